This design comes from an exercise in tuning for a short achievable clock period and few clock cycles per item on the open sky130 flow, not from production work. RTL that was checked went through simulation tests only; none was proved equivalent to the original. The runs stand in the order in which they began. Some may have run side by side, so a run need not build on the results above it, and the first need not be the original design. The series may have gaps, and a smaller design here may also do less where the tests do not look. Function not checked in run 2: the RTL went through the layout flow alone. Power figures rest on the tool's default switching activity, not on a simulated workload.

**flow/constraint.sdc**
```tcl
create_clock -name core_clock -period 9.0 [get_ports {CLK}]
set_input_delay 1.8000 -clock core_clock [delete_from_list [all_inputs] [get_ports {CLK}]]
set_output_delay 1.8000 -clock core_clock [all_outputs]
set_load 0.01 [all_outputs]
```
**flow/run.sh**
```bash
#!/bin/bash
# synth_recipe.tcl (not shown) runs the flow's synth.tcl, then flattens the netlist and writes it again
# the make line also repeats each setting of config.mk as NAME=value (left out here)
make -C /OpenROAD-flow-scripts/flow DESIGN_CONFIG=/design/flow/config.mk WORK_HOME=/design/flow/orfs CLKGATE_MAP_FILE= SYNTH_SCRIPT=/design/flow/synth_recipe.tcl finish
```
**flow/config.mk**
```make
export PLATFORM = sky130hd
export DESIGN_NAME = dcache_top
export DESIGN_NICKNAME = dcache_top
export VERILOG_FILES = /design/flow/design.v
export SDC_FILE = /design/flow/constraint.sdc
export NUM_CORES = 4
export LEC_CHECK = 0
export CAP_MARGIN = 20
export CORE_MARGIN = 2
export CORE_UTILIZATION = 40
export SLEW_MARGIN = 20
```
**flow/design.v**
```verilog
package mem_bus_pkg;
    localparam int WORD_W = 32;
    typedef logic [WORD_W-1:0] word_t;
endpackage
package cache_cfg_pkg;
    localparam int NUM_SETS    = 8;
    localparam int NUM_WAYS    = 2;
    localparam int BLOCK_WORDS = 2;
    localparam int IDX_W     = 3;
    localparam int BLKOFF_W  = 1;
    localparam int BYTEOFF_W = 2;
    localparam int TAG_W     = 32 - IDX_W - BLKOFF_W - BYTEOFF_W;
    localparam int NUM_FRAMES = NUM_SETS * NUM_WAYS;
    localparam int FRAME_W    = $clog2(NUM_FRAMES);
    localparam logic [FRAME_W-1:0] LAST_FRAME = FRAME_W'(NUM_FRAMES - 1);
    typedef struct packed {
        logic [TAG_W-1:0]     tag;
        logic [IDX_W-1:0]     idx;
        logic [BLKOFF_W-1:0]  blkoff;
        logic [BYTEOFF_W-1:0] byteoff;
    } cache_addr_t;
    typedef struct packed {
        logic                              valid;
        logic                              dirty;
        logic [TAG_W-1:0]                  tag;
        logic [BLOCK_WORDS-1:0][32-1:0]    data;
    } cache_frame_t;
endpackage
module cache_store (
    input  logic                                CLK,
    input  logic                                nRST,
    input  logic                                dmem_ren,
    input  logic                                dmem_wen,
    input  mem_bus_pkg::word_t                  dmem_addr,
    input  mem_bus_pkg::word_t                  dmem_store,
    input  logic                                fill_we,
    input  logic [cache_cfg_pkg::BLKOFF_W-1:0]  fill_word,
    input  mem_bus_pkg::word_t                  fill_data,
    input  logic                                fill_done,
    input  logic [cache_cfg_pkg::FRAME_W-1:0]   flush_sel,
    input  logic                                flush_clean,
    output mem_bus_pkg::word_t                  dmem_load,
    output logic                                dhit,
    output logic                                miss,
    output cache_cfg_pkg::cache_frame_t         victim,
    output cache_cfg_pkg::cache_frame_t         flush_frame
);
    localparam int WORD_IDX_W = cache_cfg_pkg::FRAME_W + cache_cfg_pkg::BLKOFF_W;
    cache_cfg_pkg::cache_addr_t             addr;
    logic [cache_cfg_pkg::NUM_WAYS-1:0]     hit_way;
    logic                                   hit_any;
    logic                                   hw;
    logic                                   req;
    logic                                   wr_hit;
    logic                                   rpl_way;
    logic [cache_cfg_pkg::IDX_W-1:0]        flush_set;
    logic                                   flush_way;
    logic [cache_cfg_pkg::FRAME_W-1:0]      hit_frame;
    logic [cache_cfg_pkg::FRAME_W-1:0]      rpl_frame;
    logic [cache_cfg_pkg::NUM_FRAMES-1:0]   valid_q;
    logic [cache_cfg_pkg::NUM_FRAMES-1:0]   dirty_q;
    logic [cache_cfg_pkg::NUM_SETS-1:0]     lru_q;
    logic [cache_cfg_pkg::TAG_W-1:0] tag_q  [cache_cfg_pkg::NUM_FRAMES];
    mem_bus_pkg::word_t              data_q [cache_cfg_pkg::NUM_FRAMES * cache_cfg_pkg::BLOCK_WORDS];
    assign addr    = cache_cfg_pkg::cache_addr_t'(dmem_addr);
    assign req     = dmem_ren || dmem_wen;
    assign rpl_way = lru_q[addr.idx];
    always_comb begin
        for (int w = 0; w < cache_cfg_pkg::NUM_WAYS; w++) begin
            hit_way[w] = valid_q[{w[0], addr.idx}] && (tag_q[{w[0], addr.idx}] == addr.tag);
        end
    end
    assign hit_any   = |hit_way;
    assign hw        = hit_way[1];
    assign dhit      = req && hit_any;
    assign miss      = req && !hit_any;
    assign wr_hit    = dmem_wen && hit_any;
    assign hit_frame = {hw, addr.idx};
    assign rpl_frame = {rpl_way, addr.idx};
    assign dmem_load = data_q[{hit_frame, addr.blkoff}];
    assign flush_set = flush_sel[cache_cfg_pkg::IDX_W-1:0];
    assign flush_way = flush_sel[cache_cfg_pkg::FRAME_W-1];
    always_comb begin
        victim.valid = valid_q[rpl_frame];
        victim.dirty = dirty_q[rpl_frame];
        victim.tag   = tag_q[rpl_frame];
        for (int b = 0; b < cache_cfg_pkg::BLOCK_WORDS; b++) begin
            victim.data[b] = data_q[{rpl_frame, b[cache_cfg_pkg::BLKOFF_W-1:0]}];
        end
        flush_frame.valid = valid_q[flush_sel];
        flush_frame.dirty = dirty_q[flush_sel];
        flush_frame.tag   = tag_q[flush_sel];
        for (int b = 0; b < cache_cfg_pkg::BLOCK_WORDS; b++) begin
            flush_frame.data[b] = data_q[{flush_sel, b[cache_cfg_pkg::BLKOFF_W-1:0]}];
        end
    end
    always_ff @(posedge CLK) begin
        if (wr_hit) begin
            data_q[{hit_frame, addr.blkoff}] <= dmem_store;
        end
        if (fill_we) begin
            data_q[{rpl_frame, fill_word}] <= fill_data;
        end
        if (fill_done) begin
            tag_q[rpl_frame] <= addr.tag;
        end
    end
    always_ff @(posedge CLK, negedge nRST) begin
        if (!nRST) begin
            valid_q <= '0;
            dirty_q <= '0;
            lru_q   <= '0;
        end else begin
            if (wr_hit) begin
                dirty_q[hit_frame] <= 1'b1;
            end
            if (dhit) begin
                lru_q[addr.idx] <= !hw;
            end
            if (fill_done) begin
                valid_q[rpl_frame] <= 1'b1;
                dirty_q[rpl_frame] <= 1'b0;
            end
            if (flush_clean) begin
                dirty_q[{flush_way, flush_set}] <= 1'b0;
            end
        end
    end
endmodule
module miss_engine (
    input  logic                                CLK,
    input  logic                                nRST,
    input  logic                                miss,
    input  mem_bus_pkg::word_t                  dmem_addr,
    input  cache_cfg_pkg::cache_frame_t         victim,
    output logic                                fill_we,
    output logic [cache_cfg_pkg::BLKOFF_W-1:0]  fill_word,
    output mem_bus_pkg::word_t                  fill_data,
    output logic                                fill_done,
    output logic                                bus_cyc,
    output logic                                bus_stb,
    output logic                                bus_we,
    output mem_bus_pkg::word_t                  bus_adr,
    output mem_bus_pkg::word_t                  bus_dat_w,
    input  mem_bus_pkg::word_t                  bus_dat_r,
    input  logic                                bus_ack
);
    typedef enum logic [2:0] {
        IDLE,
        WB0,
        WB1,
        FILL0,
        FILL1
    } state_t;
    state_t                                 state;
    state_t                                 nxt_state;
    cache_cfg_pkg::cache_addr_t             addr;
    cache_cfg_pkg::cache_addr_t             req_addr;
    logic [cache_cfg_pkg::BLKOFF_W-1:0]     word_sel;
    logic                                   wb_phase;
    assign addr = cache_cfg_pkg::cache_addr_t'(dmem_addr);
    always_ff @(posedge CLK, negedge nRST) begin
        if (!nRST) begin
            state <= IDLE;
        end else begin
            state <= nxt_state;
        end
    end
    always_comb begin
        nxt_state = state;
        case (state)
            IDLE: begin
                if (miss) begin
                    nxt_state = victim.dirty ? WB0 : FILL0;
                end
            end
            WB0:     if (bus_ack) nxt_state = WB1;
            WB1:     if (bus_ack) nxt_state = FILL0;
            FILL0:   if (bus_ack) nxt_state = FILL1;
            FILL1:   if (bus_ack) nxt_state = IDLE;
            default: nxt_state = IDLE;
        endcase
    end
    assign wb_phase = (state == WB0) || (state == WB1);
    assign word_sel = (state == WB1) || (state == FILL1);
    always_comb begin
        req_addr        = '0;
        req_addr.idx    = addr.idx;
        req_addr.blkoff = word_sel;
        req_addr.tag    = wb_phase ? victim.tag : addr.tag;
    end
    assign bus_cyc   = (state != IDLE);
    assign bus_stb   = (state != IDLE);
    assign bus_we    = wb_phase;
    assign bus_adr   = mem_bus_pkg::word_t'(req_addr);
    assign bus_dat_w = victim.data[word_sel];
    assign fill_we   = ((state == FILL0) || (state == FILL1)) && bus_ack;
    assign fill_word = word_sel;
    assign fill_data = bus_dat_r;
    assign fill_done = (state == FILL1) && bus_ack;
endmodule
module flush_engine (
    input  logic                                CLK,
    input  logic                                nRST,
    input  logic                                halt,
    input  cache_cfg_pkg::cache_frame_t         flush_frame,
    output logic [cache_cfg_pkg::FRAME_W-1:0]   flush_sel,
    output logic                                flush_clean,
    output logic                                flushed,
    output logic                                bus_cyc,
    output logic                                bus_stb,
    output logic                                bus_we,
    output mem_bus_pkg::word_t                  bus_adr,
    output mem_bus_pkg::word_t                  bus_dat_w,
    input  mem_bus_pkg::word_t                  bus_dat_r,
    input  logic                                bus_ack
);
    typedef enum logic [1:0] {
        IDLE,
        SCAN,
        WR0,
        WR1
    } state_t;
    state_t                                 state;
    logic [cache_cfg_pkg::FRAME_W-1:0]      cnt;
    logic                                   last;
    logic [cache_cfg_pkg::BLKOFF_W-1:0]     word_sel;
    cache_cfg_pkg::cache_addr_t             wr_addr;
    assign last = (cnt == cache_cfg_pkg::LAST_FRAME);
    always_ff @(posedge CLK, negedge nRST) begin
        if (!nRST) begin
            state   <= IDLE;
            cnt     <= '0;
            flushed <= 1'b0;
        end else begin
            case (state)
                IDLE: if (halt && !flushed) state <= SCAN;
                SCAN: begin
                    if (flush_frame.dirty) begin
                        state <= WR0;
                    end else if (last) begin
                        state   <= IDLE;
                        flushed <= 1'b1;
                    end else begin
                        cnt <= cnt + 1'b1;
                    end
                end
                WR0: if (bus_ack) state <= WR1;
                WR1: begin
                    if (bus_ack && last) begin
                        state   <= IDLE;
                        flushed <= 1'b1;
                    end else if (bus_ack) begin
                        state <= SCAN;
                        cnt   <= cnt + 1'b1;
                    end
                end
                default: state <= IDLE;
            endcase
        end
    end
    assign word_sel = (state == WR1);
    always_comb begin
        wr_addr        = '0;
        wr_addr.tag    = flush_frame.tag;
        wr_addr.idx    = cnt[cache_cfg_pkg::IDX_W-1:0];
        wr_addr.blkoff = word_sel;
    end
    assign bus_cyc     = (state == WR0) || (state == WR1);
    assign bus_stb     = (state == WR0) || (state == WR1);
    assign bus_we      = 1'b1;
    assign bus_adr     = mem_bus_pkg::word_t'(wr_addr);
    assign bus_dat_w   = flush_frame.data[word_sel];
    assign flush_sel   = cnt;
    assign flush_clean = (state == WR1) && bus_ack;
endmodule
module bus_arbiter (
    input  logic               CLK,
    input  logic               nRST,
    input  mem_bus_pkg::word_t wb_dat_r,
    input  logic               wb_ack,
    output logic               wb_cyc,
    output logic               wb_stb,
    output logic               wb_we,
    output mem_bus_pkg::word_t wb_adr,
    output mem_bus_pkg::word_t wb_dat_w,
    input  logic               miss_cyc,
    input  logic               miss_stb,
    input  logic               miss_we,
    input  mem_bus_pkg::word_t miss_adr,
    input  mem_bus_pkg::word_t miss_dat_w,
    output mem_bus_pkg::word_t miss_dat_r,
    output logic               miss_ack,
    input  logic               flush_cyc,
    input  logic               flush_stb,
    input  logic               flush_we,
    input  mem_bus_pkg::word_t flush_adr,
    input  mem_bus_pkg::word_t flush_dat_w,
    output mem_bus_pkg::word_t flush_dat_r,
    output logic               flush_ack
);
    logic gnt_miss;
    logic gnt_flush;
    logic nxt_gnt_miss;
    logic nxt_gnt_flush;
    always_comb begin
        nxt_gnt_miss  = gnt_miss;
        nxt_gnt_flush = gnt_flush;
        if (!(gnt_miss && miss_cyc) && !(gnt_flush && flush_cyc)) begin
            nxt_gnt_miss  = miss_cyc;
            nxt_gnt_flush = !miss_cyc && flush_cyc;
        end
    end
    always_ff @(posedge CLK, negedge nRST) begin
        if (!nRST) begin
            gnt_miss  <= 1'b0;
            gnt_flush <= 1'b0;
        end else begin
            gnt_miss  <= nxt_gnt_miss;
            gnt_flush <= nxt_gnt_flush;
        end
    end
    always_comb begin
        wb_cyc   = 1'b0;
        wb_stb   = 1'b0;
        wb_we    = 1'b0;
        wb_adr   = '0;
        wb_dat_w = '0;
        if (gnt_miss) begin
            wb_cyc   = miss_cyc;
            wb_stb   = miss_stb;
            wb_we    = miss_we;
            wb_adr   = miss_adr;
            wb_dat_w = miss_dat_w;
        end else if (gnt_flush) begin
            wb_cyc   = flush_cyc;
            wb_stb   = flush_stb;
            wb_we    = flush_we;
            wb_adr   = flush_adr;
            wb_dat_w = flush_dat_w;
        end
    end
    assign miss_dat_r  = wb_dat_r;
    assign flush_dat_r = wb_dat_r;
    assign miss_ack    = wb_ack && gnt_miss;
    assign flush_ack   = wb_ack && gnt_flush;
endmodule
module dcache_top (
    input  logic               CLK,
    input  logic               nRST,
    input  logic               dmem_ren,
    input  logic               dmem_wen,
    input  mem_bus_pkg::word_t dmem_addr,
    input  mem_bus_pkg::word_t dmem_store,
    input  logic               halt,
    input  mem_bus_pkg::word_t wb_dat_r,
    input  logic               wb_ack,
    output mem_bus_pkg::word_t dmem_load,
    output logic               dhit,
    output logic               flushed,
    output logic               wb_cyc,
    output logic               wb_stb,
    output logic               wb_we,
    output mem_bus_pkg::word_t wb_adr,
    output mem_bus_pkg::word_t wb_dat_w
);
    logic                                   miss;
    cache_cfg_pkg::cache_frame_t            victim;
    cache_cfg_pkg::cache_frame_t            flush_frame;
    logic                                   fill_we;
    logic [cache_cfg_pkg::BLKOFF_W-1:0]     fill_word;
    mem_bus_pkg::word_t                     fill_data;
    logic                                   fill_done;
    logic [cache_cfg_pkg::FRAME_W-1:0]      flush_sel;
    logic                                   flush_clean;
    logic                                   miss_cyc;
    logic                                   miss_stb;
    logic                                   miss_we;
    mem_bus_pkg::word_t                     miss_adr;
    mem_bus_pkg::word_t                     miss_dat_w;
    mem_bus_pkg::word_t                     miss_dat_r;
    logic                                   miss_ack;
    logic                                   flush_cyc;
    logic                                   flush_stb;
    logic                                   flush_we;
    mem_bus_pkg::word_t                     flush_adr;
    mem_bus_pkg::word_t                     flush_dat_w;
    mem_bus_pkg::word_t                     flush_dat_r;
    logic                                   flush_ack;
    cache_store i_store (
        .CLK         (CLK),
        .nRST        (nRST),
        .dmem_ren    (dmem_ren),
        .dmem_wen    (dmem_wen),
        .dmem_addr   (dmem_addr),
        .dmem_store  (dmem_store),
        .fill_we     (fill_we),
        .fill_word   (fill_word),
        .fill_data   (fill_data),
        .fill_done   (fill_done),
        .flush_sel   (flush_sel),
        .flush_clean (flush_clean),
        .dmem_load   (dmem_load),
        .dhit        (dhit),
        .miss        (miss),
        .victim      (victim),
        .flush_frame (flush_frame)
    );
    miss_engine i_miss (
        .CLK       (CLK),
        .nRST      (nRST),
        .miss      (miss),
        .dmem_addr (dmem_addr),
        .victim    (victim),
        .fill_we   (fill_we),
        .fill_word (fill_word),
        .fill_data (fill_data),
        .fill_done (fill_done),
        .bus_cyc     (miss_cyc),
        .bus_stb     (miss_stb),
        .bus_we      (miss_we),
        .bus_adr     (miss_adr),
        .bus_dat_w   (miss_dat_w),
        .bus_dat_r   (miss_dat_r),
        .bus_ack     (miss_ack)
    );
    flush_engine i_flush (
        .CLK         (CLK),
        .nRST        (nRST),
        .halt        (halt),
        .flush_frame (flush_frame),
        .flush_sel   (flush_sel),
        .flush_clean (flush_clean),
        .flushed     (flushed),
        .bus_cyc     (flush_cyc),
        .bus_stb     (flush_stb),
        .bus_we      (flush_we),
        .bus_adr     (flush_adr),
        .bus_dat_w   (flush_dat_w),
        .bus_dat_r   (flush_dat_r),
        .bus_ack     (flush_ack)
    );
    bus_arbiter i_arb (
        .CLK       (CLK),
        .nRST      (nRST),
        .wb_dat_r  (wb_dat_r),
        .wb_ack    (wb_ack),
        .wb_cyc    (wb_cyc),
        .wb_stb    (wb_stb),
        .wb_we     (wb_we),
        .wb_adr    (wb_adr),
        .wb_dat_w  (wb_dat_w),
        .miss_cyc    (miss_cyc),
        .miss_stb    (miss_stb),
        .miss_we     (miss_we),
        .miss_adr    (miss_adr),
        .miss_dat_w  (miss_dat_w),
        .miss_dat_r  (miss_dat_r),
        .miss_ack    (miss_ack),
        .flush_cyc    (flush_cyc),
        .flush_stb    (flush_stb),
        .flush_we     (flush_we),
        .flush_adr    (flush_adr),
        .flush_dat_w  (flush_dat_w),
        .flush_dat_r  (flush_dat_r),
        .flush_ack    (flush_ack)
    );
endmodule
```
==> results.ini, run 1 <==
[status]
outcome = finished clean

[cells_and_area]
area_delta_synth_final_pct = 12.77
layout.filler_cells = 19590
design.final.nets = 5591
layout-drive-gt1-share_pct = 49.55

[routing]
antenna_violating_nets_post_route = 0
num_vias = 60060
first_pass_detailed_route_iteration_total = 6
routed_wl_um = 344000
drc = 0
vias_per_cell = 6.945
detail_route.wl_per_cell_um = 39.78
drt_iter0_markers = 9520

[cts]
postCtsSetupRepairBufs = 0
cts_repair_resize_count = 0
clock_tree.buffer_depth = 3
clk_transition_reported_paths_ns = 0.06
tritoncts_buffers = 173
number_of_buffers_inserted_by_hold_repair_at_cts = 0
htree_num_levels = 4
clkLatencyLatePin_ns = 0.87
cts_sinks = 1492
cts_tree = done
clk_root_buffer_cell = clkbuf_16

[floorplan]
die_area_um2 = 232800
initial_cell_density_of_the_core_pct = 40.25
die_width_um = 482.4
rows = 175
height_of_the_die_um = 482.4
coreArea_um2 = 227500
design.portCount = 203

[worst_hold_path]
holdCritStartpoint = i_store.valid_q[7]
hp-class = register to register

[setup_path]
required_time_worst_endpoint_ns = 7.20
timing.critical_path.to_type = output port
worst-path-max-fanout = 38
worst_r2r_path_depth = 10
cp-endpoint = dmem_load[0]
crit-reg2reg-capture = i_store.data_q[11][30]
setup_slack_of_the_worst_register_to_register_path_ns = 4.01
cpMaxStageDelayCell = or4_1
cp_cell_sequence = buf_8 > buf_4 > nor2b_1 > a22oi_1 > a21oi_1 > o211ai_1 > or4_1 > nor4b_4 > buf_12 > mux4_2 > nand2_1 > o221ai_1 > clkdlybuf4s50_1
cp.arrival_ns = 6.52
worstSetupStartpointType = primary input
crit_type = primary input to output port
cpPeakStageDelay_ns = 0.65
reg2reg_launch_point = i_store.tag_q[7][11]
startpoint = dmem_addr[3]

[placed_design]
place_hpwl_um = 192900
routabilityCongestion = 0.8446
dp_slack_ns = 0.7086
buffer_ports.inserted = 198

[timing]
setup_violations = 0
timing.max_slew.rel_slack_pct = 17.06
report.final.hold_viol_count = 0
rsz0062_at_grt = false
final.setup.tns_ns = 0
post-route-min-period_ns = 8.321
fin_worst_skew_ns = 0.06720
timing.final.ws_setup_ns = 0.6791
timing.final.crit_share_pct = 92.45
max_freq_mhz = 120.2
worst_pin_slew_ns = 1.244
finalMaxSlewViolations = 0

[global_routing]
first_global_vias = 59000
grt_max_degree = 132
most_used_routing_layer = met2
grt_antenna_before_repair = 29
grt_total_usage_pct = 29.32
groute.layer.met1.usage_pct = 39.82
use_met3_pct = 7.865
met2_usage_pct = 44.32
grt_remaining_overflow = 0
grt_first_pass_wirelength_um = 477600

[logic_synthesis]
yosysSeqAreaShare_pct = 48.65
yosys_warnings = 4
yosys_register_bits = 1492
synth_edf_count = 1440
yosysMostFrequentCell = edfxtp_1
synthCells = 5525
syn_area_per_cell_um2 = 16.57
synth.area.top_cells = edfxtp_1 47%, mux4_2 26%, mux2_2 13%, mux2i_1 2.6%, clkbuf_1 1.8%
post_synth_most_frequent_cells = 1440 x edfxtp_1, 1071 x mux4_2, 1065 x mux2_2
netlist.top_cell.by_area = edfxtp_1
synth_cell_types = 69
netlist_area_um2 = 91560
postSynth.topFlopCell = edfxtp_1
post-synth-top-area-fraction_pct = 47.23
synth_async_sr_flop_share_pct = 3.485

[power_and_ir_drop]
power.sequential.fraction_pct = 36.1
irDropWorstVdd_mv = 0.2548
power.share.clock_pct = 31.8
netSwitchingFraction_pct = 31.89
p_int_mw = 15.15
power_per_cell_area_nw_per_um2 = 215.3
p_switching_mw = 7.091
leakagePower_nw = 32.93
comb_power_share_pct = 32.1

[job]
drv.max_cap_violation_count = 0

-- critical path, delay by kind of cell --
| kind | cells | cell delay (ns) |
|---|---|---|
| buf+inv | 4 | 1.67 |
| compound gates | 4 | 0.87 |
| simple gates | 4 | 1.50 |
| mux | 1 | 0.54 |
-- worst min-delay path by stage --
stage                              end  slack (ns)  cells after the start
finish              i_store.valid_q[7]        0.46                      1
global route        i_store.valid_q[9]        0.48                      1
CTS                 i_store.valid_q[9]        0.47                      1
detailed placement  i_store.valid_q[3]        0.45                      1
global placement    i_store.valid_q[9]        0.45                      1
floorplan             i_store.lru_q[0]        0.43                      2
-- power by group through the flow --
stage | Clock [mW] | Sequential [mW] | Combinational (mW)
after floorplan | 0 | 7.89 | 4.79
after global placement | 0 | 8.16 | 7.07
after detailed placement | 0 | 8.17 | 7.10
after CTS | 7.15 | 8.02 | 7.12
after global routing | 7.42 | 8.04 | 7.47
final | 7.07 | 8.03 | 7.13
-- routing by layer --
metal,routed length [µm],vias to the layer above
met5,166,-
met4,16360,20
met3,40830,823
met2,155700,4119
met1,131000,32090
li1,-,23010
-- flip-flops by register name, summed over array words and instances, names as in the netlist, named ones only --
register and flops:
i_arb.gnt_flush 1, i_arb.gnt_miss 1, i_flush.cnt 4, i_flush.flushed 1
i_flush.state 1, i_miss.state 3, i_store.data_q 1024, i_store.dirty_q 16
i_store.lru_q 8, i_store.tag_q 416, i_store.valid_q 16
-- stage by stage --
| step | cells | hold slack, ns | power, mW | utilization [%] | area, µm² |
|---|---|---|---|---|---|
| 2_1_floorplan | 5526 | 0.4336 | 12.68 | - | 91570 |
| 3_3_place_gp | 8308 | 0.4463 | 15.23 | 42.95 | 97710 |
| 3_5_place_dp | 8309 | 0.4509 | 15.27 | 42.96 | 97740 |
| 4_1_cts | 8626 | 0.4666 | 22.29 | 45.43 | 103400 |
| 5_1_grt | 8637 | 0.4763 | 22.93 | 45.38 | 103200 |
| 6_report | 8649 | 0.4640 | 22.24 | 45.39 | 103300 |
-- layout make-up --
cell class	instances	area, µm²	share of cell area, %
flip-flops and latches	1492	44560	43.15
clock buffers	214	4483	4.342
multi-input cells	3371	45120	43.70
inverters	11	46.29	0.04483
well taps	3009	3765	3.646
diodes	21	52.55	0.05089
repair buffers	428	4110	3.980
clock inverters	103	1125	1.089
-- cell usage in the layout (no fill, tap or decap), types with 48 or more instances in the layout --
master,netlist,final
dfrtp_1,52,48
a211oi_1,50,50
buf_4,12,185
nand2_1,201,184
mux4_2,1071,1069
mux2_2,1065,1065
mux2i_1,235,235
edfxtp_1,1440,1440
o21ai_0,105,88
clkbuf_16,0,173
clkdlybuf4s50_1,0,159
a21oi_1,119,118
nor2_1,114,83
-- cells by family after synthesis --
family          after synthesis  synth area share, %
simple gates                478                2.513
mux                        2373                42.03
compound gates              453                3.122
other cells                   1             0.004095
xor+xnor                     53               0.5070
fa+ha+maj                    12               0.1640
buf+inv                     663                3.009
flops                      1492                48.65
Testbench counts, summed over its fixed seeds: cycles 23,370, accesses 4,800.
==> inputs of run 2 (changes only) <==
==> flow/design.v (replaced) <==
package mem_bus_pkg;
    localparam int WORD_W = 32;
    typedef logic [WORD_W-1:0] word_t;
endpackage
package cache_cfg_pkg;
    localparam int NUM_SETS    = 8;
    localparam int NUM_WAYS    = 2;
    localparam int BLOCK_WORDS = 2;
    localparam int IDX_W     = 3;
    localparam int BLKOFF_W  = 1;
    localparam int BYTEOFF_W = 2;
    localparam int TAG_W     = 32 - IDX_W - BLKOFF_W - BYTEOFF_W;
    localparam int NUM_FRAMES = NUM_SETS * NUM_WAYS;
    localparam int FRAME_W    = $clog2(NUM_FRAMES);
    localparam logic [FRAME_W-1:0] LAST_FRAME = FRAME_W'(NUM_FRAMES - 1);
    typedef struct packed {
        logic [TAG_W-1:0]     tag;
        logic [IDX_W-1:0]     idx;
        logic [BLKOFF_W-1:0]  blkoff;
        logic [BYTEOFF_W-1:0] byteoff;
    } cache_addr_t;
    typedef struct packed {
        logic                              valid;
        logic                              dirty;
        logic [TAG_W-1:0]                  tag;
        logic [BLOCK_WORDS-1:0][32-1:0]    data;
    } cache_frame_t;
endpackage
module dcache_top (
    input  logic               CLK,
    input  logic               nRST,
    input  logic               dmem_ren,
    input  logic               dmem_wen,
    input  mem_bus_pkg::word_t dmem_addr,
    input  mem_bus_pkg::word_t dmem_store,
    input  logic               halt,
    input  mem_bus_pkg::word_t wb_dat_r,
    input  logic               wb_ack,
    output mem_bus_pkg::word_t dmem_load,
    output logic               dhit,
    output logic               flushed,
    output logic               wb_cyc,
    output logic               wb_stb,
    output logic               wb_we,
    output mem_bus_pkg::word_t wb_adr,
    output mem_bus_pkg::word_t wb_dat_w
);
    localparam int NWB = 2;               
    localparam int PW  = $clog2(NWB);
    logic [15:0] valid_q;
    logic [15:0] dirty_q;
    logic [7:0]  lru_q;                   
    logic [25:0] tag_q  [16];
    logic [31:0] data_q [32];
    logic        dhit_q;
    logic [31:0] load_q;
    logic        p_wen;
    logic [3:0]  p_frame;
    logic        p_blk;
    logic [31:0] p_store;
    logic        acc_q;
    logic [25:0] acc_tag;
    logic        f_busy;
    logic        f_cnt;                   
    logic [3:0]  f_frame;
    logic [1:0]  f_have;                  
    logic        stb_q;
    logic        we_q;
    logic [31:0] adr_q;
    logic [31:0] dat_q;
    logic        src_fl;                  
    logic [28:0] wb_a  [NWB];
    logic [31:0] wb_d0 [NWB];
    logic [31:0] wb_d1 [NWB];
    logic [PW-1:0] wb_head;
    logic [PW-1:0] wb_tail;
    logic [PW:0]   wb_cnt;
    logic          wb_word;
    logic        fl_word;
    logic [3:0]  fl_sel;
    logic        flushed_q;
    logic        req;
    logic        ev;
    logic [2:0]  idx;
    logic        blk;
    logic [25:0] tag;
    logic        m0;
    logic        m1;
    logic        hit;
    logic [3:0]  hframe;
    logic [3:0]  vframe;
    logic        pend;
    logic        rd_ack;
    logic        wr_ack;
    logic        fwd;
    logic [31:0] hdata;
    logic        vdirty;
    logic        hazard;
    logic        fill_free;
    logic        bus_free;
    logic        can_acc;
    logic        accept;
    logic        ld_done;
    logic        st_done;
    assign req    = dmem_ren || dmem_wen;
    assign ev     = req && !dhit_q && !acc_q;
    assign idx    = dmem_addr[5:3];
    assign blk    = dmem_addr[2];
    assign tag    = dmem_addr[31:6];
    assign m0     = valid_q[{1'b0, idx}] && (tag_q[{1'b0, idx}] == tag);
    assign m1     = valid_q[{1'b1, idx}] && (tag_q[{1'b1, idx}] == tag);
    assign hit    = m0 || m1;
    assign hframe = {m1, idx};
    assign vframe = {lru_q[idx], idx};
    assign pend   = f_busy && (hframe == f_frame) && !f_have[blk];
    assign rd_ack = stb_q && !we_q && wb_ack;
    assign wr_ack = stb_q && we_q && wb_ack;
    assign fwd    = rd_ack && (adr_q[2] == blk);
    assign hdata  = m1 ? data_q[{1'b1, idx, blk}] : data_q[{1'b0, idx, blk}];
    assign vdirty = dirty_q[vframe];
    always_comb begin
        hazard = 1'b0;
        for (int i = 0; i < NWB; i++) begin
            if ((PW+1)'(i) < wb_cnt && wb_a[PW'(wb_head + PW'(i))] == dmem_addr[31:3]) begin
                hazard = 1'b1;
            end
        end
    end
    assign fill_free = !f_busy || (f_cnt && rd_ack);
    assign bus_free  = !stb_q || wb_ack;
    assign can_acc   = fill_free && bus_free && !(vdirty && wb_cnt == (PW+1)'(NWB)) && !hazard;
    assign accept    = ev && !hit && can_acc;
    assign ld_done   = dmem_ren && ((ev && hit && (!pend || fwd)) || (acc_q && rd_ack));
    assign st_done   = ev && dmem_wen && (hit || can_acc);
    logic          wb_pop;
    logic          wb_push;
    logic [PW-1:0] head_n;
    logic          word_n;
    logic [PW:0]   cnt_after_pop;
    assign wb_pop        = wr_ack && !src_fl && wb_word;
    assign wb_push       = acc_q && dirty_q[f_frame];
    assign head_n        = wb_pop ? PW'(wb_head + 1'b1) : wb_head;
    assign word_n        = (wr_ack && !src_fl) ? !wb_word : wb_word;
    assign cnt_after_pop = wb_cnt - (PW+1)'(wb_pop);
    logic [15:0] dirty_n;
    logic        fl_clear;
    logic [3:0]  fl_pick;
    logic        fl_any;
    assign fl_clear = wr_ack && src_fl && fl_word;
    always_comb begin
        dirty_n = dirty_q;
        if (fl_clear) dirty_n[fl_sel] = 1'b0;
        fl_pick = '0;
        fl_any  = 1'b0;
        for (int f = 15; f >= 0; f--) begin
            if (dirty_n[f]) begin
                fl_pick = 4'(f);
                fl_any  = 1'b1;
            end
        end
    end
    logic        n_stb;
    logic        n_we;
    logic [31:0] n_adr;
    logic [31:0] n_dat;
    logic        n_src_fl;
    logic        n_fl_word;
    logic [3:0]  n_fl_sel;
    logic        flush_go;
    assign n_fl_word = (wr_ack && src_fl) ? !fl_word : fl_word;
    assign n_fl_sel  = n_fl_word ? fl_sel : fl_pick;
    assign flush_go = halt && !f_busy && (cnt_after_pop == '0) && !wb_push;
    always_comb begin
        n_stb     = stb_q;
        n_we      = we_q;
        n_adr     = adr_q;
        n_dat     = dat_q;
        n_src_fl  = src_fl;
        if (!stb_q || wb_ack) begin
            n_stb = 1'b0;
            if (f_busy && !f_cnt && rd_ack) begin
                n_stb = 1'b1;
                n_we  = 1'b0;
                n_adr = adr_q ^ 32'd4;
            end else if (accept) begin
                n_stb = 1'b1;
                n_we  = 1'b0;
                n_adr = {dmem_addr[31:3], blk ^ dmem_wen, 2'b00};
            end else if (!(f_busy && !fill_free) && cnt_after_pop != '0) begin
                n_stb    = 1'b1;
                n_we     = 1'b1;
                n_src_fl = 1'b0;
                n_adr    = {wb_a[head_n], word_n, 2'b00};
                n_dat    = word_n ? wb_d1[head_n] : wb_d0[head_n];
            end else if (flush_go && fl_any) begin
                n_stb     = 1'b1;
                n_we      = 1'b1;
                n_src_fl  = 1'b1;
                n_adr     = {tag_q[n_fl_sel], n_fl_sel[2:0], n_fl_word, 2'b00};
                n_dat     = data_q[{n_fl_sel, n_fl_word}];
            end
        end
    end
    always_ff @(posedge CLK, negedge nRST) begin
        if (!nRST) begin
            dhit_q    <= 1'b0;
            acc_q     <= 1'b0;
            f_busy    <= 1'b0;
            f_cnt     <= 1'b0;
            f_have    <= 2'b00;
            f_frame   <= '0;
            stb_q     <= 1'b0;
            we_q      <= 1'b0;
            src_fl    <= 1'b0;
            fl_word   <= 1'b0;
            fl_sel    <= '0;
            wb_head   <= '0;
            wb_tail   <= '0;
            wb_cnt    <= '0;
            wb_word   <= 1'b0;
            valid_q   <= '0;
            dirty_q   <= '0;
            lru_q     <= '0;
            flushed_q <= 1'b0;
        end else begin
            dhit_q <= ld_done || st_done;
            acc_q  <= accept;
            stb_q   <= n_stb;
            we_q    <= n_we;
            src_fl  <= n_src_fl;
            fl_word <= n_fl_word;
            fl_sel  <= n_fl_sel;
            if (rd_ack) begin
                f_have[adr_q[2]] <= 1'b1;
                if (f_cnt) f_busy <= 1'b0;
                f_cnt <= 1'b1;
            end
            if (accept) begin
                f_busy  <= 1'b1;
                f_cnt   <= 1'b0;
                f_frame <= vframe;
                f_have  <= 2'b00;
            end
            wb_word <= word_n;
            wb_head <= head_n;
            if (wb_push) wb_tail <= PW'(wb_tail + 1'b1);
            wb_cnt <= cnt_after_pop + (PW+1)'(wb_push);
            if (acc_q) begin
                valid_q[f_frame] <= 1'b1;
                dirty_q[f_frame] <= 1'b0;
            end
            if (fl_clear) dirty_q[fl_sel] <= 1'b0;
            if (dhit_q) begin
                lru_q[p_frame[2:0]] <= !p_frame[3];
                if (p_wen) begin
                    dirty_q[p_frame] <= 1'b1;
                    if (f_busy && p_frame == f_frame) f_have[p_blk] <= 1'b1;
                end
            end
            if (halt && !n_stb && !f_busy && cnt_after_pop == '0 && !wb_push && !fl_any) begin
                flushed_q <= 1'b1;
            end
        end
    end
    always_ff @(posedge CLK) begin
        adr_q   <= n_adr;
        dat_q   <= n_dat;
        load_q  <= (acc_q || pend) ? wb_dat_r : hdata;
        if (!dhit_q) begin
            p_wen   <= dmem_wen;
            p_frame <= acc_q ? f_frame : hit ? hframe : vframe;
            p_blk   <= blk;
            p_store <= dmem_store;
        end
        if (accept) acc_tag <= tag;
        if (acc_q) tag_q[f_frame] <= acc_tag;
        if (wb_push) begin
            wb_a[wb_tail]  <= {tag_q[f_frame], f_frame[2:0]};
            wb_d0[wb_tail] <= data_q[{f_frame, 1'b0}];
            wb_d1[wb_tail] <= data_q[{f_frame, 1'b1}];
        end
        if (rd_ack && !f_have[adr_q[2]]) data_q[{f_frame, adr_q[2]}] <= wb_dat_r;
        if (dhit_q && p_wen) data_q[{p_frame, p_blk}] <= p_store;
    end
    assign dhit     = dhit_q;
    assign dmem_load = load_q;
    assign flushed  = flushed_q;
    assign wb_cyc   = stb_q;
    assign wb_stb   = stb_q;
    assign wb_we    = we_q;
    assign wb_adr   = adr_q;
    assign wb_dat_w = dat_q;
endmodule
==> run 2 against run 1 <==
Against the previous run: still clean; register-to-register slack lost 1.4 ns; synthesized area grew 19%; sequential cell count grew 356; largest cell class is now registers.
==> results.ini, run 2 <==
[logic_synthesis]
syn_area_per_cell_um2 = 13.78
post_synth_most_frequent_cells = 1752 x edfxtp_1, 1027 x mux2_2, 924 x mux2i_1
synth_async_sr_flop_share_pct = 3.463
synthCells = 7887
synth_cell_types = 88
netlist.top_cell.by_area = edfxtp_1
yosys_register_bits = 1848
synth.area.top_cells = edfxtp_1 48%, mux4_2 13%, mux2_2 11%, mux2i_1 8.5%, clkbuf_1 2.1%
postSynth.topFlopCell = edfxtp_1
synth_edf_count = 1752
netlist_area_um2 = 108700
yosysSeqAreaShare_pct = 50.47
yosysMostFrequentCell = edfxtp_1
yosys_warnings = 1
post-synth-top-area-fraction_pct = 48.41

[global_routing]
first_global_vias = 77630
groute.layer.met1.usage_pct = 40.92
grt_remaining_overflow = 0
use_met3_pct = 9.078
most_used_routing_layer = met2
met2_usage_pct = 47.38
grt_max_degree = 143
grt_first_pass_wirelength_um = 620400
grt_antenna_before_repair = 33
grt_total_usage_pct = 31.77

[placed_design]
place_hpwl_um = 254000
buffer_ports.inserted = 198
routabilityCongestion = 0.9153
dp_slack_ns = 1.393
dpl.cell_count = 11010

[routing]
routed_wl_um = 453200
antenna_violating_nets_post_route = 0
num_vias = 80950
detail_route.wl_per_cell_um = 39.69
first_pass_detailed_route_iteration_total = 9
drt_iter0_markers = 12890
vias_per_cell = 7.089
drc = 0

[cts]
clk_root_buffer_cell = clkbuf_16
clkLatencyLatePin_ns = 0.95
cts_tree = done
tritoncts_buffers = 215
number_of_buffers_inserted_by_hold_repair_at_cts = 0
htree_num_levels = 4
postCtsSetupRepairBufs = 0
clk_transition_reported_paths_ns = 0.06
clock_tree.buffer_depth = 4
cts_sinks = 1848
cts_repair_resize_count = 0

[power_and_ir_drop]
irDropWorstVdd_mv = 0.5638
leakagePower_nw = 39.90
power_per_cell_area_nw_per_um2 = 311.6

[timing]
finalMaxSlewViolations = 0
timing.final.crit_share_pct = 77.55
timing.final.ws_setup_ns = 2.020
timing.max_slew.rel_slack_pct = 17.38
post-route-min-period_ns = 6.980
setup_violations = 0
report.final.hold_viol_count = 0
rsz0062_at_grt = false
worst_pin_slew_ns = 1.239
whs_ns = 0.4703
final.setup.tns_ns = 0
fin_worst_skew_ns = 0.09832
max_freq_mhz = 143.3

[setup_path]
setup_slack_of_the_worst_register_to_register_path_ns = 2.64
crit_type = primary input to register
timing.critical_path.buf_inv = 3
worst-path-max-fanout = 66
cp.arrival_ns = 7.71
worst_r2r_path_depth = 14
cp_top_delay_family = compound AO/OA/AOI/OAI gates
required_time_worst_endpoint_ns = 9.74
cp_num_cells = 15
cp_cell_sequence = clkdlybuf4s50_1 > and4_1 > ha_4 > or3b_1 > a2111oi_0 > o22ai_1 > nor4_2 > o41a_2 > buf_4 > buf_4 > nand2_1 > nand3_1 > a21oi_1 > a2111oi_0 > a32o_1
cpMaxStageDelayCell = buf_4
cpPeakStageDelay_ns = 0.71
timing.critical_path.to_type = register
worstSetupStartpointType = primary input

[worst_hold_path]
worstHoldPathCells = 1
hp-class = register to register

[cells_and_area]
area_delta_synth_final_pct = 12.01
design.final.nets = 7779
leading_cell_type_in_the_layout_fill_and_taps_excluded = edfxtp_1
largest_register_ff_count = 1024
registers.top_by_ff_count = data_q
most-common-layout-cells = 1752 x edfxtp_1, 1027 x mux2_2, 924 x mux2i_1
reg.largest.list = data_q (1024), tag_q (416)
layout.filler_cells = 23790
layout-drive-gt1-share_pct = 30.84
finish.utilization_pct = 45.00
layout.cells.non_filler = 11420

[floorplan]
height_of_the_die_um = 525.2
coreArea_um2 = 270500
initial_cell_density_of_the_core_pct = 40.17
rows = 191
die_width_um = 525.2
design.portCount = 203
die_area_um2 = 275900

[status]
outcome = finished clean

[job]
drv.max_cap_violation_count = 0

## run 2: changes by cell type in the layout (fill, tap and decap cells not counted), sizes merged, moves of 101 or more
cell	before	now
mux2i	235	924
mux4	1071	650
nand2	201	592
edfxtp	1440	1752
o221ai	23	224
o21ai	106	260
o22ai	57	201
a21oi	119	249
nand3	29	132
nor3	13	114
## run 2: path summary, 6_finish.rpt
kind	from	end
max	wb_ack	adr_q[8]
min	valid_q[5]	valid_q[5]
max reg2reg	fl_sel[1]	adr_q[29]
min reg2reg	valid_q[5]	valid_q[5]
max in group asynchronous	nRST	f_frame[2]
min in group asynchronous	nRST	wb_tail
## run 2: final cells by class
type	instances	area (µm²)	share of cell area, %
flip-flops and latches	1848	54870	45.08
multi-input cells	5134	51240	42.10
clock buffers	273	5793	4.759
well taps	3570	4467	3.669
repair buffers	418	3730	3.064
clock inverters	120	1410	1.158
inverters	41	177.7	0.1460
diodes	15	37.54	0.03084
## run 2: report_power, final
group / internal (mW) / total [mW] / switching (mW)
Combinational: 5.58 / 16.6 / 11.0
Clock: 5.35 / 9.17 / 3.82
Sequential: 10.9 / 12.2 / 1.23
Total: 21.9 / 37.9 / 16.1
## run 2: logic make-up (layout without fill, tap and decap cells)
kind of cell,Yosys count,in the layout,synth area share [%]
flip-flops,1848,1848,50.47
AO/OA/AOI/OAI,1249,1249,7.773
AND/OR/NAND/NOR,1139,1139,4.565
buffers and inverters,906,852,3.339
other,1,17,0.003451
XOR/XNOR,124,124,0.9994
multiplexers,2601,2601,32.63
adder cells (fa/ha/maj),19,19,0.2188
## run 2: through the flow
| stage | instance area (µm²) | power [mW] |
|---|---|---|
| after floorplan | 108700 | 21.33 |
| after global routing | 121700 | 38.74 |
| after global placement | 114500 | 28.04 |
| final | 121700 | 37.94 |
| after detailed placement | 114500 | 28.23 |
| after CTS | 121700 | 37.31 |
## run 2: layer usage
metal,vias to the layer above,wire (µm)
met5,-,95
met4,14,32670
met3,1733,61330
met2,7053,196600
met1,40880,162400
li1,31270,-
==> inputs of run 3 (changes only) <==
==> flow/design.v (replaced) <==
package mem_bus_pkg;
    localparam int WORD_W = 32;
    typedef logic [WORD_W-1:0] word_t;
endpackage
package cache_cfg_pkg;
    localparam int NUM_SETS    = 8;
    localparam int NUM_WAYS    = 2;
    localparam int BLOCK_WORDS = 2;
    localparam int IDX_W     = 3;
    localparam int BLKOFF_W  = 1;
    localparam int BYTEOFF_W = 2;
    localparam int TAG_W     = 32 - IDX_W - BLKOFF_W - BYTEOFF_W;
    localparam int NUM_FRAMES = NUM_SETS * NUM_WAYS;
    localparam int FRAME_W    = $clog2(NUM_FRAMES);
    localparam logic [FRAME_W-1:0] LAST_FRAME = FRAME_W'(NUM_FRAMES - 1);
    typedef struct packed {
        logic [TAG_W-1:0]     tag;
        logic [IDX_W-1:0]     idx;
        logic [BLKOFF_W-1:0]  blkoff;
        logic [BYTEOFF_W-1:0] byteoff;
    } cache_addr_t;
    typedef struct packed {
        logic                              valid;
        logic                              dirty;
        logic [TAG_W-1:0]                  tag;
        logic [BLOCK_WORDS-1:0][32-1:0]    data;
    } cache_frame_t;
endpackage
module dcache_top (
    input  logic               CLK,
    input  logic               nRST,
    input  logic               dmem_ren,
    input  logic               dmem_wen,
    input  mem_bus_pkg::word_t dmem_addr,
    input  mem_bus_pkg::word_t dmem_store,
    input  logic               halt,
    input  mem_bus_pkg::word_t wb_dat_r,
    input  logic               wb_ack,
    output mem_bus_pkg::word_t dmem_load,
    output logic               dhit,
    output logic               flushed,
    output logic               wb_cyc,
    output logic               wb_stb,
    output logic               wb_we,
    output mem_bus_pkg::word_t wb_adr,
    output mem_bus_pkg::word_t wb_dat_w
);
    localparam int NWB = 4;               
    logic [15:0] valid_q;
    logic [15:0] dirty_q;
    logic [7:0]  lru_q;                   
    logic [25:0] tag_q  [16];
    logic [31:0] data_q [32];
    logic        dhit_q;
    logic [31:0] load_q;
    logic        p_wen;
    logic [3:0]  p_frame;
    logic        p_blk;
    logic [31:0] p_store;
    logic        acc_q;
    logic [25:0] acc_tag;
    logic        f_busy;
    logic [3:0]  f_frame;
    logic [1:0]  f_have;                  
    logic        stb_q;
    logic        we_q;
    logic [31:0] adr_q;
    logic [31:0] dat_q;
    logic        k_rd1;                   
    logic        k_rd2;                   
    logic        k_wb;                    
    logic        k_fl;                    
    logic [NWB-1:0] wv;
    logic [28:0]    wb_a  [NWB];
    logic [31:0]    wb_d0 [NWB];
    logic [31:0]    wb_d1 [NWB];
    logic           wb_word;              
    logic        fl_word;
    logic [3:0]  fl_sel;
    logic        flushed_q;
    logic        req;
    logic        ev;
    logic [2:0]  idx;
    logic        blk;
    logic [25:0] tag;
    logic [15:0] fmatch;
    logic        m0;
    logic        m1;
    logic        hit;
    logic [3:0]  vframe;
    logic        pend0;
    logic        pend1;
    logic        rd_ack;
    logic        fwd;
    logic        vdirty;
    logic        hazard;
    logic        can_bus;
    logic        can_acc;
    logic        accept;
    logic        ld_done;
    logic        st_done;
    logic [31:0] d0;
    logic [31:0] d1;
    assign req    = dmem_ren || dmem_wen;
    assign ev     = req && !dhit_q && !acc_q;
    assign idx    = dmem_addr[5:3];
    assign blk    = dmem_addr[2];
    assign tag    = dmem_addr[31:6];
    always_comb begin
        for (int f = 0; f < 16; f++) begin
            fmatch[f] = valid_q[f] && (tag_q[f] == tag);
        end
    end
    assign m0     = fmatch[{1'b0, idx}];
    assign m1     = fmatch[{1'b1, idx}];
    assign hit    = m0 || m1;
    assign vframe = {lru_q[idx], idx};
    assign vdirty = dirty_q[vframe];
    assign d0     = data_q[{1'b0, idx, blk}];
    assign d1     = data_q[{1'b1, idx, blk}];
    logic [31:0] ld0;
    logic [31:0] ld1;
    assign ld0 = (acc_q || pend0) ? wb_dat_r : d0;
    assign ld1 = (acc_q || pend1) ? wb_dat_r : d1;
    assign pend0  = f_busy && (f_frame == {1'b0, idx}) && !f_have[blk];
    assign pend1  = f_busy && (f_frame == {1'b1, idx}) && !f_have[blk];
    assign rd_ack = wb_ack && (k_rd1 || k_rd2);
    assign fwd    = rd_ack && (adr_q[2] == blk);
    always_comb begin
        hazard = 1'b0;
        for (int i = 0; i < NWB; i++) begin
            if (wv[i] && wb_a[i] == dmem_addr[31:3]) hazard = 1'b1;
        end
    end
    logic miss_q;                         
    logic hazard_q;
    logic wr_avail;
    logic first_slot;
    logic acc_first;
    logic acc_wait;
    assign can_bus    = !stb_q || (wb_ack && !k_rd1);
    assign wr_avail   = stb_q ? a_v : i_v;
    assign first_slot = ev && !miss_q && can_bus && !wr_avail;
    assign acc_first  = first_slot && !hit && !(vdirty && wv[NWB-1]) && !hazard;
    assign acc_wait   = ev && miss_q && can_bus && !(vdirty && wv[NWB-1]) && !hazard_q;
    assign accept     = acc_first || acc_wait;
    assign ld_done = dmem_ren && ((ev && ((m0 && (!pend0 || fwd)) || (m1 && (!pend1 || fwd))))
                                  || (acc_q && rd_ack));
    assign st_done = dmem_wen && ((ev && hit) || accept);
    logic        halt_q;
    logic        halt_q2;
    logic [15:0] fmask;
    logic [3:0]  fsel_q;
    logic        fsel_v;
    logic [3:0]  f_pick;
    logic        f_any;
    logic [31:0] c_adr;
    logic [31:0] c_d0;
    logic [31:0] c_d1;
    logic [31:0] fl_d1;
    always_comb begin
        f_pick = '0;
        f_any  = 1'b0;
        for (int f = 15; f >= 0; f--) begin
            if (fmask[f]) begin
                f_pick = 4'(f);
                f_any  = 1'b1;
            end
        end
    end
    assign c_adr = {tag_q[fsel_q], fsel_q[2:0], 1'b0, 2'b00};
    assign c_d0  = data_q[{fsel_q, 1'b0}];
    assign c_d1  = data_q[{fsel_q, 1'b1}];
    logic        i_v;
    logic        i_wb;
    logic [31:0] i_adr;
    logic [31:0] i_dat;
    logic        i_fword;
    logic [3:0]  i_fsel;
    always_comb begin
        i_v     = 1'b0;
        i_wb    = 1'b0;
        i_adr   = {wb_a[0], wb_word, 2'b00};
        i_dat   = wb_word ? wb_d1[0] : wb_d0[0];
        i_fword = 1'b0;
        i_fsel  = fsel_q;
        if (wv[0]) begin
            i_v  = 1'b1;
            i_wb = 1'b1;
        end else if (halt_q2 && fsel_v) begin
            i_v   = 1'b1;
            i_adr = c_adr;
            i_dat = c_d0;
        end
    end
    logic        a_v;
    logic        a_rd;
    logic        a_wb;
    logic        a_fl;
    logic [31:0] a_adr;
    logic [31:0] a_dat;
    logic        a_fword;
    logic [3:0]  a_fsel;
    always_comb begin
        a_v     = 1'b0;
        a_rd    = 1'b0;
        a_wb    = 1'b0;
        a_fl    = 1'b0;
        a_adr   = adr_q ^ 32'd4;
        a_dat   = wb_d1[0];
        a_fword = 1'b0;
        a_fsel  = fl_sel;
        if (k_rd1) begin
            a_v  = 1'b1;
            a_rd = 1'b1;
        end else if (k_wb && !wb_word) begin
            a_v  = 1'b1;
            a_wb = 1'b1;
        end else if (k_wb && wv[1]) begin
            a_v   = 1'b1;
            a_wb  = 1'b1;
            a_adr = {wb_a[1], 1'b0, 2'b00};
            a_dat = wb_d0[1];
        end else if (k_rd2 && wv[0]) begin
            a_v   = 1'b1;
            a_wb  = 1'b1;
            a_adr = {wb_a[0], wb_word, 2'b00};
            a_dat = wb_word ? wb_d1[0] : wb_d0[0];
        end else if (k_fl && !fl_word) begin
            a_v     = 1'b1;
            a_fl    = 1'b1;
            a_fword = 1'b1;
            a_dat   = fl_d1;
        end else if (halt_q2 && fsel_v && !(k_wb && wb_word && wv[1])) begin
            a_v    = 1'b1;
            a_fl   = 1'b1;
            a_fsel = fsel_q;
            a_adr  = c_adr;
            a_dat  = c_d0;
        end
    end
    logic        n_stb;
    logic        n_we;
    logic [31:0] n_adr;
    logic [31:0] n_dat;
    logic        n_rd1;
    logic        n_rd2;
    logic        n_wb;
    logic        n_fl;
    logic        n_fword;
    logic [3:0]  n_fsel;
    logic [31:0] o_adr;
    always_comb begin
        if (stb_q && !wb_ack) begin
            n_stb = 1'b1;
            n_we  = we_q;
            o_adr = adr_q;
            n_rd1 = k_rd1;
            n_rd2 = k_rd2;
            n_wb  = k_wb;
            n_fl  = k_fl;
        end else if (stb_q) begin
            n_stb = a_v;
            n_we  = !a_rd;
            o_adr = a_adr;
            n_rd1 = 1'b0;
            n_rd2 = a_rd;
            n_wb  = a_wb;
            n_fl  = a_fl;
        end else begin
            n_stb = i_v;
            n_we  = 1'b1;
            o_adr = i_adr;
            n_rd1 = 1'b0;
            n_rd2 = 1'b0;
            n_wb  = i_wb;
            n_fl  = i_v && !i_wb;
        end
        if (accept) begin
            n_stb = 1'b1;
            n_we  = 1'b0;
            n_rd1 = 1'b1;
            n_rd2 = 1'b0;
            n_wb  = 1'b0;
            n_fl  = 1'b0;
        end
        n_adr = (first_slot || acc_wait) ? {dmem_addr[31:3], blk ^ dmem_wen, 2'b00} : o_adr;
        n_dat   = !stb_q ? i_dat : wb_ack ? a_dat : dat_q;
        n_fword = !stb_q ? i_fword : wb_ack ? a_fword : fl_word;
        n_fsel  = !stb_q ? i_fsel : wb_ack ? a_fsel : fl_sel;
    end
    logic           wb_pop;
    logic           wb_push;
    logic [NWB-1:0] wv_sh;
    assign wb_pop  = wb_ack && k_wb && wb_word;
    assign wb_push = acc_q && dirty_q[f_frame];
    assign wv_sh   = wb_pop ? (wv >> 1) : wv;
    logic flush_done;
    assign flush_done = halt_q2 && !wb_push && !n_stb && !(f_busy && !(k_rd2 && wb_ack)) && !wv_sh[0]
                        && (fmask == '0) && !(k_fl && !(wb_ack && fl_word));
    logic fl_start;
    assign fl_start = !stb_q ? (i_v && !i_wb) : (wb_ack && a_fl && !a_fword);
    always_ff @(posedge CLK, negedge nRST) begin
        if (!nRST) begin
            dhit_q    <= 1'b0;
            acc_q     <= 1'b0;
            f_busy    <= 1'b0;
            f_have    <= 2'b00;
            f_frame   <= '0;
            stb_q     <= 1'b0;
            we_q      <= 1'b0;
            k_rd1     <= 1'b0;
            k_rd2     <= 1'b0;
            k_wb      <= 1'b0;
            k_fl      <= 1'b0;
            fl_word   <= 1'b0;
            fl_sel    <= '0;
            wv        <= '0;
            wb_word   <= 1'b0;
            valid_q   <= '0;
            dirty_q   <= '0;
            lru_q     <= '0;
            flushed_q <= 1'b0;
            halt_q    <= 1'b0;
            miss_q    <= 1'b0;
            halt_q2   <= 1'b0;
            fsel_v    <= 1'b0;
            fmask     <= '0;
        end else begin
            dhit_q  <= ld_done || st_done;
            acc_q   <= accept;
            stb_q   <= n_stb;
            we_q    <= n_we;
            k_rd1   <= n_rd1;
            k_rd2   <= n_rd2;
            k_wb    <= n_wb;
            k_fl    <= n_fl;
            fl_word <= n_fword;
            fl_sel  <= n_fsel;
            if (rd_ack) f_have[adr_q[2]] <= 1'b1;
            if (k_rd2 && wb_ack) f_busy <= 1'b0;
            if (!f_busy || (k_rd2 && wb_ack)) begin
                f_frame <= vframe;
                f_have  <= 2'b00;
            end
            if (accept) f_busy <= 1'b1;
            if (wb_ack && k_wb) wb_word <= !wb_word;
            wv <= wv_sh;
            if (wb_push) begin
                for (int i = 0; i < NWB; i++) begin
                    if (!wv_sh[i] && (i == 0 || wv_sh[i > 0 ? i - 1 : 0])) wv[i] <= 1'b1;
                end
            end
            if (acc_q) begin
                valid_q[f_frame] <= 1'b1;
                dirty_q[f_frame] <= 1'b0;
            end
            if (wb_ack && k_fl && fl_word) dirty_q[fl_sel] <= 1'b0;
            if (dhit_q) begin
                lru_q[p_frame[2:0]] <= !p_frame[3];
                if (p_wen) begin
                    dirty_q[p_frame] <= 1'b1;
                    if (f_busy && p_frame == f_frame) f_have[p_blk] <= 1'b1;
                end
            end
            if (flush_done) flushed_q <= 1'b1;
            halt_q  <= halt;
            miss_q  <= ev && !hit && !accept;
            halt_q2 <= halt_q;
            fsel_v  <= f_any;
            if (!halt_q) fmask <= dirty_q;
            else if (fl_start) fmask[fsel_q] <= 1'b0;
        end
    end
    always_ff @(posedge CLK) begin
        adr_q <= n_adr;
        dat_q <= n_dat;
        fsel_q <= f_pick;
        hazard_q <= hazard;
        if (!(k_fl && !fl_word)) fl_d1 <= c_d1;
        load_q <= m1 ? ld1 : ld0;
        if (!dhit_q) begin
            p_wen   <= dmem_wen;
            p_frame <= {acc_q ? f_frame[3] : hit ? m1 : lru_q[idx], idx};
            p_blk   <= blk;
            p_store <= dmem_store;
        end
        if (!acc_q) acc_tag <= tag;
        if (acc_q) tag_q[f_frame] <= acc_tag;
        for (int i = 0; i < NWB; i++) begin
            if (wb_push && !wv_sh[i] && (i == 0 || wv_sh[i > 0 ? i - 1 : 0])) begin
                wb_a[i]  <= {tag_q[f_frame], f_frame[2:0]};
                wb_d0[i] <= data_q[{f_frame, 1'b0}];
                wb_d1[i] <= data_q[{f_frame, 1'b1}];
            end else if (wb_pop && i < NWB - 1) begin
                wb_a[i]  <= wb_a[i < NWB - 1 ? i + 1 : i];
                wb_d0[i] <= wb_d0[i < NWB - 1 ? i + 1 : i];
                wb_d1[i] <= wb_d1[i < NWB - 1 ? i + 1 : i];
            end
        end
        if (rd_ack && !f_have[adr_q[2]]) data_q[{f_frame, adr_q[2]}] <= wb_dat_r;
        if (dhit_q && p_wen) data_q[{p_frame, p_blk}] <= p_store;
    end
    assign dhit      = dhit_q;
    assign dmem_load = load_q;
    assign flushed   = flushed_q;
    assign wb_cyc    = stb_q;
    assign wb_stb    = stb_q;
    assign wb_we     = we_q;
    assign wb_adr    = adr_q;
    assign wb_dat_w  = dat_q;
endmodule
==> flow/flow/run.sh (new file) <==
#!/bin/bash
set -euo pipefail
cd "$(dirname "${BASH_SOURCE[0]}")/.."
bash standard.sh SETUP_SLACK_MARGIN=8 finish > standard_make.log 2>&1
test -s out/final.def
==> flow/standard.sh (new file) <==
#!/bin/bash
# synth_recipe.tcl (not shown) runs the flow's synth.tcl, then flattens the netlist and writes it again
# the make line also repeats each setting of config.mk as NAME=value (left out here)
make -C /OpenROAD-flow-scripts/flow DESIGN_CONFIG=/design/flow/config.mk WORK_HOME=/design/flow/orfs CLKGATE_MAP_FILE= SYNTH_SCRIPT=/design/flow/synth_recipe.tcl "${@:-finish}"
removed: flow/run.sh
==> run 3 against run 2 <==
Against the previous run: the run now fails in global routing (5_1_grt); synthesized area increased by 12%; synthesized cell count rose by 3.4%.
==> results.ini, run 3 <==
[logic_synthesis]
synthCells = 8156
yosys_register_bits = 2093
netlist.top_cell.by_area = edfxtp_1
synth_comb_area_leader = multiplexers
postSynth.topFlopCell = edfxtp_1
synth_async_sr_flop_share_pct = 4.109
yosys_warnings = 4
post_synth_fa_ha_maj_area_fraction_pct = 0.1954
synth.area.top_cells = edfxtp_1 49%, mux4_2 16%, mux2_2 11%, mux2i_1 4.6%, xor2_1 2.6%
netlist_area_um2 = 121600
synth_mux_area_share_pct = 32.62
synth_cell_types = 83
syn_area_per_cell_um2 = 14.92
yosysSeqAreaShare_pct = 51.01
synth_simple_gate_area_share_pct = 3.606
yosysMostFrequentCell = edfxtp_1
synth-xor-area-share_pct = 3.960
post_synth_most_frequent_cells = 1970 x edfxtp_1, 1179 x mux2_2, 870 x mux4_2
post-synth-top-area-fraction_pct = 48.63
synth_compound_area_share_pct = 5.621
synth_edf_count = 1970

[cts]
cts_sinks = 2093
clock_tree.buffer_depth = 4
htree_num_levels = 4
tritoncts_buffers = 237
clk_root_buffer_cell = clkbuf_16

[status]
failing_step = global routing (5_1_grt)
outcome = did not finish
firstError = [ERROR GRT-0232] Routing congestion too high. Check the congestion heatmap in the GUI.

[placed_design]
dpl.cell_count = 11730
dp_slack_ns = 2.257
routabilityCongestion = 1.005
buffer_ports.inserted = 198
place_hpwl_um = 304700

[floorplan]
initial_cell_density_of_the_core_pct = 40.18
die_width_um = 555.5
design.portCount = 203
height_of_the_die_um = 555.5
rows = 202

[global_routing]
grt_remaining_overflow = 2
grt_total_usage_pct = 55.49
grt_max_degree = 73

-- run 3: cell count changes after synthesis, moves of 195 or more --
cell and delta:
edfxtp_1 +218, mux2i_1 -367, mux4_2 +221, nand2_1 -346, o221ai_1 -195, xor2_1 +326
-- run 3: worst max path at each step --
stage / from / end / cells after the start
floorplan: wb_ack / wb_a[3][0] / 5
global placement: dmem_addr[7] / load_q[17] / 11
detailed placement: dmem_addr[7] / load_q[16] / 11
CTS: dmem_addr[8] / load_q[6] / 14
-- run 3: metal layers --
| layer | GRT overflow | global-route usage (%) |
|---|---|---|
| met1 | 0 | 55.61 |
| met4 | 0 | 50.62 |
| met3 | 1 | 48.25 |
| met5 | 0 | 36.44 |
| met2 | 1 | 65.00 |
-- run 3: what timing repair did --
action,in CTS
pin swaps,335
resized for setup,3690
hold buffers,0
setup endpoints to repair,3823
cloned,494
setup buffers,931
-- run 3: cells by family after synthesis --
kind of cell | Yosys count
compound gates | 986
xor+xnor | 550
fa+ha+maj | 19
buf+inv | 871
flops | 2093
mux | 2713
other cells | 1
simple gates | 923
-- run 3: metrics by stage --
step	util, %	instance area [µm²]
2_1_floorplan	-	121900
4_1_cts	56.19	170100
3_5_place_dp	42.32	128100
3_3_place_gp	42.30	128100
-- run 3: power by group through the flow --
| stage | combinational (mW) | sequential (mW) | clock [mW] |
|---|---|---|---|
| floorplan | 9.50 | 13.0 | 0 |
| CTS | 25.5 | 13.5 | 10.3 |
| global placement | 15.3 | 13.9 | 0 |
| detailed placement | 15.5 | 14.0 | 0 |
Testbench counts for the RTL of run 3, summed over its fixed seeds: cycles 16,002, accesses 4,800.
==> inputs of run 4 (changes only) <==
--- a/flow/design.v
+++ b/flow/design.v
@@ -141,9 +141,29 @@
     assign can_bus    = !stb_q || (wb_ack && !k_rd1);
     assign wr_avail   = stb_q ? a_v : i_v;
-    assign first_slot = ev && !miss_q && can_bus && !wr_avail;
-    assign acc_first  = first_slot && !hit && !(vdirty && wv[NWB-1]) && !hazard;
+    localparam int PB = 6;
+    logic pm0;
+    logic pm1;
+    logic pmiss;
+    assign pm0   = valid_q[{1'b0, idx}] && tag_q[{1'b0, idx}][PB-1:0] == tag[PB-1:0];
+    assign pm1   = valid_q[{1'b1, idx}] && tag_q[{1'b1, idx}][PB-1:0] == tag[PB-1:0];
+    assign pmiss = !pm0 && !pm1;
+    assign first_slot = ev && !miss_q && can_bus && (!wr_avail || (pmiss && !(vdirty && wv[NWB-1])));
+    logic phazard;
+    always_comb begin
+        phazard = 1'b0;
+        for (int i = 0; i < NWB; i++) begin
+            if (wv[i] && wb_a[i][7:0] == dmem_addr[10:3]) phazard = 1'b1;
+        end
+    end
+    assign acc_first  = first_slot && !hit && !(vdirty && wv[NWB-1]) && !phazard;
     assign acc_wait   = ev && miss_q && can_bus && !(vdirty && wv[NWB-1]) && !hazard_q;
     assign accept     = acc_first || acc_wait;
-    assign ld_done = dmem_ren && ((ev && ((m0 && (!pend0 || fwd)) || (m1 && (!pend1 || fwd))))
+    logic amb;
+    logic amb_q;
+    logic m1_q;
+    logic sel1;
+    assign amb  = pm0 && pm1;
+    assign sel1 = amb_q ? m1_q : pm1;
+    assign ld_done = dmem_ren && ((ev && (!amb || amb_q) && ((m0 && (!pend0 || fwd)) || (m1 && (!pend1 || fwd))))
                                   || (acc_q && rd_ack));
     assign st_done = dmem_wen && ((ev && hit) || accept);
@@ -277,8 +297,8 @@
             n_fl  = i_v && !i_wb;
         end
-        if (accept) begin
-            n_stb = 1'b1;
+        if (first_slot || acc_wait) begin
+            n_stb = accept;
             n_we  = 1'b0;
-            n_rd1 = 1'b1;
+            n_rd1 = accept;
             n_rd2 = 1'b0;
             n_wb  = 1'b0;
@@ -323,4 +343,5 @@
             flushed_q <= 1'b0;
             halt_q    <= 1'b0;
+            amb_q     <= 1'b0;
             miss_q    <= 1'b0;
             halt_q2   <= 1'b0;
@@ -366,4 +387,5 @@
             if (flush_done) flushed_q <= 1'b1;
             halt_q  <= halt;
+            amb_q   <= ev && amb && !amb_q;
             miss_q  <= ev && !hit && !accept;
             halt_q2 <= halt_q;
@@ -379,5 +401,6 @@
         hazard_q <= hazard;
         if (!(k_fl && !fl_word)) fl_d1 <= c_d1;
-        load_q <= m1 ? ld1 : ld0;
+        load_q <= sel1 ? ld1 : ld0;
+        m1_q   <= m1;
         if (!dhit_q) begin
             p_wen   <= dmem_wen;
==> flow/run.sh (new file) <==
#!/bin/bash
# synth_recipe.tcl (not shown) runs the flow's synth.tcl, then flattens the netlist and writes it again
# the make line also repeats each setting of config.mk as NAME=value (left out here)
make -C /OpenROAD-flow-scripts/flow DESIGN_CONFIG=/design/flow/config.mk WORK_HOME=/design/flow/orfs CLKGATE_MAP_FILE= SYNTH_SCRIPT=/design/flow/synth_recipe.tcl finish
--- a/flow/config.mk
+++ b/flow/config.mk
@@ -6,6 +6,7 @@
 export NUM_CORES = 4
 export LEC_CHECK = 0
-export CAP_MARGIN = 20
+export CAP_MARGIN = 30
 export CORE_MARGIN = 2
 export CORE_UTILIZATION = 40
+export SETUP_SLACK_MARGIN = 5
 export SLEW_MARGIN = 20
removed: flow/flow/run.sh
removed: flow/standard.sh
==> run 4 against run 3 <==
Against the previous run: the run now finishes clean; synthesized area down 0.21%; synthesized cell count up 2.5%.
==> results.ini, run 4 <==
[cells_and_area]
area_delta_synth_final_pct = 16.18
most-common-layout-cells = 1970 x edfxtp_1, 1141 x mux2_2, 824 x mux4_2
largest_register_ff_count = 1024
design.final.nets = 8493
registers.top_by_ff_count = data_q
reg.largest.list = data_q (1024), tag_q (416)
stdcell_area_um2 = 141000
layout-drive-gt1-share_pct = 36.30
leading_cell_type_in_the_layout_fill_and_taps_excluded = edfxtp_1
finish.utilization_pct = 46.66
layout.cells.non_filler = 12580

[logic_synthesis]
synthCells = 8362
yosysSeqAreaShare_pct = 51.15
synth_edf_count = 1970
synth_cell_types = 64
yosys_warnings = 4
yosys_register_bits = 2095
netlist.top_cell.by_area = edfxtp_1
yosysMostFrequentCell = edfxtp_1
post_synth_most_frequent_cells = 1970 x edfxtp_1, 1141 x mux2_2, 824 x mux4_2
post-synth-top-area-fraction_pct = 48.73
synth_async_sr_flop_share_pct = 4.153
syn_area_per_cell_um2 = 14.52
synth.area.top_cells = edfxtp_1 49%, mux4_2 15%, mux2_2 11%, mux2i_1 5.0%, xor2_1 3.1%
netlist_area_um2 = 121400
postSynth.topFlopCell = edfxtp_1

[power_and_ir_drop]
p_int_mw = 24.41
netSwitchingFraction_pct = 40.44
power_per_cell_area_nw_per_um2 = 290.6
p_switching_mw = 16.57
irDropWorstVdd_mv = 0.2375
leakagePower_nw = 46.56
total_power_mw = 40.98
power.share.clock_pct = 24.7
power.sequential.fraction_pct = 33.5
comb_power_share_pct = 41.9

[cts]
clk_transition_reported_paths_ns = 0.06
htree_num_levels = 4
clock_tree.buffer_depth = 4
clk_root_buffer_cell = clkbuf_16
number_of_buffers_inserted_by_hold_repair_at_cts = 0
cts_tree = done
clkLatencyLatePin_ns = 1.00
cts_sinks = 2095
tritoncts_buffers = 238

[timing]
whs_ns = 0.4755
fin_worst_skew_ns = 0.09977
timing.final.ws_setup_ns = 4.848
timing.max_slew.rel_slack_pct = 21.03
max_freq_mhz = 240.8
report.final.hold_viol_count = 0
final.setup.tns_ns = 0
rsz0062_at_grt = true
timing.final.crit_share_pct = 46.14
finalMaxSlewViolations = 0
worst_pin_slew_ns = 1.185
post-route-min-period_ns = 4.152
setup_violations = 0

[status]
outcome = finished clean

[setup_path]
crit_type = primary input to register
worst-path-max-fanout = 27
cp_cell_sequence = clkdlybuf4s50_1 > buf_4 > inv_1 > nor3_1 > nand2_2 > o21ai_4 > buf_6
cp_top_delay_family = buffers and inverters
timing.critical_path.to_type = register
cpPeakStageDelay_ns = 0.60
worstSetupStartpointType = primary input
cpMaxStageDelayCell = buf_6
timing.critical_path.buf_inv = 4
required_time_worst_endpoint_ns = 9.56
cp.arrival_ns = 4.71

[routing]
detail_route.wl_per_cell_um = 43.49
vias_per_cell = 7.066
drc = 0
antenna_violating_nets_post_route = 0
drt_iter0_markers = 15300
num_vias = 88920
first_pass_detailed_route_iteration_total = 9
routed_wl_um = 547200

[global_routing]
first_global_vias = 84380
grt_antenna_before_repair = 60
grt_first_pass_wirelength_um = 728700
grt_remaining_overflow = 0
grt_max_degree = 112
grt_total_usage_pct = 34.27

[floorplan]
coreArea_um2 = 302300
die_width_um = 554.9
die_area_um2 = 307900
design.portCount = 203
height_of_the_die_um = 554.9
initial_cell_density_of_the_core_pct = 40.16
rows = 202

[job]
drv.max_cap_violation_count = 0

[placed_design]
dpl.cell_count = 11960
buffer_ports.inserted = 198
place_hpwl_um = 320000
detailed_place.area_um2 = 128900
routabilityCongestion = 1.022
dp_slack_ns = 2.114

[worst_hold_path]
hp-class = register to register

## run 4: layer usage
| layer | vias up | wire [µm] | global-route usage, % |
|---|---|---|---|
| li1 | 33720 | - | - |
| met1 | 45820 | 195800 | 44.60 |
| met2 | 7660 | 232900 | 49.51 |
| met3 | 1682 | 80540 | 11.85 |
| met4 | 45 | 37610 | 19.80 |
| met5 | - | 396 | 0.2969 |
## run 4: area by class of cell
type | count | area (µm²)
antenna | 28 | 70.07
fill | 26270 | 161200
clock buffer | 306 | 6524
tap | 3978 | 4977
timing repair buffer | 630 | 7543
timing repair inverter | 1 | 8.758
clock inverter | 140 | 1374
multi-input combinational | 5308 | 58000
inverter | 98 | 412.9
sequential | 2095 | 62130
## run 4: power groups by stage
stage / clock network [mW] / logic [mW] / registers, mW
global route: 10.5 / 17.5 / 13.8
global placement: 0 / 15.1 / 14.0
CTS: 10.1 / 16.0 / 13.8
floorplan: 0 / 9.08 / 13.2
finish: 10.1 / 17.2 / 13.7
detailed placement: 0 / 15.4 / 14.1
## run 4: kinds of logic (layout without fill, tap and decap cells)
kind of cell	Yosys count	count (layout)	share of synthesized area, %
other cells	1	30	0.003089
mux	2597	2597	31.19
buf+inv	973	1175	3.150
xor+xnor	561	561	4.048
simple gates	976	989	3.786
flops	2095	2095	51.15
fa+ha+maj	19	19	0.1958
compound gates	1140	1140	6.480
## run 4: final timing paths
check / startpoint / to / slack, ns / depth (start not counted)
min reg2reg: fmask[0] / fsel_q[0] / 0.48 / 1
max in group asynchronous: nRST / lru_q[6] / 7.05 / 2
min: fmask[0] / fsel_q[0] / 0.48 / 1
min in group asynchronous: nRST / halt_q / 0.81 / 1
max reg2reg: f_frame[2] / wb_d0[1][4] / 4.89 / 9
max: wb_ack / data_q[8][24] / 4.85 / 7
## run 4: repair_timing
| item | 4_1_cts | 5_1_grt |
|---|---|---|
| gates resized for setup | 302 | 130 |
| hold endpoints to repair | 0 | 0 |
| setup endpoints to repair | 1728 | 901 |
| cloned | 26 | 17 |
| setup buffers | 49 | 26 |
| pin swaps | 34 | 31 |
## run 4: worst register-to-register path: stages (launching register included)
cell,delay (ns)
dfrtp_2,0.42
buf_6,0.36
buf_12,0.38
nor2_2,0.21
buf_6,0.27
nand2_2,0.47
buf_4,0.44
o22ai_1,0.20
nor4b_1,0.86
o21ai_0,0.20
Testbench counts for the RTL of run 4, summed over its fixed seeds: cycles 15,675, accesses 4,800.
==> inputs of run 5 (changes only) <==
--- a/flow/design.v
+++ b/flow/design.v
@@ -141,10 +141,16 @@
     assign can_bus    = !stb_q || (wb_ack && !k_rd1);
     assign wr_avail   = stb_q ? a_v : i_v;
-    localparam int PB = 6;
+    localparam int PB = 8;
+    logic [15:0] pmatch;
     logic pm0;
     logic pm1;
     logic pmiss;
-    assign pm0   = valid_q[{1'b0, idx}] && tag_q[{1'b0, idx}][PB-1:0] == tag[PB-1:0];
-    assign pm1   = valid_q[{1'b1, idx}] && tag_q[{1'b1, idx}][PB-1:0] == tag[PB-1:0];
+    always_comb begin
+        for (int f = 0; f < 16; f++) begin
+            pmatch[f] = valid_q[f] && (tag_q[f][PB-1:0] == tag[PB-1:0]);
+        end
+    end
+    assign pm0   = pmatch[{1'b0, idx}];
+    assign pm1   = pmatch[{1'b1, idx}];
     assign pmiss = !pm0 && !pm1;
     assign first_slot = ev && !miss_q && can_bus && (!wr_avail || (pmiss && !(vdirty && wv[NWB-1])));
==> run 5 against run 4 <==
Against the previous run: now fails the layout checks on antenna rules; worst hold slack got worse by 0.00071 ns; clock skew increased by 0.010 ns; design area decreased by 2.3%; critical endpoint is now data_q[19][20].
==> results.ini, run 5 <==
[status]
outcome = complete, but fails checks
check-failures = antenna rules

[global_routing]
first_global_vias = 84730
grt_max_degree = 110
grt_antenna_before_repair = 50
grt_remaining_overflow = 0
grt_first_pass_wirelength_um = 696500
grt_total_usage_pct = 33.01

[logic_synthesis]
post_synth_most_frequent_cells = 1970 x edfxtp_1, 825 x mux4_2, 781 x mux2_2
synth_async_sr_flop_share_pct = 4.153
synth_edf_count = 1970
netlist_area_um2 = 119800
post-synth-top-area-fraction_pct = 49.39
yosys_register_bits = 2095
yosys_warnings = 4
postSynth.topFlopCell = edfxtp_1
synth.area.top_cells = edfxtp_1 49%, mux4_2 16%, mux2_2 7.3%, mux2i_1 4.7%, o21ai_0 3.1%
synthCells = 8632
syn_area_per_cell_um2 = 13.88
yosysMostFrequentCell = edfxtp_1
yosysSeqAreaShare_pct = 51.84
synth_cell_types = 75
netlist.top_cell.by_area = edfxtp_1

[timing]
max_freq_mhz = 237.0
worst_pin_slew_ns = 1.187
report.final.hold_viol_count = 0
timing.final.crit_share_pct = 46.89
final.setup.tns_ns = 0
finalMaxSlewViolations = 0
rsz0062_at_grt = true
timing.max_slew.rel_slack_pct = 20.76
setup_violations = 0
fin_worst_skew_ns = 0.1098
post-route-min-period_ns = 4.220

[worst_hold_path]
hp-class = register to register
worstHoldPathCells = 2
holdCritStartpoint = lru_q[0]

[routing]
num_vias = 89270
first_pass_detailed_route_iteration_total = 8
detail_route.wl_per_cell_um = 40.37
routed_wl_um = 517000
drc = 0
antenna_violating_nets_post_route = 1
drt_iter0_markers = 15350
vias_per_cell = 6.970

[cts]
clock_tree.buffer_depth = 4
clk_transition_reported_paths_ns = 0.06
cts_tree = done
tritoncts_buffers = 236
clkLatencyLatePin_ns = 0.98
clk_root_buffer_cell = clkbuf_16
number_of_buffers_inserted_by_hold_repair_at_cts = 0
htree_num_levels = 4
cts_sinks = 2095

[cells_and_area]
design.final.nets = 8765
leading_cell_type_in_the_layout_fill_and_taps_excluded = edfxtp_1
layout-drive-gt1-share_pct = 29.99
layout.filler_cells = 25880
most-common-layout-cells = 1970 x edfxtp_1, 825 x mux4_2, 765 x mux2_2
largest_register_ff_count = 1024
area_delta_synth_final_pct = 14.99
finish.utilization_pct = 46.33
reg.largest.list = data_q (1024), tag_q (416)
registers.top_by_ff_count = data_q

[placed_design]
routabilityCongestion = 0.9672
place_hpwl_um = 300700
buffer_ports.inserted = 198

[setup_path]
timing.critical_path.buf_inv = 4
crit_type = register to register
cp_num_cells = 7
cpMaxStageDelayCell = nand2_2
cp-endpoint = data_q[19][20]
cp_top_delay_family = buffers and inverters
worst-path-max-fanout = 25
setup_slack_of_the_worst_register_to_register_path_ns = 4.78
worst_r2r_path_depth = 7
cpPeakStageDelay_ns = 0.66
timing.critical_path.to_type = register
cp.arrival_ns = 4.75
worstSetupStartpointType = register
cp_cell_sequence = buf_4 > nor2_2 > buf_4 > nand2_2 > buf_4 > o21ai_4 > buf_8
reg2reg_launch_point = f_frame[2]
timing.critical_path.mode_cell = buf_4
required_time_worst_endpoint_ns = 9.53
crit-reg2reg-capture = data_q[19][20]
startpoint = f_frame[2]

[floorplan]
rows = 200
design.portCount = 203
die_width_um = 551.2
height_of_the_die_um = 551.2
coreArea_um2 = 297300
initial_cell_density_of_the_core_pct = 40.29
die_area_um2 = 303800

[job]
drv.max_cap_violation_count = 0

[power_and_ir_drop]
leakagePower_nw = 44.53
irDropWorstVdd_mv = 0.2979
power_per_cell_area_nw_per_um2 = 293.4

run 5: where the power goes:
group          switching, mW  internal [mW]
clock                   4.35           5.70
combinational           10.5           6.19
sequential              1.17           12.5
run 5: layout make-up:
cell class	count	area [µm²]	area share (%)
antenna	23	57.56	0.04179
multi-input combinational	5626	55530	40.32
inverter	81	331.6	0.2407
clock buffer	292	6321	4.589
sequential	2095	62130	45.11
timing repair buffer	604	6909	5.016
tap	3939	4928	3.578
clock inverter	148	1520	1.104
run 5: cells by family (layout without fill, tap and decap cells):
| group | after synthesis | after routing | synth area share (%) |
|---|---|---|---|
| AND/OR/NAND/NOR | 1306 | 1313 | 4.732 |
| other | 1 | 25 | 0.003131 |
| buffers and inverters | 920 | 1125 | 3.281 |
| XOR/XNOR | 545 | 545 | 3.985 |
| flip-flops | 2095 | 2095 | 51.84 |
| AO/OA/AOI/OAI | 1566 | 1567 | 8.302 |
| adder cells (fa/ha/maj) | 19 | 19 | 0.1985 |
| multiplexers | 2180 | 2180 | 27.66 |
run 5: worst min-delay path by stage:
stage | end | slack (ns)
after floorplan | wb_a[3][2] | 0.42
after global placement | lru_q[0] | 0.45
after detailed placement | lru_q[0] | 0.46
after CTS | lru_q[0] | 0.48
after global routing | valid_q[15] | 0.50
final | lru_q[0] | 0.47
run 5: stage by stage:
step | cell area (µm²) | instances | hold WS (ns) | worst slack [ns] | power (mW)
floorplan | 120100 | 8633 | 0.4196 | 4.386 | 22.43
global placement | 126200 | 12170 | 0.4540 | 2.155 | 28.68
detailed placement | 126800 | 12200 | 0.4637 | 2.118 | 28.98
CTS | 136600 | 12730 | 0.4766 | 5.000 | 39.57
global route | 137700 | 12790 | 0.5043 | 4.977 | 41.25
finish | 137700 | 12810 | 0.4748 | 4.780 | 40.41
run 5: per-layer routing:
layer	global-route usage, %	up-vias	share of wire, %
met5	0.2814	-	0.080
met4	18.37	44	6.5
met3	12.86	1697	16
met2	47.10	7957	42
met1	42.84	45200	36
li1	-	34380	-
run 5: worst reg2reg max path: cells and delay by family (launching register included):
family / cells / cell delay [ns]
AOI/OAI and AO/OA: 1 / 0.60
and+or+nand+nor: 2 / 0.91
buffers and inverters: 4 / 1.88
DFF: 1 / 0.43
run 5: what timing repair did:
action	CTS	global route
setup endpoints to repair	1952	456
gates resized for setup	202	71
pin swaps	37	14
setup buffers	72	9
hold endpoints to repair	0	0
cloned	17	5
Testbench counts for the RTL of run 5, summed over its fixed seeds: cycles 15,652, accesses 4,800.
==> inputs of run 6 (changes only) <==
--- a/flow/design.v
+++ b/flow/design.v
@@ -428,5 +428,5 @@
             end
         end
-        if (rd_ack && !f_have[adr_q[2]]) data_q[{f_frame, adr_q[2]}] <= wb_dat_r;
+        if ((k_rd1 || k_rd2) && !f_have[adr_q[2]]) data_q[{f_frame, adr_q[2]}] <= wb_dat_r;
         if (dhit_q && p_wen) data_q[{p_frame, p_blk}] <= p_store;
     end
==> run 6 against run 5 <==
Against the previous run: the run now finishes clean; clock skew fell by 0.0092 ns; global-route usage is 0.41 points higher; sequential power about the same; worst setup slack better by 0.022 ns; critical path depth is the same; die area increased by 0.17%; design area up 0.34%; power rose by 1.7%; critical endpoint is now data_q[17][2]; clock-buffer cell count increased by 25; fmax increased by 0.52%.
==> results.ini, run 6 <==
[status]
outcome = finished clean

[logic_synthesis]
synthCells = 8869
syn_area_per_cell_um2 = 13.53
synth_edf_count = 1970
post_synth_most_frequent_cells = 1970 x edfxtp_1, 882 x o21ai_0, 846 x mux2_2
yosys_register_bits = 2095
netlist.top_cell.by_area = edfxtp_1
yosys_warnings = 4
postSynth.topFlopCell = edfxtp_1
post-synth-top-area-fraction_pct = 49.30
synth.area.top_cells = edfxtp_1 49%, mux4_2 15%, mux2_2 7.9%, mux2i_1 4.4%, o21ai_0 3.7%
synth_async_sr_flop_share_pct = 4.153
synth_cell_types = 74
yosysMostFrequentCell = edfxtp_1
yosysSeqAreaShare_pct = 51.75
netlist_area_um2 = 120000

[routing]
detail_route.wl_per_cell_um = 40.47
vias_per_cell = 6.987
antenna_violating_nets_post_route = 0
drt_iter0_markers = 16740
drc = 0
routed_wl_um = 528100
first_pass_detailed_route_iteration_total = 9
num_vias = 91180

[floorplan]
height_of_the_die_um = 551.7
die_width_um = 551.7
rows = 201
initial_cell_density_of_the_core_pct = 40.13
coreArea_um2 = 299000
design.portCount = 203
die_area_um2 = 304400

[power_and_ir_drop]
power_per_cell_area_nw_per_um2 = 297.3
p_int_mw = 24.33
power.share.clock_pct = 24.4
irDropWorstVdd_mv = 0.2882
leakagePower_nw = 45.03
total_power_mw = 41.09
power.sequential.fraction_pct = 33.4
netSwitchingFraction_pct = 40.79
p_switching_mw = 16.76
comb_power_share_pct = 42.2

[setup_path]
cpMaxStageDelayCell = o21ai_4
timing.critical_path.to_type = register
worst-path-max-fanout = 23
worstSetupStartpointType = register
timing.critical_path.mode_cell = buf_6
cpPeakStageDelay_ns = 0.74
timing.critical_path.buf_inv = 4
required_time_worst_endpoint_ns = 9.50
cp_top_delay_family = buffers and inverters
cp.arrival_ns = 4.70
cp_cell_sequence = inv_2 > buf_6 > nor2_4 > buf_4 > nand2_4 > o21ai_4 > buf_6
crit_type = register to register

[cts]
cts_sinks = 2095
tritoncts_buffers = 234
cts_tree = done
clock_tree.buffer_depth = 4
htree_num_levels = 4
clkLatencyLatePin_ns = 0.95
clk_transition_reported_paths_ns = 0.06
clk_root_buffer_cell = clkbuf_16

[timing]
timing.final.crit_share_pct = 46.65
whs_ns = 0.4761
final.setup.tns_ns = 0
rsz0062_at_grt = true
report.final.hold_viol_count = 0
worst_pin_slew_ns = 1.160
max_freq_mhz = 238.2
timing.max_slew.rel_slack_pct = 22.68
fin_worst_skew_ns = 0.1005
post-route-min-period_ns = 4.198
finalMaxSlewViolations = 0
setup_violations = 0

[cells_and_area]
reg.largest.list = data_q (1024), tag_q (416)
registers.top_by_ff_count = data_q
largest_register_ff_count = 1024
leading_cell_type_in_the_layout_fill_and_taps_excluded = edfxtp_1
area_delta_synth_final_pct = 15.18
most-common-layout-cells = 1970 x edfxtp_1, 842 x o21ai_0, 817 x mux2_2
design.final.nets = 8986
layout-drive-gt1-share_pct = 29.78

[global_routing]
grt_remaining_overflow = 0
first_global_vias = 84670
grt_first_pass_wirelength_um = 703400
grt_total_usage_pct = 33.41
grt_max_degree = 127
grt_antenna_before_repair = 50

[job]
drv.max_cap_violation_count = 0

[placed_design]
buffer_ports.inserted = 198
routabilityCongestion = 0.9617
place_hpwl_um = 301900

[worst_hold_path]
hp-class = register to register

run 6: cell types whose count changed in the layout (fill, tap and decap cells not counted), moves of 25 or more:
| cell | before | now |
|---|---|---|
| a21oi_1 | 111 | 177 |
| a221oi_1 | 183 | 119 |
| a31oi_1 | 37 | 4 |
| mux2_2 | 765 | 817 |
| mux2i_1 | 567 | 525 |
| mux4_2 | 825 | 793 |
| nand2_1 | 668 | 737 |
| nor2_1 | 210 | 238 |
| o211ai_1 | 33 | 3 |
| o21ai_0 | 693 | 842 |
| o31a_1 | 0 | 25 |
run 6: metal layers:
layer	global-route usage (%)	wire length (µm)	vias up
met5	0.1094	359	-
met4	17.43	32540	32
met3	14.43	89950	1718
met2	47.02	219200	8505
met1	43.50	186000	45960
li1	-	-	34970
run 6: final timing paths:
check | startpoint | to | slack, ns | depth (start not counted)
max in group asynchronous | nRST | f_frame[3] | 7.34 | 3
worst max register to register | f_frame[3] | data_q[17][2] | 4.80 | 7
worst min register to register | fmask[0] | fsel_q[0] | 0.48 | 1
min in group asynchronous | nRST | we_q | 0.68 | 1
worst max-delay path | f_frame[3] | data_q[17][2] | 4.80 | 7
worst min-delay path | fmask[0] | fsel_q[0] | 0.48 | 1
run 6: logic make-up (layout without fill, tap and decap cells):
group,count (synthesis),count (layout),synth area share (%)
xor gates and xnor gates,548,548,4.000
adders and majority gates,19,19,0.1981
and+or+nand+nor,1421,1439,5.097
DFF,2095,2095,51.75
muxes,2165,2165,27.21
buffers and inverters,957,1130,3.313
other,1,33,0.003125
AOI/OAI and AO/OA,1663,1663,8.427
run 6: final cells by class:
type / instances / area [µm²]
diodes: 31 / 77.57
clock buffers: 317 / 6494
clock inverters: 115 / 1277
fillers: 25990 / 160800
inverters: 95 / 399.1
multi-input cells: 5836 / 56010
flip-flops and latches: 2095 / 62130
well taps: 3958 / 4952
repair buffers: 602 / 6854
repair inverters: 1 / 8.758
run 6: repair_timing:
| action | in CTS | in global routing |
|---|---|---|
| pin swaps | 43 | 19 |
| gates cloned | 27 | 13 |
| hold buffers | 0 | 0 |
| setup endpoints to repair | 1833 | 197 |
| resized for setup | 248 | 89 |
| setup buffers | 49 | 27 |
| endpoints found under the hold margin | 0 | 0 |
run 6: power groups by stage:
stage          clock network, mW  logic, mW  registers (mW)
6_report                    10.0       17.3            13.7
5_1_grt                     10.4       17.7            13.8
4_1_cts                     10.0       16.2            13.9
3_5_place_dp                   0       15.5            14.1
3_3_place_gp                   0       15.2            14.1
2_1_floorplan                  0       9.12            13.3
run 6: per-stage QoR:
step	std cells	util [%]	cell area (µm²)	setup slack, ns
global placement	12410	42.35	126700	2.581
detailed placement	12440	42.53	127200	2.824
floorplan	8870	-	120400	4.189
finish	13050	46.22	138200	4.802
CTS	12950	45.77	136900	4.888
global route	13020	46.20	138100	4.840
Testbench counts for the RTL of run 6, summed over its fixed seeds: cycles 15,652, accesses 4,800.
==> inputs of run 7 (changes only) <==
--- a/flow/config.mk
+++ b/flow/config.mk
@@ -8,5 +8,5 @@
 export CAP_MARGIN = 30
 export CORE_MARGIN = 2
-export CORE_UTILIZATION = 40
+export CORE_UTILIZATION = 50
 export SETUP_SLACK_MARGIN = 5
 export SLEW_MARGIN = 20
==> run 7 against run 6 <==
Against the previous run: still clean; clock skew is 0.049 ns lower; design area is 0.77% lower; final cell count is 6.4% lower; critical path depth stayed put; power is 1.4% lower; critical endpoint is now data_q[16][12].
==> results.ini, run 7 <==
[timing]
fin_worst_skew_ns = 0.05200
rsz0062_at_grt = true
max_freq_mhz = 234.5
worst_pin_slew_ns = 1.195
timing.max_slew.rel_slack_pct = 20.32
setup_violations = 0
finalMaxSlewViolations = 0
timing.final.crit_share_pct = 47.38
report.final.hold_viol_count = 0
final.setup.tns_ns = 0
post-route-min-period_ns = 4.264

[cells_and_area]
multiInputGateArea_um2 = 56180
layout.cells.non_filler = 12220
most-common-layout-cells = 1970 x edfxtp_1, 847 x o21ai_0, 817 x mux2_2
area_delta_synth_final_pct = 14.29
regArea_um2 = 62120
registers.top_by_ff_count = data_q
leading_cell_type_in_the_layout_fill_and_taps_excluded = edfxtp_1
design.final.nets = 8958
stdcell_area_um2 = 137100
layout-drive-gt1-share_pct = 29.84
largest_register_ff_count = 1024
layout.filler_cells = 18990
reg.largest.list = data_q (1024), tag_q (416)

[cts]
clock_tree.buffer_depth = 3
clkLatencyLatePin_ns = 0.90
htree_num_levels = 4
cts_tree = done
clk_transition_reported_paths_ns = 0.06
clk_root_buffer_cell = clkbuf_16
number_of_buffers_inserted_by_hold_repair_at_cts = 0
tritoncts_buffers = 231
cts_sinks = 2095

[logic_synthesis]
synth-xor-area-share_pct = 4.000
netlist_area_um2 = 120000
postSynth.topFlopCell = edfxtp_1
synth_simple_gate_area_share_pct = 5.097
synth.area.top_cells = edfxtp_1 49%, mux4_2 15%, mux2_2 7.9%, mux2i_1 4.4%, o21ai_0 3.7%
synth_comb_area_leader = multiplexers
synth_async_sr_flop_share_pct = 4.153
synth_edf_count = 1970
synthCells = 8869
yosysMostFrequentCell = edfxtp_1
post_synth_most_frequent_cells = 1970 x edfxtp_1, 882 x o21ai_0, 846 x mux2_2
syn_area_per_cell_um2 = 13.53
post_synth_fa_ha_maj_area_fraction_pct = 0.1981
synth_mux_area_share_pct = 27.21
yosys_register_bits = 2095
synth_compound_area_share_pct = 8.427
netlist.top_cell.by_area = edfxtp_1
yosys_warnings = 4
synth_cell_types = 74
yosysSeqAreaShare_pct = 51.75
post-synth-top-area-fraction_pct = 49.30

[global_routing]
grt_total_usage_pct = 41.86
grt_max_degree = 130
grt_antenna_before_repair = 37
grt_remaining_overflow = 0
first_global_vias = 85020
grt_first_pass_wirelength_um = 700400

[placed_design]
place_hpwl_um = 298900
routabilityCongestion = 0.9883
detailed_place.area_um2 = 126100
buffer_ports.inserted = 198
dpl.cell_count = 11640

[setup_path]
crit_type = register to register
startpoint = f_frame[3]
cp.arrival_ns = 4.76
cp_cell_sequence = inv_8 > buf_4 > nor2_2 > buf_4 > nand2_4 > o21ai_4 > buf_4
worst-path-max-fanout = 32
reg2reg_launch_point = f_frame[3]
required_time_worst_endpoint_ns = 9.49
cp_top_delay_family = buffers and inverters
timing.critical_path.to_type = register
timing.critical_path.buf_inv = 4
cpMaxStageDelayCell = buf_4
cpPeakStageDelay_ns = 0.88
timing.critical_path.mode_cell = buf_4
worstSetupStartpointType = register

[routing]
first_pass_detailed_route_iteration_total = 9
drc = 0
antenna_violating_nets_post_route = 0
routed_wl_um = 523600
vias_per_cell = 7.461
drt_iter0_markers = 16920
detail_route.wl_per_cell_um = 42.85
num_vias = 91160

[worst_hold_path]
holdCritStartpoint = lru_q[5]
hp-class = register to register

[floorplan]
coreArea_um2 = 238300
die_width_um = 493.9
design.portCount = 203
height_of_the_die_um = 493.9
die_area_um2 = 243900
rows = 179
initial_cell_density_of_the_core_pct = 50.35

[power_and_ir_drop]
leakagePower_nw = 44.89
irDropWorstVdd_mv = 0.2468
power_per_cell_area_nw_per_um2 = 295.3

[job]
drv.max_cap_violation_count = 0

[status]
outcome = finished clean

==> run 7: kinds of logic after synthesis <==
logic type / after synthesis
xor gates and xnor gates: 548
buffers and inverters: 957
and+or+nand+nor: 1421
adders and majority gates: 19
other: 1
AOI/OAI and AO/OA: 1663
muxes: 2165
DFF: 2095
==> run 7: metrics by stage <==
stage	utilization [%]	total power, mW	hold WS, ns	setup slack [ns]
finish	57.55	40.50	0.4961	4.736
global route	57.54	41.16	0.5180	4.784
CTS	56.92	39.37	0.4950	4.945
detailed placement	52.93	29.48	0.4819	2.648
global placement	52.64	29.07	0.4683	2.599
floorplan	-	22.39	0.4211	4.189
==> run 7: path summary, 6_finish.rpt <==
| kind | depth (start not counted) | slack (ns) | to |
|---|---|---|---|
| hold reg to reg | 2 | 0.50 | lru_q[5] |
| setup / recovery | 7 | 4.74 | data_q[16][12] |
| min in group asynchronous | 1 | 0.86 | wv[1] |
| setup reg to reg | 7 | 4.74 | data_q[16][12] |
| hold / removal | 2 | 0.50 | lru_q[5] |
| max in group asynchronous | 2 | 6.93 | f_frame[0] |
==> run 7: tightest hold or removal path, delay by kind of cell, from the launching register on <==
| kind | cells | cell delay (ns) |
|---|---|---|
| AND/OR/NAND/NOR | 1 | 0.05 |
| AO/OA/AOI/OAI | 1 | 0.06 |
| flip-flops | 1 | 0.34 |
==> run 7: area by class of cell <==
type / instances / area share, %
clock buffer: 327 / 4.718
inverter: 95 / 0.2828
antenna: 19 / 0.03467
multi-input combinational: 5831 / 40.97
clock inverter: 101 / 0.6797
timing repair inverter: 1 / 0.006387
sequential: 2095 / 45.30
tap: 3167 / 2.890
timing repair buffer: 582 / 5.118
==> run 7: report_power, final <==
group / switching [mW] / leakage, nW / internal [mW]
clock: 4.13 / 3.63 / 5.40
combinational: 11.1 / 21.9 / 6.08
sequential: 1.28 / 19.4 / 12.5
==> run 7: timing repair <==
action,in CTS,in global routing
cloned,25,7
setup buffers,48,10
pin swaps,39,28
setup endpoints to repair,1716,558
resized for setup,257,121
==> run 7: metal layers <==
metal  vias to the layer above  track usage, %  routed length [µm]
li1                      34870               -                   -
met1                     46390           56.81              187300
met2                      8357           57.36              214400
met3                      1510           18.35               92440
met4                        31           19.89               29110
met5                         -          0.2348                 259
==> inputs of run 8 (changes only) <==
--- a/flow/design.v
+++ b/flow/design.v
@@ -428,5 +428,5 @@
             end
         end
-        if ((k_rd1 || k_rd2) && !f_have[adr_q[2]]) data_q[{f_frame, adr_q[2]}] <= wb_dat_r;
+        if (rd_ack && !f_have[adr_q[2]]) data_q[{f_frame, adr_q[2]}] <= wb_dat_r;
         if (dhit_q && p_wen) data_q[{p_frame, p_blk}] <= p_store;
     end
--- a/flow/config.mk
+++ b/flow/config.mk
@@ -8,5 +8,5 @@
 export CAP_MARGIN = 30
 export CORE_MARGIN = 2
-export CORE_UTILIZATION = 50
+export CORE_UTILIZATION = 45
 export SETUP_SLACK_MARGIN = 5
 export SLEW_MARGIN = 20
==> run 8 against run 7 <==
Against the previous run: now fails the layout checks on antenna rules; worst setup slack improved by 0.13 ns; critical path type unchanged; synthesized area decreased by 0.17%; critical endpoint is now dat_q[10]; register-to-register slack gained 0.13 ns; combinational power is 3% lower; synthesized cell count down 2.7%; largest cell class unchanged; die area rose by 11%.
==> results.ini, run 8 <==
[logic_synthesis]
synth_comb_area_leader = multiplexers
synth_simple_gate_area_share_pct = 4.732
synth_async_sr_flop_share_pct = 4.153
syn_area_per_cell_um2 = 13.88
synth.area.top_cells = edfxtp_1 49%, mux4_2 16%, mux2_2 7.3%, mux2i_1 4.7%, o21ai_0 3.1%
synth-xor-area-share_pct = 3.985
yosys_register_bits = 2095
yosysSeqAreaShare_pct = 51.84
post_synth_fa_ha_maj_area_fraction_pct = 0.1985
netlist_area_um2 = 119800
synth_cell_types = 75
synth_edf_count = 1970
synthCells = 8632
netlist.top_cell.by_area = edfxtp_1
synth_compound_area_share_pct = 8.302
post-synth-top-area-fraction_pct = 49.39
yosysMostFrequentCell = edfxtp_1
yosys_warnings = 4
postSynth.topFlopCell = edfxtp_1
post_synth_most_frequent_cells = 1970 x edfxtp_1, 825 x mux4_2, 781 x mux2_2
synth_mux_area_share_pct = 27.66

[timing]
post-route-min-period_ns = 4.137
rsz0062_at_grt = true
fin_worst_skew_ns = 0.1503
final.setup.tns_ns = 0
timing.max_slew.rel_slack_pct = 16.72
max_freq_mhz = 241.7
report.final.hold_viol_count = 0
timing.final.crit_share_pct = 45.97
finalMaxSlewViolations = 0
worst_pin_slew_ns = 1.249
setup_violations = 0

[floorplan]
height_of_the_die_um = 519.9
die_width_um = 519.9
coreArea_um2 = 264900
die_area_um2 = 270300
rows = 189
initial_cell_density_of_the_core_pct = 45.22
design.portCount = 203

[job]
drv.max_cap_violation_count = 0

[cells_and_area]
leading_cell_type_in_the_layout_fill_and_taps_excluded = edfxtp_1
largest_register_ff_count = 1024
layout.filler_cells = 22000
registers.top_by_ff_count = data_q
most-common-layout-cells = 1970 x edfxtp_1, 825 x mux4_2, 765 x mux2_2
design.final.nets = 8751
layout.cells.non_filler = 12380
layout-drive-gt1-share_pct = 29.50
regArea_um2 = 62130
multiInputGateArea_um2 = 55410
reg.largest.list = data_q (1024), tag_q (416)
area_delta_synth_final_pct = 14.31

[routing]
drc = 0
first_pass_detailed_route_iteration_total = 7
antenna_violating_nets_post_route = 1
num_vias = 89730
routed_wl_um = 518200
detail_route.wl_per_cell_um = 41.84
vias_per_cell = 7.246
drt_iter0_markers = 16120

[placed_design]
dpl.cell_count = 11790
buffer_ports.inserted = 198
routabilityCongestion = 0.9651
place_hpwl_um = 294800

[global_routing]
first_global_vias = 84390
grt_remaining_overflow = 0
grt_max_degree = 126
grt_total_usage_pct = 37.28
grt_antenna_before_repair = 41
grt_first_pass_wirelength_um = 699200

[setup_path]
crit-reg2reg-capture = dat_q[10]
cpMaxStageDelayCell = dfxtp_4
timing.critical_path.mode_cell = o21ai_0
cp_cell_sequence = inv_6 > buf_12 > a221oi_1 > nor2_1 > o21ai_0 > a222oi_1 > o21ai_0
setup_slack_of_the_worst_register_to_register_path_ns = 4.86
reg2reg_launch_point = fsel_q[3]
crit_type = register to register
cp.arrival_ns = 4.65
worst-path-max-fanout = 48
worst_r2r_path_depth = 7
required_time_worst_endpoint_ns = 9.51
worstSetupStartpointType = register
cp-endpoint = dat_q[10]
timing.critical_path.to_type = register
cpPeakStageDelay_ns = 0.74
startpoint = fsel_q[3]

[cts]
clk_root_buffer_cell = clkbuf_16
clock_tree.buffer_depth = 4
number_of_buffers_inserted_by_hold_repair_at_cts = 0
htree_num_levels = 4
clk_transition_reported_paths_ns = 0.06
tritoncts_buffers = 240
clkLatencyLatePin_ns = 1.00
cts_sinks = 2095
cts_tree = done

[worst_hold_path]
hp-class = register to register

[power_and_ir_drop]
irDropWorstVdd_mv = 0.3688
leakagePower_nw = 44.39
power_per_cell_area_nw_per_um2 = 292.4

[status]
outcome = complete, but fails checks
check-failures = antenna rules

run 8: changes by cell type after synthesis, sizes merged, moves of 59 or more:
cell    before  now
o21ai      888  737
nand2      768  695
clkbuf     592  525
a221oi     120  185
a21oi      208  149
mux2       846  787
run 8: kinds of logic (layout without fill, tap and decap cells):
logic type	Yosys count	count (layout)
other	1	28
flip-flops	2095	2095
multiplexers	2180	2180
AND/OR/NAND/NOR	1306	1309
AO/OA/AOI/OAI	1566	1566
buffers and inverters	920	1108
adder cells (fa/ha/maj)	19	19
XOR/XNOR	545	545
run 8: layout make-up:
type,count,area share [%]
Clock buffer,296,4.599
Inverter,81,0.2577
Tap cell,3533,3.228
Multi-Input combinational cell,5621,40.47
Timing Repair inverter,1,0.006397
Timing Repair Buffer,590,5.054
Sequential cell,2095,45.38
Clock inverter,140,0.9595
Antenna cell,26,0.04752
run 8: metrics by stage:
step	worst slack (ns)	area, µm²	hold slack, ns	utilization [%]	power (mW)
after floorplan	4.386	120100	0.4196	-	22.43
after global placement	2.329	125700	0.4616	47.46	28.60
after detailed placement	2.364	126300	0.4578	47.70	28.89
after CTS	4.854	135900	0.4751	51.31	39.15
after global routing	4.928	136900	0.4883	51.68	40.77
final	4.863	136900	0.4756	51.70	40.03
run 8: power by group:
group | leakage [nW] | internal [mW] | switching (mW) | total, mW
Sequential | 19.3 | 12.5 | 1.10 | 13.6
Clock | 3.73 | 5.59 | 4.27 | 9.86
Combinational | 21.4 | 6.13 | 10.5 | 16.6
run 8: what timing repair did:
item | in CTS | in global routing
gates resized for setup | 222 | 60
gates cloned | 16 | 3
setup endpoints to repair | 1936 | 382
setup buffers | 62 | 17
pin swaps | 39 | 10
run 8: worst max-delay path: cells and delay by family, from the launching register on:
kind                   cells  cell delay (ns)
buffers and inverters      2             0.74
flip-flops                 1             0.74
AND/OR/NAND/NOR            1             0.10
AO/OA/AOI/OAI              4             1.85
run 8: routing by layer:
layer	GRT usage [%]	part of all wire (%)
met5	0	0.049
met4	20.60	6.5
met3	13.64	16
met2	53.25	42
met1	49.17	35
run 8: worst min path at each step:
stage | start | end | cells past startpoint
3_3_place_gp | lru_q[3] | lru_q[3] | 2
4_1_cts | fmask[0] | fsel_q[0] | 1
2_1_floorplan | f_frame[2] | wb_a[3][2] | 0
5_1_grt | valid_q[4] | valid_q[4] | 1
6_report | fmask[0] | fsel_q[0] | 1
3_5_place_dp | fmask[0] | fsel_q[0] | 1
Testbench counts for the RTL of run 8, summed over its fixed seeds: cycles 15,652, accesses 4,800.

==> re-timing with driven ports <==
Ports are ideal in the flow. The routed layouts listed here were re-timed in OpenROAD.
Step 1 (the two cells are an assumption about what drives the block):
set clk [get_ports {CLK}]
set_driving_cell -lib_cell sky130_fd_sc_hd__clkbuf_16 $clk
set_driving_cell -lib_cell sky130_fd_sc_hd__buf_2 [delete_from_list [all_inputs] $clk]
Step 2 moves the port delays by t, midway between the first and last clock arrival at a register: inputs arrive t later, outputs are due t later. That takes back most of the time a late clock gives input paths.
Slacks: ideal ports / drivers / drivers and shift; pairs: ideal ports / drivers.
run | shift t [ns] | setup WS [ns] | worst hold slack (ns) | worst setup path at the end | worst register clock-pin slew, ns
run 1 | 0.936 | 0.679 / 0.627 / 0.627 | 0.464 / 0.464 / 0.464 | input to output | 0.07 / 0.07
run 2 | 1.011 | 2.020 / 2.012 / 1.001 | 0.470 / 0.470 / 0.470 | input to register | 0.07 / 0.07
run 4 | 1.042 | 4.848 / 4.667 / 3.625 | 0.476 / 0.476 / 0.476 | input to register | 0.07 / 0.07
run 5 | 1.032 | 4.780 / 4.780 / 3.844 | 0.475 / 0.475 / 0.475 | input to register | 0.07 / 0.07
run 6 | 1.008 | 4.802 / 4.802 / 3.916 | 0.476 / 0.476 / 0.476 | input to register | 0.07 / 0.07
run 7 | 0.966 | 4.736 / 4.736 / 4.008 | 0.496 / 0.496 / 0.496 | input to register | 0.07 / 0.07
run 8 | 1.032 | 4.863 / 4.862 / 3.830 | 0.476 / 0.476 / 0.476 | input to register | 0.07 / 0.07
For run 4, which loses most, drivers alone change the setup slack by -0.181 ns; drivers and shift together by -1.223 ns.
